Source: an optimization exercise on an open RTL-to-GDS flow (aim: small area). Production flows keep margins and buffers that such runs may drop. At most, simulation tests tie the RTL to the original design; equivalence was not proved. The runs stand in the order in which they began. Some may have run side by side, so a run need not build on the results above it, and the first need not be the original design. The series may have gaps, and a smaller design here may also do less where the tests do not look. No functional check of the RTL was part of runs 3 and 10. Power and IR drop assume default switching activity.

===== config.mk =====
export PLATFORM = sky130hd
export DESIGN_NAME = dma_write_top
export DESIGN_NICKNAME = dma_write_top
export VERILOG_FILES = /design/flow/design.v
export SDC_FILE = /design/flow/constraint.sdc
export NUM_CORES = 4
export LEC_CHECK = 0
export CAP_MARGIN = 20
export CORE_MARGIN = 2
export CORE_UTILIZATION = 40
export SLEW_MARGIN = 20

===== constraint.sdc =====
create_clock -name core_clock -period 5.0 [get_ports {clk}]
set_input_delay 1.0000 -clock core_clock [delete_from_list [all_inputs] [get_ports {clk}]]
set_output_delay 1.0000 -clock core_clock [all_outputs]
set_load 0.01 [all_outputs]

===== run.sh =====
#!/bin/bash
# synth_recipe.tcl (not shown) runs the flow's synth.tcl, then flattens the netlist and writes it again
# the make line also repeats each setting of config.mk as NAME=value (left out here)
make -C /OpenROAD-flow-scripts/flow DESIGN_CONFIG=/design/flow/config.mk WORK_HOME=/design/flow/orfs CLKGATE_MAP_FILE= SYNTH_SCRIPT=/design/flow/synth_recipe.tcl finish

===== design.v =====
package avalon_pkg;
    typedef logic [32-1:0] bus_word_t;
    typedef logic [31:0] bus_addr_t;           
    typedef logic [16-1:0] burst_cnt_t;  
    localparam int BYTES_PER_WORD = 32 / 8;
endpackage
package dma_pkg;
    typedef struct packed {
        logic [31:0] control;
        logic [31:0] pkt_begin;      
        logic [31:0] pkt_end;        
        logic [31:0] write_address;  
    } wr_desc_t;
    localparam int CTRL_IRQ_EN = 0;
    typedef enum logic [1:0] {
        st_idle,
        st_run,   
        st_done   
    } wr_state_t;
endpackage
module sync_fifo #(
    parameter int width = 32,
    parameter int depth_log2 = 4
) (
    input  logic     clk,
    input  logic     reset,
    input  logic     push,
    input  logic [width-1:0] din,
    output logic     full,
    input  logic     pop,
    output logic [width-1:0] dout,
    output logic     empty
);
    localparam int depth = 1 << depth_log2;
    logic [width-1:0]      mem [depth];
    logic [depth_log2-1:0] wr_ptr;
    logic [depth_log2-1:0] rd_ptr;
    logic [depth_log2:0]   count;  
    logic                  do_push;
    logic                  do_pop;
    assign full    = count[depth_log2];
    assign empty   = (count == '0);
    assign do_push = push && !full;  
    assign do_pop  = pop && !empty;
    always_ff @(posedge clk) begin
        if (!reset) begin
            wr_ptr <= '0;
            rd_ptr <= '0;
            count  <= '0;
        end else begin
            if (do_push) begin
                wr_ptr <= wr_ptr + 1'b1;
            end
            if (do_pop) begin
                rd_ptr <= rd_ptr + 1'b1;
            end
            case ({do_push, do_pop})
                2'b10:   count <= count + 1'b1;
                2'b01:   count <= count - 1'b1;
                default: count <= count;
            endcase
        end
    end
    always_ff @(posedge clk) begin
        if (do_push) begin
            mem[wr_ptr] <= din;
        end
        if (do_pop) begin
            dout <= mem[rd_ptr];
        end
    end
endmodule
module desc_dispatcher (
    input  logic              clk,
    input  logic              reset,
    input  logic              desc_empty,
    output logic              desc_pop,
    input  dma_pkg::wr_desc_t desc,
    input  logic              wr_busy,
    input  logic              wr_done,
    output logic              start,
    output dma_pkg::wr_desc_t start_desc,
    output logic [15:0]       xfer_count,
    output logic [15:0]       drop_count
);
    typedef enum logic [1:0] {
        disp_idle,
        disp_check,  
        disp_wait    
    } disp_state_t;
    disp_state_t state;
    logic [31:0] byte_len;
    logic        desc_ok;
    assign byte_len = desc.pkt_end - desc.pkt_begin;
    assign desc_ok = (desc.pkt_end > desc.pkt_begin)
                  && (desc.pkt_begin[1:0] == 2'b00)
                  && (desc.pkt_end[1:0] == 2'b00)
                  && (byte_len <= 255 * 4);
    assign desc_pop = (state == disp_idle) && !wr_busy && !desc_empty;
    assign start      = (state == disp_check) && desc_ok;
    assign start_desc = desc;
    always_ff @(posedge clk) begin
        if (!reset) begin
            state      <= disp_idle;
            xfer_count <= '0;
            drop_count <= '0;
        end else begin
            case (state)
                disp_idle: begin
                    if (desc_pop) begin
                        state <= disp_check;
                    end
                end
                disp_check: begin
                    if (desc_ok) begin
                        state <= disp_wait;
                    end else begin
                        drop_count <= drop_count + 16'd1;  
                        state      <= disp_idle;
                    end
                end
                disp_wait: begin
                    if (wr_done) begin
                        xfer_count <= xfer_count + 16'd1;
                        state      <= disp_idle;
                    end
                end
                default: state <= disp_idle;
            endcase
        end
    end
endmodule
module wr_burst_master (
    input  logic                  clk,
    input  logic                  reset,
    input  logic                  start,
    input  dma_pkg::wr_desc_t     start_desc,
    output logic                  busy,
    output logic                  done,
    output logic                  done_irq,
    output logic                  data_pop,
    input  logic                  data_empty,
    input  avalon_pkg::bus_word_t data_q,
    output avalon_pkg::bus_addr_t avm_address,
    output avalon_pkg::bus_word_t avm_writedata,
    output logic                  avm_write,
    output avalon_pkg::burst_cnt_t avm_burstcount,
    input  logic                  avm_waitrequest
);
    dma_pkg::wr_state_t   state;
    avalon_pkg::bus_addr_t   addr_q;
    avalon_pkg::burst_cnt_t  burst_q;
    avalon_pkg::burst_cnt_t  fetch_left;  
    avalon_pkg::burst_cnt_t  beats_left;  
    logic        irq_q;
    avalon_pkg::bus_word_t   hold_data;
    logic        hold_valid;
    logic        pend;        
    logic        accept;
    logic        move;
    logic [31:0] byte_len;
    avalon_pkg::burst_cnt_t  word_cnt;
    assign byte_len = start_desc.pkt_end - start_desc.pkt_begin;
    assign word_cnt = avalon_pkg::burst_cnt_t'(byte_len / avalon_pkg::BYTES_PER_WORD);
    assign avm_address    = addr_q;
    assign avm_burstcount = burst_q;
    assign avm_write      = hold_valid;
    assign avm_writedata  = hold_data;
    assign accept = hold_valid && !avm_waitrequest;
    assign move = pend && (!hold_valid || accept);
    assign data_pop = (state == dma_pkg::st_run) && (fetch_left != '0) && !data_empty
                   && (!pend || move);
    assign busy     = (state != dma_pkg::st_idle);
    assign done     = (state == dma_pkg::st_done);
    assign done_irq = done && irq_q;
    always_ff @(posedge clk) begin
        if (!reset) begin
            state      <= dma_pkg::st_idle;
            fetch_left <= '0;
            beats_left <= '0;
            irq_q      <= 1'b0;
            hold_valid <= 1'b0;
            pend       <= 1'b0;
        end else begin
            case (state)
                dma_pkg::st_idle: begin
                    if (start) begin
                        state      <= dma_pkg::st_run;
                        fetch_left <= word_cnt;
                        beats_left <= word_cnt;
                        irq_q      <= start_desc.control[dma_pkg::CTRL_IRQ_EN];
                    end
                end
                dma_pkg::st_run: begin
                    if (data_pop) begin
                        fetch_left <= fetch_left - 1'b1;
                    end
                    if (accept) begin
                        beats_left <= beats_left - 1'b1;
                        if (beats_left == avalon_pkg::burst_cnt_t'(1)) begin
                            state <= dma_pkg::st_done;  
                        end
                    end
                end
                dma_pkg::st_done: state <= dma_pkg::st_idle;
                default: state <= dma_pkg::st_idle;
            endcase
            if (move) begin
                hold_valid <= 1'b1;
            end else if (accept) begin
                hold_valid <= 1'b0;
            end
            if (data_pop) begin
                pend <= 1'b1;  
            end else if (move) begin
                pend <= 1'b0;
            end
        end
    end
    always_ff @(posedge clk) begin
        if ((state == dma_pkg::st_idle) && start) begin
            addr_q  <= start_desc.write_address;
            burst_q <= word_cnt;
        end
        if (move) begin
            hold_data <= data_q;
        end
    end
endmodule
module dma_write_top (
    input  logic                   clk,
    input  logic                   reset,
    input  logic                   desc_push,
    input  logic [31:0]            desc_control,
    input  logic [31:0]            desc_pkt_begin,
    input  logic [31:0]            desc_pkt_end,
    input  logic [31:0]            desc_write_address,
    output logic                   desc_full,
    input  logic                   data_push,
    input  avalon_pkg::bus_word_t  data_in,
    output logic                   data_full,
    output avalon_pkg::bus_addr_t  avm_address,
    output avalon_pkg::bus_word_t  avm_writedata,
    output logic                   avm_write,
    output avalon_pkg::burst_cnt_t avm_burstcount,
    input  logic                   avm_waitrequest,
    output logic                   busy,
    output logic                   done_irq,
    output logic [15:0]            xfer_count,
    output logic [15:0]            drop_count
);
    dma_pkg::wr_desc_t  desc_in;
    dma_pkg::wr_desc_t  desc_q;
    dma_pkg::wr_desc_t  start_desc;
    logic      desc_pop;
    logic      desc_empty;
    logic      data_pop;
    logic      data_empty;
    avalon_pkg::bus_word_t data_q;
    logic      start;
    logic      wr_done;
    assign desc_in = {desc_control, desc_pkt_begin, desc_pkt_end, desc_write_address};
    sync_fifo #(.width($bits(desc_in)), .depth_log2(2)) u_desc_fifo (
        .clk(clk), .reset(reset),
        .push(desc_push), .din(desc_in), .full(desc_full),
        .pop(desc_pop), .dout(desc_q), .empty(desc_empty)
    );
    sync_fifo #(.width($bits(data_in)), .depth_log2(4)) u_data_fifo (
        .clk(clk), .reset(reset),
        .push(data_push), .din(data_in), .full(data_full),
        .pop(data_pop), .dout(data_q), .empty(data_empty)
    );
    desc_dispatcher u_dispatcher (
        .clk(clk), .reset(reset),
        .desc_empty(desc_empty), .desc_pop(desc_pop), .desc(desc_q),
        .wr_busy(busy), .wr_done(wr_done),
        .start(start), .start_desc(start_desc),
        .xfer_count(xfer_count), .drop_count(drop_count)
    );
    wr_burst_master u_writer (
        .clk(clk), .reset(reset),
        .start(start), .start_desc(start_desc),
        .busy(busy), .done(wr_done), .done_irq(done_irq),
        .data_pop(data_pop), .data_empty(data_empty), .data_q(data_q),
        .avm_address(avm_address), .avm_writedata(avm_writedata), .avm_write(avm_write),
        .avm_burstcount(avm_burstcount), .avm_waitrequest(avm_waitrequest)
    );
endmodule

==> results of run 1 <==
## cell type report
cell class | count | area, um^2
diodes | 4 | 10.0
fillers | 9637 | 60500
inverters | 65 | 246
multi-input cells | 1275 | 11300
repair buffers | 306 | 3110
flip-flops and latches | 1200 | 35100
well taps | 1524 | 1910
clock inverters | 65 | 696
clock buffers | 165 | 3510
## path summary, 6_finish.rpt
kind	start	to	slack, ns	depth (start not counted)
max	u_desc_fifo.dout[33]	u_writer.beats_left[12]	0.57	12
min	u_desc_fifo.dout[22]	u_writer.addr_q[22]	0.41	0
max reg2reg	u_desc_fifo.dout[33]	u_writer.beats_left[12]	0.57	12
min reg2reg	u_desc_fifo.dout[22]	u_writer.addr_q[22]	0.41	0
## flip-flops by register name, summed over array words and instances (netlist names), 5 cells and up
name and count:
u_data_fifo.count 5, u_data_fifo.dout 32, u_data_fifo.mem 512, u_desc_fifo.dout 97, u_desc_fifo.mem 388, u_dispatcher.drop_count 16, u_dispatcher.xfer_count 16, u_writer.addr_q 32
u_writer.beats_left 16, u_writer.burst_q 16, u_writer.fetch_left 16, u_writer.hold_data 32
## critical path, delay by kind of cell (launching register included)
kind                       cells  cell delay (ns)
AOI/OAI and AO/OA              5             1.75
xor gates and xnor gates       1             0.87
and+or+nand+nor                4             0.68
DFF                            1             0.45
adders and majority gates      1             0.33
buffers and inverters          1             0.21
## stage by stage
| step | total power, mW | instances |
|---|---|---|
| finish | 28.3 | 4604 |
| CTS | 28.5 | 4600 |
| global placement | 19.0 | 4370 |
| floorplan | 17.0 | 2671 |
| detailed placement | 19.1 | 4370 |
| global route | 29.6 | 4601 |
## Yosys cell counts (12+ instances only)
| master | instances | area share |
|---|---|---|
| o21ai_0 | 104 | 0.011 |
| mux2_2 | 27 | 0.0065 |
| clkbuf_1 | 87 | 0.0069 |
| buf_1 | 29 | 0.0023 |
| inv_1 | 64 | 0.0051 |
| edfxtp_1 | 1109 | 0.71 |
| a221oi_1 | 33 | 0.0061 |
| a21o_1 | 12 | 0.0019 |
| o22ai_1 | 12 | 0.0016 |
| nand2_1 | 133 | 0.011 |
| nor3_1 | 36 | 0.0038 |
| nand3_1 | 24 | 0.0026 |
| xor2_1 | 32 | 0.0060 |
| and3_1 | 13 | 0.0017 |
| nand2b_1 | 14 | 0.0019 |
| nand4_1 | 28 | 0.0037 |
| nor4_1 | 12 | 0.0016 |
| mux2i_1 | 106 | 0.023 |
| a31oi_1 | 13 | 0.0017 |
| mux4_2 | 161 | 0.077 |
| nor2_1 | 105 | 0.0084 |
| a21oi_1 | 119 | 0.013 |
| ha_1 | 51 | 0.014 |
| xnor2_1 | 18 | 0.0033 |
| o31ai_1 | 14 | 0.0022 |
| a22oi_1 | 37 | 0.0059 |
| dfxtp_1 | 91 | 0.039 |
| or3_1 | 13 | 0.0017 |
| or4_1 | 13 | 0.0021 |
## cells by family after synthesis
| logic type | Yosys count | synth area share |
|---|---|---|
| buffers and inverters | 196 | 0.0166 |
| flip-flops | 1200 | 0.746 |
| XOR/XNOR | 50 | 0.00931 |
| multiplexers | 294 | 0.106 |
| adder cells (fa/ha/maj) | 54 | 0.0148 |
| AND/OR/NAND/NOR | 447 | 0.0475 |
| AO/OA/AOI/OAI | 430 | 0.0594 |
## power by group through the flow
stage	clock network [mW]	registers [mW]	logic [mW]
global route	9.96	12.7	6.96
CTS	9.56	12.6	6.36
floorplan	0	12.7	4.36
global placement	0	12.7	6.29
detailed placement	0	12.8	6.34
finish	9.34	12.6	6.38
## layer usage
metal,vias up,part of all wire
met5,-,0.0023
met4,38,0.023
met3,206,0.072
met2,734,0.49
met1,12957,0.42
li1,11338,-
==> impl_metrics.yaml, run 1 <==
synth:
  postSynth.asyncResetShare: 0
  synth_seq_cells: 1200
  synth_warnings: 4
  syn-mean-instance-area_um2: 17.6
  ys_seq_area_frac: 0.746
  syn-instance-count: 2671
  yosys_most_used_dff: "edfxtp_1"
  ys_types: 78
  syn-cell-area_um2: 47100
  synth-edff-count: 1109
drt:
  wirelength_um: 107000
  via_count: 25273
  via_per_inst: 5.49
  detail-route-antenna-nets: 0
  drc: 0
  first_pass_iters: 5
  drt_iter0_markers: 1854
  drt-wirelength-per-cell_um: 23.3
placed_design:
  dp_slack_ns: 0.652
  numPortBuffers: 250
  hpwl_um: 63500
  gp_congestion: 0.836
  place_area_um2: 51800
power_and_ir_drop:
  switching_share: 0.296
  p_int_mw: 19.9
  peakVddDrop_uv: 359
  power_frac_comb: 0.226
  power.static_leakage_nw: 17.9
  seq_power_share: 0.444
  power_switching_mw: 8.37
  pwr_density_cell_nw_per_um2: 506
  power.share.clock: 0.330
clock_network:
  clk_latency_ns: 0.74
  cts_tree: "built"
  cts_resized: 0
  hold_buffers: 0
  cts_sinks: 1200
  htreeDepth: 4
  path_clk_slew_ns: 0.06
  cts_made_buffers: 130
  postCtsSetupRepairBufs: 0
  cts.path.max_buffers: 3
  cts-root-buf: "clkbuf_16"
timing:
  maxSlewViolCount: 0
  skew_ns: 0.0344
  rsz0062_at_grt: "false"
  period_share: 0.887
  postLayoutSetupSlackWorst_ns: 0.565
  max_freq_ghz: 0.225
  relSlewSlack: 0.257
  hold_viol: 0
  tightest_slew_ns: 1.11
  whs_ns: 0.406
  setup-tns-final_ns: 0
  finalCriticalPeriod_ns: 4.43
  setup_viol: 0
die:
  core_um2: 117000
  dieArea_um2: 120000
  io_pins: 282
  die_w_um: 347
  start_util: 0.404
  die_h_um: 347
  num_rows: 125
final_layout:
  post-route-cell-area_um2: 56000
  drive_gt1_frac: 0.161
  postLayoutCoreUtil: 0.480
  mostFrequentLayoutCells: "edfxtp_1 (1,109), clkdlybuf4s50_1 (250), mux4_2 (161)"
  nets: 3197
  area_growth_pct: 18.9
  layout_commonest_cell: "edfxtp_1"
setup_path:
  path_max_fanout: 13
  cpPeakStageDelay_ns: 0.87
  cp.required_ns: 5.58
  endpoint_kind: "flop"
  startpoint_type: "flop"
  path_cells: "ha_1 > nand2b_1 > a211oi_1 > or2_2 > o31ai_1 > xnor2_1 > a31oi_1 > nand4b_1 > nor4_2 > buf_4 > o21ai_1 > o22ai_1"
  path_class: "reg2reg"
  worstPathArrival_ns: 5.02
  cp_slowest_cell: "xnor2_1"
global_routing:
  grt_max_degree: 98
  top_usage_layer: "met2"
  grt_pass1_wl_um: 160000
  antenna_found_initial: 25
  grtUsageMet1: 0.226
  grt_use_met2: 0.291
  track_usage: 0.177
  gr-usage-met3: 0.0520
  grt_pass1_vias: 25896
  grt_overflow: 0
run_status:
  status: "finished clean"
run:
  maxCapViolations: 0
min_path:
  worstHoldPathType: "reg2reg"
==> run 2: changes to the inputs <==
==> design.v (replaced) <==
package avalon_pkg;
    typedef logic [32-1:0] bus_word_t;
    typedef logic [31:0] bus_addr_t;           
    typedef logic [16-1:0] burst_cnt_t;  
    localparam int BYTES_PER_WORD = 32 / 8;
endpackage
package dma_pkg;
    typedef struct packed {
        logic [31:0] control;
        logic [31:0] pkt_begin;      
        logic [31:0] pkt_end;        
        logic [31:0] write_address;  
    } wr_desc_t;
    localparam int CTRL_IRQ_EN = 0;
    typedef enum logic [1:0] {
        st_idle,
        st_run,   
        st_done   
    } wr_state_t;
endpackage
module dma_write_top (
    input  logic                   clk,
    input  logic                   reset,
    input  logic                   desc_push,
    input  logic [31:0]            desc_control,
    input  logic [31:0]            desc_pkt_begin,
    input  logic [31:0]            desc_pkt_end,
    input  logic [31:0]            desc_write_address,
    output logic                   desc_full,
    input  logic                   data_push,
    input  avalon_pkg::bus_word_t  data_in,
    output logic                   data_full,
    output avalon_pkg::bus_addr_t  avm_address,
    output avalon_pkg::bus_word_t  avm_writedata,
    output logic                   avm_write,
    output avalon_pkg::burst_cnt_t avm_burstcount,
    input  logic                   avm_waitrequest,
    output logic                   busy,
    output logic                   done_irq,
    output logic [15:0]            xfer_count,
    output logic [15:0]            drop_count
);
    localparam int DW = 41;  
    logic [30:0] wdiff;
    logic        len_ok;
    logic [7:0]  wcnt;
    assign wdiff  = {1'b0, desc_pkt_end[31:2]} - {1'b0, desc_pkt_begin[31:2]};
    assign len_ok = (desc_pkt_end[1:0] == 2'b00) && (desc_pkt_begin[1:0] == 2'b00)
                 && (wdiff[30:8] == '0);
    assign wcnt   = len_ok ? wdiff[7:0] : 8'd0;  
    logic [DW-1:0] dmem [4];
    logic [1:0]    dwr, drd;
    logic [2:0]    dcnt;
    logic          dempty, dpush, dpop;
    logic [DW-1:0] dq;  
    assign desc_full = dcnt[2];
    assign dempty    = (dcnt == 3'd0);
    assign dpush     = desc_push && !desc_full;
    logic [31:0] mem [16];
    logic [3:0]  wr, rd;
    logic [4:0]  cnt;
    logic        empty, push, pop;
    logic [31:0] pend_data;
    assign data_full = cnt[4];
    assign empty     = (cnt == 5'd0);
    assign push      = data_push && !data_full;
    typedef enum logic [1:0] {s_idle, s_check, s_run, s_done} state_t;
    state_t      state;
    logic [7:0]  beats_left;
    logic        hold_valid, pend, accept, move, ok, last;
    logic [31:0] hold_data;
    assign ok     = (dq[39:32] != 8'd0);
    assign dpop   = (state == s_idle) && !dempty;
    assign accept = hold_valid && !avm_waitrequest;
    assign move   = pend && (!hold_valid || accept);
    assign pop    = (state == s_run) && (beats_left != {6'd0, pend & hold_valid, pend ^ hold_valid})
                 && !empty && (!pend || move);
    assign last   = (beats_left == 8'd1);
    assign busy           = state[1];
    assign done_irq       = (state == s_done) && dq[40];
    assign avm_address    = dq[31:0];
    assign avm_burstcount = {8'd0, dq[39:32]};
    assign avm_write      = hold_valid;
    assign avm_writedata  = hold_data;
    always_ff @(posedge clk) begin
        if (!reset) begin
            dwr        <= '0;
            drd        <= '0;
            dcnt       <= '0;
            wr         <= '0;
            rd         <= '0;
            cnt        <= '0;
            state      <= s_idle;
            hold_valid <= 1'b0;
            pend       <= 1'b0;
            xfer_count <= '0;
            drop_count <= '0;
        end else begin
            if (dpush) dwr <= dwr + 1'b1;
            if (dpop)  drd <= drd + 1'b1;
            case ({dpush, dpop})
                2'b10:   dcnt <= dcnt + 1'b1;
                2'b01:   dcnt <= dcnt - 1'b1;
                default: ;
            endcase
            if (push) wr <= wr + 1'b1;
            if (pop)  rd <= rd + 1'b1;
            case ({push, pop})
                2'b10:   cnt <= cnt + 1'b1;
                2'b01:   cnt <= cnt - 1'b1;
                default: ;
            endcase
            case (state)
                s_idle:  if (dpop) state <= s_check;
                s_check: begin
                    if (ok) state <= s_run;
                    else begin
                        state      <= s_idle;
                        drop_count <= drop_count + 16'd1;
                    end
                end
                s_run:   if (accept && last) state <= s_done;
                s_done:  begin
                    state      <= s_idle;
                    xfer_count <= xfer_count + 16'd1;
                end
            endcase
            if (move)        hold_valid <= 1'b1;
            else if (accept) hold_valid <= 1'b0;
            if (pop)         pend <= 1'b1;
            else if (move)   pend <= 1'b0;
        end
    end
    logic [31:0] rdata;
    always_comb begin
        rdata = '0;
        for (int i = 0; i < 16; i++) rdata = rdata | (mem[i] & {32{rd == 4'(i)}});
    end
    logic [DW-1:0] drdata;
    always_comb begin
        drdata = '0;
        for (int i = 0; i < 4; i++) drdata = drdata | (dmem[i] & {DW{drd == 2'(i)}});
    end
    always_ff @(posedge clk) begin
        if (state == s_check)    beats_left <= dq[39:32];
        else if (accept)         beats_left <= beats_left - 1'b1;
        if (dpush) dmem[dwr] <= {desc_control[0], wcnt, desc_write_address};
        if (dpop)  dq <= drdata;
        if (push)  mem[wr] <= data_in;
        if (pop)   pend_data <= rdata;
        if (move)  hold_data <= pend_data;
    end
endmodule
==> run 2 against run 1 <==
  * Critical endpoint is now dmem[1][32]
  * Power down 38%
  * Die area fell by 29%
  * Sequential cell count shrank 355
==> impl_metrics.yaml, run 2 <==
clock_network:
  htreeDepth: 3
  cts_sinks: 845
  postCtsSetupRepairBufs: 0
  cts-root-buf: "clkbuf_16"
  cts.path.max_buffers: 3
  clk_latency_ns: 0.66
  cts_resized: 0
  cts_made_buffers: 88
  cts_tree: "built"
  hold_buffers: 0
  path_clk_slew_ns: 0.06
setup_path:
  worstPathArrival_ns: 4.81
  path_max_fanout: 8
  startpoint: "desc_pkt_begin[2]"
  path_class: "in2reg"
  cp_slowest_cell: "nor4_1"
  startpoint_type: "primary input"
  crit_buf_inv: 2
  endpoint_kind: "flop"
  rr_startpoint: "beats_left[2]"
  critPathTopFamily: "compound AO/OA/AOI/OAI gates"
  cpPeakStageDelay_ns: 0.84
  path_cells: "clkdlybuf4s50_1 > ha_1 > inv_1 > fa_1 > a211oi_2 > o211ai_1 > a211oi_1 > o31ai_1 > a21oi_1 > mux2_2 > o2111ai_2 > nor4_1"
  cp.required_ns: 5.31
final_layout:
  area_growth_pct: 19.7
  fin_cells: 3457
  nets: 2536
  drive_gt1_frac: 0.0961
  mostFrequentLayoutCells: "edfxtp_1 (789), clkdlybuf4s50_1 (242), a221oi_1 (129)"
  fillers: 6764
  largest_reg_flops: 512
  post-route-cell-area_um2: 39700
  layout_commonest_cell: "edfxtp_1"
drt:
  drt_iter0_markers: 1847
  detail-route-antenna-nets: 0
  first_pass_iters: 8
  wirelength_um: 84500
  via_count: 19418
  via_per_inst: 5.62
  drc: 0
  drt-wirelength-per-cell_um: 24.5
die:
  die_w_um: 292
  dieArea_um2: 85200
  num_rows: 105
  core_um2: 82100
  start_util: 0.404
  io_pins: 282
  die_h_um: 292
run_status:
  status: "finished clean"
synth:
  yosys.area.top_type: "edfxtp_1"
  yosys-top-cells-area: "edfxtp_1 (71%), a221oi_1 (3.4%), a22o_1 (3.4%), dfxtp_1 (3.4%), ha_1 (2.1%)"
  ys_seq_area_frac: 0.749
  postSynth.asyncResetShare: 0
  synth_top_area_frac: 0.715
  synth-edff-count: 789
  syn-instance-count: 2079
  yosysMostFrequentCell: "edfxtp_1"
  synthTopCellsByCount: "edfxtp_1 (789), a221oi_1 (129), a22o_1 (128), nand2_1 (118), clkbuf_1 (101)"
  yosys_most_used_dff: "edfxtp_1"
  ys_types: 72
  syn-mean-instance-area_um2: 15.9
  synth_seq_cells: 845
  syn-cell-area_um2: 33100
  synth_warnings: 1
timing:
  relSlewSlack: 0.215
  setup_viol: 0
  maxSlewViolCount: 0
  period_share: 0.900
  tightest_slew_ns: 1.18
  hold_viol: 0
  rsz0062_at_grt: "false"
  max_freq_ghz: 0.222
  skew_ns: 0.0745
  finalCriticalPeriod_ns: 4.50
global_routing:
  antenna_found_initial: 6
  grt_overflow: 0
  grt_max_degree: 57
  grt_pass1_vias: 19558
  grt_pass1_wl_um: 125000
  track_usage: 0.196
power_and_ir_drop:
  power.static_leakage_nw: 13.1
  pwr_density_cell_nw_per_um2: 440
  peakVddDrop_uv: 285
placed_design:
  gp_congestion: 0.830
  numPortBuffers: 242
  place_area_um2: 36800
  hpwl_um: 46300
  dp_cells: 3292
min_path:
  worstHoldPathType: "reg2reg"
  hp-start: "pend_data[31]"
run:
  maxCapViolations: 0
-- run 2: cell types whose count changed after synthesis, moves of 45 or more --
cell | before | now
a21oi_1 | 119 | 44
a221oi_1 | 33 | 129
a22o_1 | 0 | 128
a22oi_1 | 37 | 84
and2_1 | 9 | 60
buf_4 | 5 | 50
edfxtp_1 | 1109 | 789
mux2i_1 | 106 | 4
mux4_2 | 161 | 0
nor2_1 | 105 | 47
o21ai_0 | 104 | 33
-- run 2: per-layer routing --
metal | vias up | GRT usage | wire [um]
met2 | 748 | 0.326 | 41200
li1 | 8690 | - | -
met3 | 145 | 0.0336 | 5890
met1 | 9831 | 0.263 | 35400
met4 | 4 | 0.0595 | 1970
met5 | - | 0 | 26
-- run 2: cells by family (layout without fill, tap and decap cells) --
group	after synthesis	count (layout)	synth area share
mux	5	5	0.00155
buf+inv	222	519	0.0313
other cells	1	12	0.000113
fa+ha+maj	59	59	0.0230
flops	845	845	0.749
compound gates	505	505	0.120
xor+xnor	63	63	0.0166
simple gates	379	379	0.0590
-- run 2: per-stage QoR --
| step | utilization | TNS, ns | worst slack [ns] | hold WS [ns] | power (mW) |
|---|---|---|---|---|---|
| 2_1_floorplan | - | 0 | 0.770 | 0.400 | 10.2 |
| 3_3_place_gp | 0.448 | 0 | 0.0638 | 0.403 | 11.1 |
| 3_5_place_dp | 0.448 | -0.138 | -0.0346 | 0.405 | 11.2 |
| 4_1_cts | 0.483 | 0 | 0.620 | 0.404 | 17.6 |
| 5_1_grt | 0.483 | 0 | 0.160 | 0.404 | 18.1 |
| 6_report | 0.483 | 0 | 0.498 | 0.402 | 17.5 |
-- run 2: cell type report --
| class | count | area, um^2 | area share |
|---|---|---|---|
| Clock buffer | 108 | 2310 | 0.0582 |
| Sequential cell | 845 | 24800 | 0.625 |
| Antenna cell | 4 | 10.0 | 0.000252 |
| Tap cell | 1070 | 1340 | 0.0337 |
| Multi-Input combinational cell | 1019 | 7460 | 0.188 |
| Inverter | 58 | 218 | 0.00549 |
| Clock inverter | 53 | 594 | 0.0150 |
| Timing Repair Buffer | 300 | 2950 | 0.0742 |
-- run 2: final timing paths --
| path | endpoint | cells past startpoint | slack, ns |
|---|---|---|---|
| setup / recovery | dmem[1][32] | 12 | 0.50 |
| hold / removal | hold_data[31] | 0 | 0.40 |
| setup reg to reg | cnt[4] | 13 | 1.69 |
| hold reg to reg | hold_data[31] | 0 | 0.40 |
-- run 2: worst register-to-register path: cells and delay by family, from the launching register on --
| kind | cells | cell delay, ns |
|---|---|---|
| AOI/OAI and AO/OA | 4 | 0.67 |
| adders and majority gates | 2 | 0.44 |
| xor gates and xnor gates | 1 | 0.11 |
| and+or+nand+nor | 4 | 1.39 |
| DFF | 1 | 0.44 |
| buffers and inverters | 2 | 0.17 |
-- run 2: where the power goes --
group / total [mW] / internal, mW / switching, mW
combinational: 2.35 / 0.941 / 1.41
sequential: 8.64 / 8.42 / 0.215
clock: 6.49 / 3.74 / 2.75
total: 17.5 / 13.1 / 4.38
==> run 3: changes to the inputs <==
--- a/design.v
+++ b/design.v
@@ -43,24 +43,27 @@
     localparam int DW = 41;  
-    logic [30:0] wdiff;
+    logic [8:0]  wdiff;
+    logic [22:0] carry;
     logic        len_ok;
     logic [7:0]  wcnt;
-    assign wdiff  = {1'b0, desc_pkt_end[31:2]} - {1'b0, desc_pkt_begin[31:2]};
+    assign wdiff    = {1'b0, desc_pkt_end[9:2]} - {1'b0, desc_pkt_begin[9:2]};
+    assign carry[0] = wdiff[8];
+    for (genvar i = 0; i < 22; i++) begin : g_carry
+        assign carry[i+1] = carry[i] & desc_pkt_begin[10+i];
+    end
     assign len_ok = (desc_pkt_end[1:0] == 2'b00) && (desc_pkt_begin[1:0] == 2'b00)
-                 && (wdiff[30:8] == '0);
+                 && ((desc_pkt_end[31:10] ^ desc_pkt_begin[31:10]) == carry[21:0]) && !carry[22];
     assign wcnt   = len_ok ? wdiff[7:0] : 8'd0;  
     logic [DW-1:0] dmem [4];
-    logic [1:0]    dwr, drd;
-    logic [2:0]    dcnt;
+    logic [2:0]    dwr, drd;  
     logic          dempty, dpush, dpop;
     logic [DW-1:0] dq;  
-    assign desc_full = dcnt[2];
-    assign dempty    = (dcnt == 3'd0);
+    assign desc_full = (dwr == {~drd[2], drd[1:0]});
+    assign dempty    = (dwr == drd);
     assign dpush     = desc_push && !desc_full;
     logic [31:0] mem [16];
-    logic [3:0]  wr, rd;
-    logic [4:0]  cnt;
+    logic [4:0]  wr, rd;  
     logic        empty, push, pop;
     logic [31:0] pend_data;
-    assign data_full = cnt[4];
-    assign empty     = (cnt == 5'd0);
+    assign data_full = (wr == {~rd[4], rd[3:0]});
+    assign empty     = (wr == rd);
     assign push      = data_push && !data_full;
@@ -68,3 +71,3 @@
     state_t      state;
-    logic [7:0]  beats_left;
+    logic [7:0]  fetch_left;  
     logic        hold_valid, pend, accept, move, ok, last;
@@ -75,5 +78,7 @@
     assign move   = pend && (!hold_valid || accept);
-    assign pop    = (state == s_run) && (beats_left != {6'd0, pend & hold_valid, pend ^ hold_valid})
+    assign pop    = (state == s_run) && (fetch_left != 8'd0)
                  && !empty && (!pend || move);
-    assign last   = (beats_left == 8'd1);
+    assign last   = (fetch_left == 8'd0) && !pend;
+    logic [15:0] cnt_inc;
+    assign cnt_inc = (state[1] ? xfer_count : drop_count) + 16'd1;
     assign busy           = state[1];
@@ -88,6 +93,4 @@
             drd        <= '0;
-            dcnt       <= '0;
             wr         <= '0;
             rd         <= '0;
-            cnt        <= '0;
             state      <= s_idle;
@@ -100,14 +103,4 @@
             if (dpop)  drd <= drd + 1'b1;
-            case ({dpush, dpop})
-                2'b10:   dcnt <= dcnt + 1'b1;
-                2'b01:   dcnt <= dcnt - 1'b1;
-                default: ;
-            endcase
             if (push) wr <= wr + 1'b1;
             if (pop)  rd <= rd + 1'b1;
-            case ({push, pop})
-                2'b10:   cnt <= cnt + 1'b1;
-                2'b01:   cnt <= cnt - 1'b1;
-                default: ;
-            endcase
             case (state)
@@ -118,3 +111,3 @@
                         state      <= s_idle;
-                        drop_count <= drop_count + 16'd1;
+                        drop_count <= cnt_inc;
                     end
@@ -124,3 +117,3 @@
                     state      <= s_idle;
-                    xfer_count <= xfer_count + 16'd1;
+                    xfer_count <= cnt_inc;
                 end
@@ -136,3 +129,3 @@
         rdata = '0;
-        for (int i = 0; i < 16; i++) rdata = rdata | (mem[i] & {32{rd == 4'(i)}});
+        for (int i = 0; i < 16; i++) rdata = rdata | (mem[i] & {32{rd[3:0] == 4'(i)}});
     end
@@ -141,10 +134,10 @@
         drdata = '0;
-        for (int i = 0; i < 4; i++) drdata = drdata | (dmem[i] & {DW{drd == 2'(i)}});
+        for (int i = 0; i < 4; i++) drdata = drdata | (dmem[i] & {DW{drd[1:0] == 2'(i)}});
     end
     always_ff @(posedge clk) begin
-        if (state == s_check)    beats_left <= dq[39:32];
-        else if (accept)         beats_left <= beats_left - 1'b1;
-        if (dpush) dmem[dwr] <= {desc_control[0], wcnt, desc_write_address};
+        if (state == s_check)    fetch_left <= dq[39:32];
+        else if (pop)            fetch_left <= fetch_left - 1'b1;
+        if (dpush) dmem[dwr[1:0]] <= {desc_control[0], wcnt, desc_write_address};
         if (dpop)  dq <= drdata;
-        if (push)  mem[wr] <= data_in;
+        if (push)  mem[wr[3:0]] <= data_in;
         if (pop)   pend_data <= rdata;
--- a/config.mk
+++ b/config.mk
@@ -9,3 +9,7 @@
 export CORE_MARGIN = 2
-export CORE_UTILIZATION = 40
+export CORE_UTILIZATION = 60
+export CTS_BUF_LIST = sky130_fd_sc_hd__clkbuf_8
+export CTS_CLUSTER_DIAMETER = 50
+export CTS_CLUSTER_SIZE = 15
+export PLACE_DENSITY = 0.7
 export SLEW_MARGIN = 20
==> run 3 against run 2 <==
  * Still clean
  * Register-to-register slack improved by 0.17 ns
  * Via count decreased by 6.8%
  * First-iteration DRC count decreased by 0.54%
  * Combinational power decreased by about 20%
  * Worst setup slack improved by 0.39 ns
==> impl_metrics.yaml, run 3 <==
global_routing:
  top_usage_layer: "met2"
  grt_pass1_vias: 18009
  grtUsageMet1: 0.366
  grt_max_degree: 57
  track_usage: 0.271
  grt_overflow: 0
  grt_pass1_wl_um: 112000
  grt_use_met2: 0.456
  gr-usage-met3: 0.0470
  antenna_found_initial: 4
synth:
  postSynth.asyncResetShare: 0
  synth_top_area_frac: 0.739
  yosys-top-cells-area: "edfxtp_1 (74%), a221oi_1 (3.6%), a22o_1 (3.5%), dfxtp_1 (3.2%), a22oi_1 (1.9%)"
  syn-instance-count: 1919
  synth-edff-count: 789
  yosys.area.top_type: "edfxtp_1"
  yosys_most_used_dff: "edfxtp_1"
  syn-cell-area_um2: 32100
  synth_warnings: 1
  ys_seq_area_frac: 0.772
  yosysMostFrequentCell: "edfxtp_1"
  synthTopCellsByCount: "edfxtp_1 (789), a221oi_1 (130), a22o_1 (128), nand2_1 (113), clkbuf_1 (101)"
  ys_types: 61
  syn-mean-instance-area_um2: 16.7
  synth_seq_cells: 841
clock_network:
  htreeDepth: 3
  cts.path.max_buffers: 3
  clk_latency_ns: 0.68
  cts_sinks: 841
  path_clk_slew_ns: 0.09
  postCtsSetupRepairBufs: 0
  hold_buffers: 0
  cts-root-buf: "clkbuf_8"
  cts_resized: 0
  cts_made_buffers: 74
  cts_tree: "built"
die:
  die_w_um: 235
  dieArea_um2: 55300
  die_h_um: 235
  start_util: 0.609
  num_rows: 84
  io_pins: 282
  core_um2: 52700
final_layout:
  drive_gt1_frac: 0.0821
  largest_reg_flops: 512
  nets: 2329
  layout_commonest_cell: "edfxtp_1"
  post-route-cell-area_um2: 36300
  postLayoutCoreUtil: 0.690
  mostFrequentLayoutCells: "edfxtp_1 (789), clkdlybuf4s50_1 (242), a221oi_1 (130)"
  area_growth_pct: 13.4
timing:
  period_share: 0.823
  setup_viol: 0
  tightest_slew_ns: 1.13
  relSlewSlack: 0.236
  maxSlewViolCount: 0
  hold_viol: 0
  max_freq_ghz: 0.243
  finalCriticalPeriod_ns: 4.11
  rsz0062_at_grt: "false"
  skew_ns: 0.0629
  setup-tns-final_ns: 0
  postLayoutSetupSlackWorst_ns: 0.885
setup_path:
  crit_buf_inv: 2
  cp.required_ns: 5.41
  path_class: "in2reg"
  cp_slowest_cell: "nor3_1"
  startpoint_type: "primary input"
  worstPathArrival_ns: 4.52
  cpPeakStageDelay_ns: 0.50
  path_max_fanout: 7
  critPathTopFamily: "compound AO/OA/AOI/OAI gates"
  path_cells: "clkdlybuf4s50_1 > ha_1 > inv_1 > fa_1 > a211o_1 > a21bo_4 > o21ai_4 > nand3_2 > mux2_4 > a2111oi_4 > nand4_2 > nor3_1"
  endpoint_kind: "flop"
drt:
  via_count: 18105
  wirelength_um: 75000
  drc: 0
  detail-route-antenna-nets: 0
  via_per_inst: 6.34
  drt_iter0_markers: 1837
  drt-wirelength-per-cell_um: 26.2
  first_pass_iters: 5
placed_design:
  gp_congestion: 0.806
  hpwl_um: 39700
  numPortBuffers: 242
  place_area_um2: 35100
  dp_slack_ns: 0.252
min_path:
  worstHoldPathType: "reg2reg"
power_and_ir_drop:
  peakVddDrop_uv: 275
  pwr_density_cell_nw_per_um2: 383
  finalPower_mw: 13.9
  power.static_leakage_nw: 11.7
run:
  maxCapViolations: 0
run_status:
  status: "finished clean"
==> run 3: changes by cell type after synthesis, moves of 12 or more <==
cell,delta
nor2_1,-12
nor4_1,-14
nand3b_1,+12
ha_1,-29
a21oi_1,-29
inv_1,-32
==> run 3: final cells by class <==
| class | instances | area (um^2) |
|---|---|---|
| flip-flops and latches | 841 | 24700 |
| fillers | 3447 | 16300 |
| multi-input cells | 905 | 6620 |
| repair buffers | 288 | 2780 |
| clock buffers | 77 | 1060 |
| well taps | 688 | 861 |
| clock inverters | 30 | 180 |
| inverters | 26 | 97.6 |
| diodes | 2 | 5.00 |
==> run 3: logic make-up after synthesis <==
group,synth area share
AND/OR/NAND/NOR,0.0601
flip-flops,0.772
buffers and inverters,0.0268
adder cells (fa/ha/maj),0.0112
XOR/XNOR,0.0178
other,0.000117
AO/OA/AOI/OAI,0.109
multiplexers,0.00394
==> run 3: worst paths after layout <==
path / start / endpoint / slack, ns / cells past startpoint
hold / removal: pend_data[15] / hold_data[15] / 0.42 / 0
setup reg to reg: fetch_left[5] / fetch_left[0] / 1.86 / 4
hold reg to reg: pend_data[15] / hold_data[15] / 0.42 / 0
setup / recovery: desc_pkt_begin[2] / dmem[3][34] / 0.89 / 12
==> run 3: layer usage <==
metal / up-vias / routed length [um]
met4: 4 / 1940
met2: 793 / 37200
met5: - / 29
met3: 137 / 5920
li1: 7997 / -
met1: 9174 / 29900
==> run 3: where the power goes <==
part / internal (mW) / switching, mW / total, mW
clock network: 1.44 / 2.18 / 3.62
logic: 0.773 / 1.10 / 1.87
registers: 8.23 / 0.178 / 8.41
total: 10.4 / 3.46 / 13.9
==> run 3: metrics by stage <==
stage	instances	hold slack (ns)
floorplan	1926	0.400
global placement	2748	0.401
detailed placement	2748	0.405
CTS	2855	0.425
global route	2856	0.430
finish	2857	0.421
==> run 4: changes to the inputs <==
--- a/design.v
+++ b/design.v
@@ -56,14 +56,14 @@
     logic [DW-1:0] dmem [4];
-    logic [2:0]    dwr, drd;  
+    logic [2:0]    didx;
     logic          dempty, dpush, dpop;
     logic [DW-1:0] dq;  
-    assign desc_full = (dwr == {~drd[2], drd[1:0]});
-    assign dempty    = (dwr == drd);
+    assign desc_full = (didx == 3'd3);
+    assign dempty    = didx[2];
     assign dpush     = desc_push && !desc_full;
     logic [31:0] mem [16];
-    logic [4:0]  wr, rd;  
+    logic [4:0]  idx;
     logic        empty, push, pop;
     logic [31:0] pend_data;
-    assign data_full = (wr == {~rd[4], rd[3:0]});
-    assign empty     = (wr == rd);
+    assign data_full = (idx == 5'd15);
+    assign empty     = idx[4];
     assign push      = data_push && !data_full;
@@ -91,6 +91,4 @@
         if (!reset) begin
-            dwr        <= '0;
-            drd        <= '0;
-            wr         <= '0;
-            rd         <= '0;
+            didx       <= '1;
+            idx        <= '1;
             state      <= s_idle;
@@ -101,6 +99,12 @@
         end else begin
-            if (dpush) dwr <= dwr + 1'b1;
-            if (dpop)  drd <= drd + 1'b1;
-            if (push) wr <= wr + 1'b1;
-            if (pop)  rd <= rd + 1'b1;
+            case ({dpush, dpop})
+                2'b10:   didx <= didx + 1'b1;
+                2'b01:   didx <= didx - 1'b1;
+                default: ;
+            endcase
+            case ({push, pop})
+                2'b10:   idx <= idx + 1'b1;
+                2'b01:   idx <= idx - 1'b1;
+                default: ;
+            endcase
             case (state)
@@ -129,3 +133,3 @@
         rdata = '0;
-        for (int i = 0; i < 16; i++) rdata = rdata | (mem[i] & {32{rd[3:0] == 4'(i)}});
+        for (int i = 0; i < 16; i++) rdata = rdata | (mem[i] & {32{idx[3:0] == 4'(i)}});
     end
@@ -134,3 +138,3 @@
         drdata = '0;
-        for (int i = 0; i < 4; i++) drdata = drdata | (dmem[i] & {DW{drd[1:0] == 2'(i)}});
+        for (int i = 0; i < 4; i++) drdata = drdata | (dmem[i] & {DW{didx[1:0] == 2'(i)}});
     end
@@ -139,5 +143,11 @@
         else if (pop)            fetch_left <= fetch_left - 1'b1;
-        if (dpush) dmem[dwr[1:0]] <= {desc_control[0], wcnt, desc_write_address};
+        if (dpush) begin
+            dmem[0] <= {desc_control[0], wcnt, desc_write_address};
+            for (int i = 1; i < 4; i++) dmem[i] <= dmem[i-1];
+        end
         if (dpop)  dq <= drdata;
-        if (push)  mem[wr[3:0]] <= data_in;
+        if (push) begin
+            mem[0] <= data_in;
+            for (int i = 1; i < 16; i++) mem[i] <= mem[i-1];
+        end
         if (pop)   pend_data <= rdata;
==> flow/run.sh (new file) <==
#!/bin/bash
# The standard layout, with the port buffers made of the smallest buffer cell instead of
# the resizer's default pick (clkdlybuf4s50_1).
set -uo pipefail
bash standard.sh "BUFFER_PORTS_ARGS=-buffer_cell sky130_fd_sc_hd__buf_1" finish > standard_flow.log 2>&1
status=$?
tail -40 standard_flow.log
exit $status
==> standard.sh (new file) <==
#!/bin/bash
# synth_recipe.tcl (not shown) runs the flow's synth.tcl, then flattens the netlist and writes it again
# the make line also repeats each setting of config.mk as NAME=value (left out here)
make -C /OpenROAD-flow-scripts/flow DESIGN_CONFIG=/design/flow/config.mk WORK_HOME=/design/flow/orfs CLKGATE_MAP_FILE= SYNTH_SCRIPT=/design/flow/synth_recipe.tcl "${@:-finish}"
--- a/config.mk
+++ b/config.mk
@@ -10,5 +10,5 @@
 export CORE_UTILIZATION = 60
-export CTS_BUF_LIST = sky130_fd_sc_hd__clkbuf_8
-export CTS_CLUSTER_DIAMETER = 50
-export CTS_CLUSTER_SIZE = 15
+export CTS_BUF_LIST = sky130_fd_sc_hd__clkbuf_16
+export CTS_CLUSTER_DIAMETER = 60
+export CTS_CLUSTER_SIZE = 30
 export PLACE_DENSITY = 0.7
removed: run.sh
==> run 4 against run 3 <==
  * Still clean on timing, DRC and antenna
  * Critical path depth did not move
  * Sequential cell count fell by 8
  * Non-clock buffer count fell by 18
  * Global-route usage fell by 3.2 points
  * Register-to-register slack improved by 0.10 ns
  * Synthesized area fell by 1.9%
  * Via count fell by 8.0%
  * Synthesized cell count fell by 9.9%
  * Largest cell class unchanged
  * Highest routed layer is now met4
==> impl_metrics.yaml, run 4 <==
placed_design:
  dp_cells: 2563
  hpwl_um: 36200
  dp_slack_ns: 0.755
  place_area_um2: 32900
  gp_congestion: 0.854
  numPortBuffers: 242
setup_path:
  startpoint_type: "primary input"
  cp_slowest_cell: "or4b_1"
  path_cells: "buf_1 > inv_1 > ha_1 > fa_1 > nand2b_1 > a21o_4 > a21oi_4 > nor3_1 > or4b_1 > a221o_1 > a2111oi_4 > and3_1"
  path_class: "in2reg"
  cpPeakStageDelay_ns: 0.48
  worstPathArrival_ns: 4.13
  r2r_setup_slack_ns: 1.96
  path_max_fanout: 14
  cp.required_ns: 5.50
  endpoint_kind: "flop"
die:
  dieArea_um2: 54200
  core_um2: 51500
  num_rows: 83
  die_h_um: 233
  die_w_um: 233
  io_pins: 282
  start_util: 0.610
final_layout:
  largest_reg_flops: 512
  fin_cells: 2644
  multi_input_area_um2: 6260
  post-route-cell-area_um2: 34600
  fillers: 3525
  layout_commonest_cell: "edfxtp_1"
  postLayoutCoreUtil: 0.671
  nets: 2113
  area_growth_pct: 9.98
  drive_gt1_frac: 0.0962
  n_antenna_cell: 0
  seq_area_um2: 24600
  mostFrequentLayoutCells: "edfxtp_1 (789), buf_1 (242), a22o_1 (128), a221oi_1 (128), nand2_1 (70)"
global_routing:
  grt_pass1_vias: 16348
  gr-usage-met3: 0.0391
  grt_overflow: 0
  grt_pass1_wl_um: 97000
  grtUsageMet1: 0.352
  top_usage_layer: "met2"
  grt_use_met2: 0.375
  track_usage: 0.239
  antenna_found_initial: 0
  grt_max_degree: 206
synth:
  syn-cell-area_um2: 31400
  synth_top_area_frac: 0.754
  synth-edff-count: 789
  syn-mean-instance-area_um2: 18.2
  ys_types: 66
  yosysMostFrequentCell: "edfxtp_1"
  yosys.area.top_type: "edfxtp_1"
  postSynth.asyncResetShare: 0
  yosys-top-cells-area: "edfxtp_1 (75%), a221oi_1 (3.6%), a22o_1 (3.6%), mux4_2 (2.9%), dfxtp_1 (2.8%)"
  synth_seq_cells: 833
  syn-instance-count: 1729
  synthTopCellsByCount: "edfxtp_1 (789), a221oi_1 (128), a22o_1 (128), nand2_1 (70), clkbuf_1 (69)"
  ys_seq_area_frac: 0.782
  yosys_most_used_dff: "edfxtp_1"
  synth_warnings: 3
timing:
  tightest_slew_ns: 1.15
  period_share: 0.726
  setup-tns-final_ns: 0
  rsz0062_at_grt: "false"
  relSlewSlack: 0.231
  postLayoutSetupSlackWorst_ns: 1.37
  maxSlewViolCount: 0
  finalCriticalPeriod_ns: 3.63
  hold_viol: 0
  whs_ns: 0.426
  setup_viol: 0
  skew_ns: 0.0449
  max_freq_ghz: 0.275
clock_network:
  htreeDepth: 2
  hold_buffers: 0
  cts_tree: "built"
  path_clk_slew_ns: 0.10
  cts-root-buf: "clkbuf_16"
  cts_sinks: 833
  postCtsSetupRepairBufs: 0
  cts_made_buffers: 45
  cts.path.max_buffers: 3
  cts_resized: 0
  clk_latency_ns: 0.63
min_path:
  worstHoldPathType: "reg2reg"
drt:
  detail-route-antenna-nets: 0
  via_count: 16664
  drc: 0
  first_pass_iters: 5
  drt-wirelength-per-cell_um: 24.4
  wirelength_um: 64600
  drt_iter0_markers: 1870
  via_per_inst: 6.30
power_and_ir_drop:
  peakVddDrop_uv: 258
  power.static_leakage_nw: 11.3
  pwr_density_cell_nw_per_um2: 469
  finalPower_mw: 16.2
run_status:
  status: "finished clean"
run:
  maxCapViolations: 0
-- run 4: kinds of logic (layout without fill, tap and decap cells) --
logic type,Yosys count,after routing,synth area share
multiplexers,50,50,0.0324
buffers and inverters,148,376,0.0236
adder cells (fa/ha/maj),18,18,0.00788
AO/OA/AOI/OAI,344,344,0.0904
flip-flops,833,833,0.782
AND/OR/NAND/NOR,278,278,0.0481
XOR/XNOR,57,57,0.0159
other,1,8,0.000119
-- run 4: cell type report --
class,count,area share
Clock buffer,47,0.0340
Clock inverter,34,0.0135
Inverter,25,0.00297
Multi-Input combinational cell,755,0.181
Sequential cell,833,0.711
Tap cell,680,0.0246
Timing Repair Buffer,270,0.0331
-- run 4: path summary, 6_finish.rpt --
path | from | endpoint | cells after the start
setup / recovery | desc_pkt_end[2] | dmem[0][34] | 12
hold / removal | mem[6][16] | mem[7][16] | 0
setup reg to reg | didx[1] | dmem[1][26] | 6
hold reg to reg | mem[6][16] | mem[7][16] | 0
-- run 4: power by group --
part           switching (mW)  internal [mW]
sequential              0.473           9.01
combinational            1.45          0.912
clock                    2.41           1.97
total                    4.33           11.9
-- run 4: critical path: cells and delay by family --
| kind | cells | cell delay [ns] |
|---|---|---|
| adders and majority gates | 2 | 0.61 |
| and+or+nand+nor | 4 | 1.04 |
| buffers and inverters | 2 | 0.11 |
| AOI/OAI and AO/OA | 4 | 1.35 |
-- run 4: metal layers --
| layer | wire [um] | share of wire |
|---|---|---|
| met2 | 30400 | 0.47 |
| met1 | 27400 | 0.42 |
| met5 | 0 | 0 |
| met3 | 5160 | 0.080 |
| met4 | 1670 | 0.026 |
==> run 5: changes to the inputs <==
--- a/config.mk
+++ b/config.mk
@@ -10,5 +10,5 @@
 export CORE_UTILIZATION = 60
-export CTS_BUF_LIST = sky130_fd_sc_hd__clkbuf_16
-export CTS_CLUSTER_DIAMETER = 60
-export CTS_CLUSTER_SIZE = 30
+export CTS_BUF_LIST = sky130_fd_sc_hd__clkbuf_8
+export CTS_CLUSTER_DIAMETER = 50
+export CTS_CLUSTER_SIZE = 15
 export PLACE_DENSITY = 0.7
==> run 5 against run 4 <==
  * Still clean
  * Clock power decreased by 11%
  * Cell area fell by 0.79%
  * Clock skew is 0.021 ns lower
  * Sequential share of layout area is 0.57 points higher
  * Cell count up 1.2%
  * Largest cell class unchanged
==> impl_metrics.yaml, run 5 <==
run_status:
  status: "finished clean"
global_routing:
  grt_overflow: 0
  track_usage: 0.243
  grt_pass1_vias: 16563
  grt_max_degree: 206
  grt_pass1_wl_um: 98100
  antenna_found_initial: 0
clock_network:
  htreeDepth: 3
  cts_resized: 0
  clk_latency_ns: 0.68
  cts_sinks: 833
  cts_made_buffers: 73
  cts-root-buf: "clkbuf_8"
  postCtsSetupRepairBufs: 0
  path_clk_slew_ns: 0.09
  cts_tree: "built"
  hold_buffers: 0
  cts.path.max_buffers: 3
die:
  die_w_um: 233
  die_h_um: 233
  num_rows: 83
  core_um2: 51500
  dieArea_um2: 54200
  start_util: 0.610
  io_pins: 282
timing:
  rsz0062_at_grt: "false"
  finalCriticalPeriod_ns: 3.59
  skew_ns: 0.0236
  postLayoutSetupSlackWorst_ns: 1.41
  hold_viol: 0
  maxSlewViolCount: 0
  whs_ns: 0.419
  tightest_slew_ns: 1.15
  relSlewSlack: 0.232
  setup_viol: 0
  max_freq_ghz: 0.279
  period_share: 0.718
synth:
  synth_compound_area_frac: 0.0904
  yosys.area_share.simple: 0.0481
  synth_seq_cells: 833
  yosysMostFrequentCell: "edfxtp_1"
  yosys-top-cells-area: "edfxtp_1 (75%), a221oi_1 (3.6%), a22o_1 (3.6%), mux4_2 (2.9%), dfxtp_1 (2.8%)"
  synth-xor-area-share: 0.0159
  synth_warnings: 3
  yosys_most_used_dff: "edfxtp_1"
  synthTopCellsByCount: "edfxtp_1 (789), a221oi_1 (128), a22o_1 (128), nand2_1 (70), clkbuf_1 (69)"
  ys_types: 66
  yosys.area.top_type: "edfxtp_1"
  muxShareOfSynthArea: 0.0324
  synth_top_area_frac: 0.754
  syn-instance-count: 1729
  ys_seq_area_frac: 0.782
  postSynth.asyncResetShare: 0
  syn-mean-instance-area_um2: 18.2
  synth_comb_area_leader: "compound AO/OA/AOI/OAI gates"
  synthAdderAreaFrac: 0.00788
  syn-cell-area_um2: 31400
  synth-edff-count: 789
placed_design:
  numPortBuffers: 242
  dp_slack_ns: 0.755
  dp_cells: 2563
  place_area_um2: 32900
  hpwl_um: 36200
  gp_congestion: 0.854
power_and_ir_drop:
  seq_power_share: 0.603
  power.share.clock: 0.248
  p_int_mw: 11.6
  finalPower_mw: 15.7
  power_switching_mw: 4.17
  pwr_density_cell_nw_per_um2: 459
  peakVddDrop_uv: 346
  power_frac_comb: 0.150
  switching_share: 0.265
  power.static_leakage_nw: 11.2
final_layout:
  mostFrequentLayoutCells: "edfxtp_1 (789), buf_1 (242), a22o_1 (128), a221oi_1 (128), clkbuf_8 (75)"
  post-route-cell-area_um2: 34300
  fin_cells: 2676
  nets: 2141
  largest_reg_flops: 512
  drive_gt1_frac: 0.106
  n_antenna_cell: 0
  area_growth_pct: 9.11
  fillers: 3576
  layout_commonest_cell: "edfxtp_1"
setup_path:
  cp.required_ns: 5.53
  path_max_fanout: 14
  path_class: "in2reg"
  startpoint_type: "primary input"
  worstPathArrival_ns: 4.12
  endpoint_kind: "flop"
drt:
  drt_iter0_markers: 1934
  drt-wirelength-per-cell_um: 24.3
  first_pass_iters: 7
  via_count: 16884
  detail-route-antenna-nets: 0
  drc: 0
  wirelength_um: 65100
  via_per_inst: 6.31
run:
  maxCapViolations: 0
min_path:
  worstHoldPathType: "reg2reg"
run 5: cell types whose count changed in the layout (fill, tap and decap cells not counted), moves of 5 or more:
cell	before	now
clkbuf_16	47	0
inv_6	3	10
clkinv_2	0	5
clkinv_1	1	7
inv_8	9	2
clkbuf_8	0	75
clkinv_8	10	1
run 5: worst max-delay path, stage by stage:
cell	delay (ns)
buf_1	0.07
inv_1	0.04
ha_1	0.21
fa_1	0.39
nand2b_1	0.23
a21o_4	0.26
a21oi_4	0.33
nor3_1	0.09
or4b_1	0.48
a221o_1	0.34
a2111oi_4	0.43
and2_1	0.22
run 5: area by class of cell:
class / instances / area, um^2 / share of cell area
Multi-Input combinational cell: 755 / 6260 / 0.183
Clock buffer: 75 / 1030 / 0.0301
Tap cell: 680 / 851 / 0.0248
Clock inverter: 38 / 338 / 0.00985
Timing Repair Buffer: 270 / 1140 / 0.0333
Sequential cell: 833 / 24600 / 0.716
Inverter: 25 / 103 / 0.00299
run 5: stage by stage:
step                utilization  TNS (ns)
finish                    0.666         0
detailed placement        0.639         0
floorplan                     -  -2121.60
global route              0.666         0
CTS                       0.666         0
global placement          0.639         0
run 5: path summary, 6_finish.rpt:
kind	from	to	slack, ns	cells past startpoint
worst max-delay path	desc_pkt_end[2]	dmem[0][37]	1.41	12
worst min-delay path	pend_data[15]	hold_data[15]	0.42	0
worst max register to register	didx[1]	dmem[0][15]	1.93	6
worst min register to register	pend_data[15]	hold_data[15]	0.42	0
run 5: logic make-up (layout without fill, tap and decap cells):
logic type / after synthesis / count (layout)
compound gates: 344 / 344
xor+xnor: 57 / 57
fa+ha+maj: 18 / 18
buf+inv: 148 / 408
flops: 833 / 833
mux: 50 / 50
other cells: 1 / 8
simple gates: 278 / 278
run 5: metal layers:
layer  track usage  wire length (um)  share of wire
met5             0                 0              0
met4        0.0786              1450          0.022
met3        0.0414              5520          0.085
met2         0.376             30800           0.47
met1         0.356             27400           0.42
run 5: power by group through the flow:
stage,Clock [mW],Sequential [mW],Combinational [mW]
global route,4.24,9.59,2.55
global placement,0,9.58,2.32
finish,3.89,9.48,2.36
floorplan,0,9.58,1.79
CTS,4.01,9.48,2.38
detailed placement,0,9.62,2.37
==> run 6: changes to the inputs <==
--- a/flow/run.sh
+++ b/flow/run.sh
@@ -4,3 +4,3 @@
 set -uo pipefail
-bash standard.sh "BUFFER_PORTS_ARGS=-buffer_cell sky130_fd_sc_hd__buf_1" finish > standard_flow.log 2>&1
+bash standard.sh "BUFFER_PORTS_ARGS=-buffer_cell sky130_fd_sc_hd__buf_1" REMOVE_ABC_BUFFERS=1 finish > standard_flow.log 2>&1
 status=$?
--- a/config.mk
+++ b/config.mk
@@ -9,7 +9,7 @@
 export CORE_MARGIN = 2
-export CORE_UTILIZATION = 60
+export CORE_UTILIZATION = 70
 export CTS_BUF_LIST = sky130_fd_sc_hd__clkbuf_8
 export CTS_CLUSTER_DIAMETER = 50
-export CTS_CLUSTER_SIZE = 15
-export PLACE_DENSITY = 0.7
+export CTS_CLUSTER_SIZE = 20
+export PLACE_DENSITY = 0.78
 export SLEW_MARGIN = 20
==> run 6 against run 5 <==
  * Still clean
  * Worst setup slack improved by 0.022 ns
  * Global-route usage increased by 3.6 points
  * Fmax increased by 0.62%
  * Cell area decreased by 1.0%
  * Power decreased by 3.0%
  * Sequential share of layout area increased by 0.74 points
  * Sequential power about the same
  * Synthesized cell count unchanged
  * Largest cell class unchanged
  * Highest routed layer unchanged
==> impl_metrics.yaml, run 6 <==
die:
  die_h_um: 216
  dieArea_um2: 46600
  num_rows: 77
  core_um2: 44300
  start_util: 0.709
  io_pins: 282
  die_w_um: 216
run_status:
  status: "finished clean"
timing:
  period_share: 0.713
  relSlewSlack: 0.347
  tightest_slew_ns: 0.977
  max_freq_ghz: 0.280
  maxSlewViolCount: 0
  finalCriticalPeriod_ns: 3.57
  setup_viol: 0
  skew_ns: 0.0318
  hold_viol: 0
  rsz0062_at_grt: "false"
placed_design:
  numPortBuffers: 242
  gp_congestion: 0.859
  dp_cells: 2475
  hpwl_um: 37400
synth:
  synth_top_area_frac: 0.754
  syn-instance-count: 1729
  synth_seq_cells: 833
  ys_seq_area_frac: 0.782
  synth-edff-count: 789
  syn-mean-instance-area_um2: 18.2
  ys_types: 66
  yosysMostFrequentCell: "edfxtp_1"
  yosys_most_used_dff: "edfxtp_1"
  syn-cell-area_um2: 31400
  yosys.area.top_type: "edfxtp_1"
  yosys-top-cells-area: "edfxtp_1 (75%), a221oi_1 (3.6%), a22o_1 (3.6%), mux4_2 (2.9%), dfxtp_1 (2.8%)"
  synth_warnings: 3
  synthTopCellsByCount: "edfxtp_1 (789), a221oi_1 (128), a22o_1 (128), nand2_1 (70), clkbuf_1 (69)"
  postSynth.asyncResetShare: 0
setup_path:
  endpoint_kind: "flop"
  crit_buf_inv: 2
  path_cells: "buf_1 > inv_1 > ha_1 > fa_1 > nand2b_1 > a21o_4 > a21oi_4 > nor3_1 > or4b_1 > a221o_1 > a2111oi_4 > and3_1"
  path_max_fanout: 14
  cp_slowest_cell: "or4b_1"
  path_class: "in2reg"
  cpPeakStageDelay_ns: 0.47
  startpoint_type: "primary input"
  r2r_cells: 11
  worstPathArrival_ns: 4.14
  r2r_setup_slack_ns: 1.83
  cp.required_ns: 5.57
  rr_startpoint: "idx[2]"
  critPathTopFamily: "compound AO/OA/AOI/OAI gates"
  r2r-end: "idx[4]"
global_routing:
  grt_pass1_vias: 16949
  antenna_found_initial: 1
  track_usage: 0.279
  grt_pass1_wl_um: 98000
  grt_overflow: 0
  grt_max_degree: 129
final_layout:
  fin_cells: 2565
  layout_commonest_cell: "edfxtp_1"
  mostFrequentLayoutCells: "edfxtp_1 (789), buf_1 (242), a22o_1 (128), a221oi_1 (128), nand2_1 (70)"
  drive_gt1_frac: 0.0963
  area_growth_pct: 8.00
  nets: 2122
  largest_reg_flops: 512
clock_network:
  cts_made_buffers: 54
  postCtsSetupRepairBufs: 0
  hold_buffers: 0
  cts_tree: "built"
  cts_sinks: 833
  cts.path.max_buffers: 3
  clk_latency_ns: 0.71
  cts_resized: 0
  path_clk_slew_ns: 0.11
  htreeDepth: 2
  cts-root-buf: "clkbuf_8"
drt:
  detail-route-antenna-nets: 0
  drc: 0
  via_count: 16977
  via_per_inst: 6.62
  first_pass_iters: 5
  wirelength_um: 64600
  drt-wirelength-per-cell_um: 25.2
  drt_iter0_markers: 1924
run:
  maxCapViolations: 0
power_and_ir_drop:
  peakVddDrop_uv: 280
  finalPower_mw: 15.3
  pwr_density_cell_nw_per_um2: 449
  power.static_leakage_nw: 11.0
min_path:
  min_path_cells: 0
  worstHoldPathType: "reg2reg"
  hp-start: "pend_data[30]"
  hold_path_end: "hold_data[30]"
## run 6: cell counts after synthesis
Identical to the previous run, type by type.
## run 6: final cells by class
type                       count  area [um^2]
antenna                        1         2.50
clock buffer                  57          785
clock inverter                32          298
fill                        2553        10400
inverter                      25          109
multi-input combinational    755         6280
sequential                   833        24600
tap                          592          741
timing repair buffer         270         1170
## run 6: metal layers
layer / up-vias / global-route usage / wire [um]
li1: 7400 / - / -
met1: 8493 / 0.411 / 25900
met2: 943 / 0.434 / 30600
met3: 141 / 0.0455 / 6150
met4: 0 / 0.0957 / 1990
met5: - / 0 / 0
## run 6: power by group
part	switching [mW]	total (mW)	internal [mW]	leakage [nW]
registers	0.495	9.49	9.00	7.97
clock network	2.13	3.39	1.26	0.564
logic	1.46	2.37	0.919	2.51
## run 6: worst max-delay path by stage
stage / startpoint / cells past startpoint / slack [ns] / end
detailed placement: desc_pkt_end[2] / 12 / 0.75 / dmem[0][34]
global route: desc_pkt_end[2] / 12 / 1.27 / dmem[0][34]
finish: desc_pkt_end[2] / 12 / 1.43 / dmem[0][34]
global placement: desc_pkt_end[2] / 12 / 0.83 / dmem[0][34]
floorplan: data_push / 2 / -6.82 / mem[0][0]
CTS: desc_pkt_end[2] / 12 / 1.50 / dmem[0][34]
## run 6: cell families (layout without fill, tap and decap cells)
group,count (synthesis),after routing,synth area share
AO/OA/AOI/OAI,344,344,0.0904
XOR/XNOR,57,57,0.0159
adder cells (fa/ha/maj),18,18,0.00788
buffers and inverters,148,384,0.0236
flip-flops,833,833,0.782
multiplexers,50,50,0.0324
other,1,9,0.000119
AND/OR/NAND/NOR,278,278,0.0481
## run 6: metrics by stage
stage               utilization  TNS (ns)  hold slack [ns]  instance area (um^2)  setup WS (ns)
finish                    0.766         0            0.416                 34000           1.43
global route              0.766         0            0.436                 34000           1.27
CTS                       0.766         0            0.409                 34000           1.50
detailed placement        0.742         0            0.405                 32900          0.748
global placement          0.742         0            0.401                 32900          0.831
floorplan                     -  -3576.03            0.400                 30800          -6.82
==> run 7: changes to the inputs <==
--- a/config.mk
+++ b/config.mk
@@ -9,7 +9,7 @@
 export CORE_MARGIN = 2
-export CORE_UTILIZATION = 70
+export CORE_UTILIZATION = 78
 export CTS_BUF_LIST = sky130_fd_sc_hd__clkbuf_8
-export CTS_CLUSTER_DIAMETER = 50
+export CTS_CLUSTER_DIAMETER = 40
 export CTS_CLUSTER_SIZE = 20
-export PLACE_DENSITY = 0.78
+export PLACE_DENSITY = 0.86
 export SLEW_MARGIN = 20
==> run 7 against run 6 <==
  * Critical endpoint is now dmem[0][37]
  * Combinational power rose by 5%
  * Worst setup slack got worse by 0.099 ns
  * Routed wire length rose by 14%
  * Cell count rose by 0.12%
  * Worst hold slack got worse by 0.013 ns
  * Cell area rose by 2.1%
  * Via count rose by 8.0%
  * Critical path type unchanged
  * Largest cell class unchanged
  * Die area fell by 10%
  * Non-clock buffer count rose by 10
  * First-iteration DRC count rose by 51%
  * Still clean on timing, DRC and antenna
  * Global-route usage rose by 7.7 points
==> impl_metrics.yaml, run 7 <==
run_status:
  status: "finished clean"
setup_path:
  cp.required_ns: 5.52
  startpoint_type: "primary input"
  endpoint_kind: "flop"
  path_class: "in2reg"
  path_max_fanout: 14
  worstPathArrival_ns: 4.18
timing:
  setup-tns-final_ns: 0
  finalCriticalPeriod_ns: 3.67
  max_freq_ghz: 0.273
  tightest_slew_ns: 1.10
  period_share: 0.733
  rsz0062_at_grt: "false"
  skew_ns: 0.0651
  hold_viol: 0
  relSlewSlack: 0.264
  setup_viol: 0
  maxSlewViolCount: 0
synth:
  syn-cell-area_um2: 31400
  postSynth.asyncResetShare: 0
  ys_types: 66
  synthTopCellsByCount: "edfxtp_1 (789), a221oi_1 (128), a22o_1 (128), nand2_1 (70), clkbuf_1 (69)"
  yosysMostFrequentCell: "edfxtp_1"
  yosys.area.top_type: "edfxtp_1"
  syn-instance-count: 1729
  synth_warnings: 3
  synth_seq_cells: 833
  ys_seq_area_frac: 0.782
  synth-edff-count: 789
  syn-mean-instance-area_um2: 18.2
  yosys-top-cells-area: "edfxtp_1 (75%), a221oi_1 (3.6%), a22o_1 (3.6%), mux4_2 (2.9%), dfxtp_1 (2.8%)"
  synth_top_area_frac: 0.754
  yosys_most_used_dff: "edfxtp_1"
clock_network:
  hold_buffers: 0
  cts_sinks: 833
  cts_made_buffers: 80
  cts-root-buf: "clkbuf_8"
  postCtsSetupRepairBufs: 0
  cts_tree: "built"
  path_clk_slew_ns: 0.10
  htreeDepth: 3
  cts.path.max_buffers: 3
  clk_latency_ns: 0.71
  cts_resized: 0
die:
  start_util: 0.791
  io_pins: 282
  die_h_um: 205
  core_um2: 39700
  die_w_um: 205
  num_rows: 73
  dieArea_um2: 41900
final_layout:
  drive_gt1_frac: 0.127
  multi_input_area_um2: 6230
  nets: 2158
  fillers: 1489
  seq_area_um2: 24600
  area_growth_pct: 10.2
  largest_reg_flops: 512
  mostFrequentLayoutCells: "edfxtp_1 (789), buf_1 (242), a22o_1 (128), a221oi_1 (128), clkbuf_8 (84)"
  layout_commonest_cell: "edfxtp_1"
  postLayoutCoreUtil: 0.872
power_and_ir_drop:
  peakVddDrop_uv: 321
  pwr_density_cell_nw_per_um2: 482
  power.static_leakage_nw: 11.5
drt:
  detail-route-antenna-nets: 0
  via_per_inst: 7.14
  first_pass_iters: 6
  drt-wirelength-per-cell_um: 28.6
  via_count: 18336
  wirelength_um: 73300
  drc: 0
  drt_iter0_markers: 2910
global_routing:
  grt_pass1_vias: 18249
  grt_max_degree: 147
  track_usage: 0.356
  antenna_found_initial: 1
  grt_pass1_wl_um: 109000
  grt_overflow: 0
min_path:
  worstHoldPathType: "reg2reg"
placed_design:
  gp_congestion: 0.889
  hpwl_um: 41100
  numPortBuffers: 242
run:
  maxCapViolations: 0
[run 7: cell types whose count changed in the layout (fill, tap and decap cells not counted), sizes merged]
cell and change:
buf +10, bufinv +2, clkbuf +27, clkinv +8
clkinvlp +7, inv +16
[run 7: stage by stage]
stage               cell area (um^2)  hold WS (ns)  worst slack (ns)  instances  total power, mW
floorplan                      30800         0.400             -6.82       1613             11.3
global placement               32800         0.401             0.832       2418             11.8
finish                         34700         0.402              1.33       2568             16.7
detailed placement             32800         0.405             0.734       2418             12.0
global route                   34700         0.410              1.26       2568             17.2
CTS                            34700         0.411              1.43       2567             16.7
[run 7: worst paths after layout]
kind                    from           end  slack, ns  depth (start not counted)
max          desc_pkt_end[2]   dmem[0][37]       1.33                         12
max reg2reg    fetch_left[2]        idx[4]       1.61                         13
min             pend_data[4]  hold_data[4]       0.40                          0
min reg2reg     pend_data[4]  hold_data[4]       0.40                          0
[run 7: critical path, cell delays in order]
cell	delay (ns)
buf_1	0.07
inv_1	0.04
ha_1	0.21
fa_1	0.40
nand2b_1	0.25
a21o_4	0.26
a21oi_4	0.33
nor3_1	0.09
or4b_1	0.47
a221o_1	0.35
a2111oi_4	0.47
and2_1	0.23
[run 7: power by group]
part           switching [mW]  internal [mW]
clock network            2.65           2.00
registers               0.547           9.01
logic                    1.56          0.931
[run 7: kinds of logic after synthesis]
group                    count (synthesis)  synth area share
buffers and inverters                  148            0.0236
XOR/XNOR                                57            0.0159
other                                    1          0.000119
AO/OA/AOI/OAI                          344            0.0904
flip-flops                             833             0.782
adder cells (fa/ha/maj)                 18           0.00788
multiplexers                            50            0.0324
AND/OR/NAND/NOR                        278            0.0481
[run 7: final cells by class]
type | instances | share of cell area
clock buffer | 84 | 0.0334
multi-input combinational | 755 | 0.180
inverter | 25 | 0.00307
clock inverter | 65 | 0.0197
sequential | 833 | 0.709
tap | 525 | 0.0190
antenna | 1 | 0.0000722
timing repair buffer | 280 | 0.0359
[run 7: routing by layer]
layer / GRT usage / part of all wire / vias up
met5: 0 / 0 / -
met4: 0.157 / 0.041 / 0
met3: 0.0682 / 0.12 / 274
met2: 0.564 / 0.49 / 1588
met1: 0.496 / 0.35 / 8963
li1: - / - / 7511
==> run 8: changes to the inputs <==
--- a/config.mk
+++ b/config.mk
@@ -7,9 +7,9 @@
 export LEC_CHECK = 0
-export CAP_MARGIN = 20
+export CAP_MARGIN = 5
 export CORE_MARGIN = 2
-export CORE_UTILIZATION = 78
+export CORE_UTILIZATION = 70
 export CTS_BUF_LIST = sky130_fd_sc_hd__clkbuf_8
-export CTS_CLUSTER_DIAMETER = 40
+export CTS_CLUSTER_DIAMETER = 50
 export CTS_CLUSTER_SIZE = 20
-export PLACE_DENSITY = 0.86
-export SLEW_MARGIN = 20
+export PLACE_DENSITY = 0.78
+export SLEW_MARGIN = 5
==> run 8 against run 7 <==
  * Clock power fell by 27%
  * Combinational power fell by 5%
  * Clock skew fell by 0.034 ns
  * Sequential power fell by 0.5%
  * Critical path depth did not move
  * Critical path type unchanged
  * Critical endpoint is now dmem[0][34]
==> impl_metrics.yaml, run 8 <==
die:
  dieArea_um2: 46600
  io_pins: 282
  num_rows: 77
  die_h_um: 216
  core_um2: 44300
  die_w_um: 216
  start_util: 0.709
clock_network:
  cts.path.max_buffers: 3
  postCtsSetupRepairBufs: 0
  clk_latency_ns: 0.71
  htreeDepth: 2
  cts_tree: "built"
  hold_buffers: 0
  cts-root-buf: "clkbuf_8"
  cts_resized: 0
  path_clk_slew_ns: 0.11
  cts_made_buffers: 54
  cts_sinks: 833
setup_path:
  path_max_fanout: 14
  startpoint_type: "primary input"
  r2r_setup_slack_ns: 1.63
  path_class: "in2reg"
  r2r-end: "idx[4]"
  path_cells: "buf_1 > inv_1 > ha_1 > fa_1 > nand2b_1 > a21o_4 > a21oi_4 > nor3_1 > or4b_1 > a221o_1 > a2111oi_4 > and3_1"
  cp_slowest_cell: "or4b_1"
  cpPeakStageDelay_ns: 0.47
  r2r_cells: 11
  cp.required_ns: 5.57
  endpoint_kind: "flop"
  worstPathArrival_ns: 4.14
timing:
  relSlewSlack: 0.222
  rsz0062_at_grt: "false"
  skew_ns: 0.0307
  postLayoutSetupSlackWorst_ns: 1.43
  finalCriticalPeriod_ns: 3.57
  hold_viol: 0
  setup_viol: 0
  maxSlewViolCount: 0
  whs_ns: 0.419
  setup-tns-final_ns: 0
  period_share: 0.713
  max_freq_ghz: 0.280
  tightest_slew_ns: 1.17
final_layout:
  layout_commonest_cell: "edfxtp_1"
  nets: 2122
  postLayoutCoreUtil: 0.766
  drive_gt1_frac: 0.0958
  fin_cells: 2565
  mostFrequentLayoutCells: "edfxtp_1 (789), buf_1 (242), a22o_1 (128), a221oi_1 (128), nand2_1 (70)"
  largest_reg_flops: 512
  post-route-cell-area_um2: 34000
  area_growth_pct: 7.99
placed_design:
  gp_congestion: 0.859
  numPortBuffers: 242
  dp_slack_ns: 0.748
  dp_cells: 2475
  hpwl_um: 37400
  place_area_um2: 32900
min_path:
  min_path_cells: 0
  worstHoldPathType: "reg2reg"
  hold_path_end: "hold_data[30]"
  hp-start: "pend_data[30]"
drt:
  detail-route-antenna-nets: 0
  first_pass_iters: 5
  drt_iter0_markers: 1921
  drt-wirelength-per-cell_um: 25.2
  wirelength_um: 64700
  via_per_inst: 6.62
  drc: 0
  via_count: 16976
synth:
  synth_seq_cells: 833
  synth_warnings: 3
  synth_top_area_frac: 0.754
  synthTopCellsByCount: "edfxtp_1 (789), a221oi_1 (128), a22o_1 (128), nand2_1 (70), clkbuf_1 (69)"
  yosys-top-cells-area: "edfxtp_1 (75%), a221oi_1 (3.6%), a22o_1 (3.6%), mux4_2 (2.9%), dfxtp_1 (2.8%)"
  syn-instance-count: 1729
  ys_seq_area_frac: 0.782
  ys_types: 66
  syn-cell-area_um2: 31400
  yosys_most_used_dff: "edfxtp_1"
  synth-edff-count: 789
  yosys.area.top_type: "edfxtp_1"
  yosysMostFrequentCell: "edfxtp_1"
  postSynth.asyncResetShare: 0
  syn-mean-instance-area_um2: 18.2
power_and_ir_drop:
  peakVddDrop_uv: 280
  power.static_leakage_nw: 11.0
  pwr_density_cell_nw_per_um2: 449
  finalPower_mw: 15.3
global_routing:
  antenna_found_initial: 1
  grt_pass1_wl_um: 98000
  grt_pass1_vias: 16949
  track_usage: 0.279
  grt_max_degree: 129
  grt_overflow: 0
run_status:
  status: "finished clean"
run:
  maxCapViolations: 0
run 8: cell counts after synthesis:
Identical to the previous run, type by type.
run 8: final cells by class:
type	instances	area, um^2
antenna	1	2.50
sequential	833	24600
timing repair buffer	270	1170
multi-input combinational	755	6280
tap	592	741
clock inverter	32	298
inverter	25	106
fill	2554	10400
clock buffer	57	785
run 8: worst max-delay path by stage:
stage | startpoint | endpoint | slack (ns) | cells past startpoint
floorplan | data_push | mem[0][0] | -6.82 | 2
global placement | desc_pkt_end[2] | dmem[0][34] | 0.83 | 12
detailed placement | desc_pkt_end[2] | dmem[0][34] | 0.75 | 12
CTS | desc_pkt_end[2] | dmem[0][34] | 1.50 | 12
global route | desc_pkt_end[2] | dmem[0][34] | 1.27 | 12
finish | desc_pkt_end[2] | dmem[0][34] | 1.43 | 12
run 8: logic make-up after synthesis:
kind of cell,share of synthesized area
flip-flops,0.782
adder cells (fa/ha/maj),0.00788
multiplexers,0.0324
buffers and inverters,0.0236
AND/OR/NAND/NOR,0.0481
AO/OA/AOI/OAI,0.0904
XOR/XNOR,0.0159
other,0.000119
run 8: report_power, final:
group	total [mW]	switching (mW)	internal, mW
sequential	9.50	0.495	9.00
combinational	2.37	1.46	0.919
clock	3.39	2.13	1.26
run 8: critical path: cells and delay by family:
| family | cells | cell delay (ns) |
|---|---|---|
| fa+ha+maj | 2 | 0.62 |
| compound gates | 4 | 1.37 |
| simple gates | 4 | 1.04 |
| buf+inv | 2 | 0.11 |
run 8: routing by layer:
layer | part of all wire | track usage
met5 | 0 | 0
met4 | 0.031 | 0.0957
met3 | 0.096 | 0.0455
met2 | 0.47 | 0.434
met1 | 0.40 | 0.411
==> run 9: changes to the inputs <==
==> config.mk (replaced) <==
export PLATFORM = sky130hd
export DESIGN_NAME = dma_write_top
export DESIGN_NICKNAME = dma_write_top
export VERILOG_FILES = /design/flow/design.v
export SDC_FILE = /design/flow/constraint.sdc
export NUM_CORES = 4
export LEC_CHECK = 0
export CAP_MARGIN = 20
export CORE_MARGIN = 2
export CORE_UTILIZATION = 74
export CTS_BUF_LIST = sky130_fd_sc_hd__clkbuf_8
export CTS_CLUSTER_DIAMETER = 70
export CTS_CLUSTER_SIZE = 18
export PLACE_DENSITY = 0.82
export SLEW_MARGIN = 20
==> run 9 against run 8 <==
  * Die area fell by 5.3%
  * Cell area fell by 0.82%
  * Register-to-register slack improved by 0.27 ns
  * Non-clock buffer count rose by 8
  * Routed wire length rose by 0.64%
  * Still clean on timing, DRC and antenna
  * Critical path depth did not move
  * Sequential cell count did not move
  * Sequential power barely moved
  * Worst setup slack got worse by 0.058 ns
  * First-iteration DRC count rose by 12%
  * Worst hold slack improved by 0.0091 ns
  * Largest power group unchanged
  * Via count rose by 1.3%
==> impl_metrics.yaml, run 9 <==
timing:
  setup_viol: 0
  tightest_slew_ns: 1.18
  hold_viol: 0
  skew_ns: 0.0318
  max_freq_ghz: 0.276
  whs_ns: 0.428
  relSlewSlack: 0.213
  period_share: 0.725
  rsz0062_at_grt: "false"
  finalCriticalPeriod_ns: 3.62
  maxSlewViolCount: 0
placed_design:
  dp_cells: 2430
  hpwl_um: 39500
  numPortBuffers: 242
  gp_congestion: 0.850
setup_path:
  critical_path.endpoint: "dmem[0][34]"
  crit_buf_inv: 2
  cp_slowest_cell: "or4b_1"
  cpPeakStageDelay_ns: 0.49
  startpoint_type: "primary input"
  critPathTopFamily: "compound AO/OA/AOI/OAI gates"
  worstPathArrival_ns: 4.18
  path_cells: "buf_1 > inv_1 > ha_1 > fa_1 > nand2b_1 > a21o_4 > a21oi_4 > nor3_1 > or4b_1 > a221o_1 > a2111oi_4 > and3_1"
  path_class: "in2reg"
  path_max_fanout: 14
  cp.required_ns: 5.56
  r2r-end: "idx[4]"
  rr_startpoint: "idx[3]"
  r2r_cells: 11
  endpoint_kind: "flop"
  path_depth: 12
  startpoint: "desc_pkt_end[2]"
  r2r_setup_slack_ns: 1.90
final_layout:
  mostFrequentLayoutCells: "edfxtp_1 (789), buf_1 (242), a22o_1 (128), a221oi_1 (128), nand2_1 (70)"
  largest_reg_flops: 512
  nets: 2128
  area_growth_pct: 7.11
  fillers: 2065
  n_antenna_cell: 0
  drive_gt1_frac: 0.0904
  layout_commonest_cell: "edfxtp_1"
  fin_cells: 2498
synth:
  ys_types: 66
  syn-cell-area_um2: 31400
  yosysMostFrequentCell: "edfxtp_1"
  syn-mean-instance-area_um2: 18.2
  syn-instance-count: 1729
  postSynth.asyncResetShare: 0
  synthTopCellsByCount: "edfxtp_1 (789), a221oi_1 (128), a22o_1 (128), nand2_1 (70), clkbuf_1 (69)"
  synth_seq_cells: 833
  synth-edff-count: 789
  yosys.area.top_type: "edfxtp_1"
  synth_top_area_frac: 0.754
  ys_seq_area_frac: 0.782
  yosys_most_used_dff: "edfxtp_1"
  yosys-top-cells-area: "edfxtp_1 (75%), a221oi_1 (3.6%), a22o_1 (3.6%), mux4_2 (2.9%), dfxtp_1 (2.8%)"
  synth_warnings: 3
clock_network:
  path_clk_slew_ns: 0.10
  cts_sinks: 833
  cts.path.max_buffers: 3
  cts_made_buffers: 52
  postCtsSetupRepairBufs: 0
  cts_resized: 0
  clk_latency_ns: 0.69
  htreeDepth: 2
  cts_tree: "built"
  hold_buffers: 0
  cts-root-buf: "clkbuf_8"
die:
  io_pins: 282
  core_um2: 41900
  die_w_um: 210
  dieArea_um2: 44200
  start_util: 0.750
  die_h_um: 210
  num_rows: 75
drt:
  drc: 0
  via_count: 17197
  wirelength_um: 65100
  drt-wirelength-per-cell_um: 26.1
  first_pass_iters: 6
  drt_iter0_markers: 2145
  detail-route-antenna-nets: 0
  via_per_inst: 6.88
power_and_ir_drop:
  seq_power_share: 0.639
  power_switching_mw: 3.94
  p_int_mw: 11.0
  peakVddDrop_uv: 286
  switching_share: 0.264
  power.share.clock: 0.201
  pwr_density_cell_nw_per_um2: 442
  power.static_leakage_nw: 11.0
  power_frac_comb: 0.160
global_routing:
  top_usage_layer: "met2"
  gr-usage-met3: 0.0575
  track_usage: 0.296
  grt_pass1_vias: 16937
  grt_use_met2: 0.455
  grt_max_degree: 132
  grt_overflow: 0
  grtUsageMet1: 0.435
  antenna_found_initial: 0
  grt_pass1_wl_um: 97700
min_path:
  hp-start: "pend_data[29]"
  worstHoldPathType: "reg2reg"
run_status:
  status: "finished clean"
run:
  maxCapViolations: 0
run 9: cell counts after synthesis:
Identical to the previous run, type by type.
run 9: metrics by stage:
| step | power, mW | setup WS, ns | setup TNS (ns) | cell area (um^2) | utilization |
|---|---|---|---|---|---|
| CTS | 14.9 | 1.44 | 0 | 33700 | 0.803 |
| global placement | 11.9 | 0.826 | 0 | 32800 | 0.783 |
| finish | 14.9 | 1.38 | 0 | 33700 | 0.803 |
| floorplan | 11.3 | -6.82 | -3576.03 | 30800 | - |
| detailed placement | 12.0 | 0.693 | 0 | 32800 | 0.783 |
| global route | 15.4 | 1.27 | 0 | 33700 | 0.803 |
run 9: per-layer routing:
layer / vias up / wire (um)
li1: 7391 / -
met1: 8553 / 25500
met2: 1084 / 30600
met3: 169 / 6830
met4: 0 / 2200
met5: - / 0
run 9: kinds of logic (layout without fill, tap and decap cells):
logic type	count (synthesis)	after routing	synth area share
flops	833	833	0.782
other cells	1	8	0.000119
compound gates	344	344	0.0904
mux	50	50	0.0324
fa+ha+maj	18	18	0.00788
xor+xnor	57	57	0.0159
simple gates	278	278	0.0481
buf+inv	148	371	0.0236
run 9: worst min-delay path by stage:
| stage | cells after the start | to | slack (ns) |
|---|---|---|---|
| after floorplan | 0 | hold_data[0] | 0.40 |
| after global placement | 0 | hold_data[21] | 0.40 |
| after detailed placement | 0 | hold_data[17] | 0.40 |
| after CTS | 1 | mem[0][2] | 0.42 |
| after global routing | 0 | hold_data[21] | 0.43 |
| final | 0 | hold_data[29] | 0.43 |
run 9: final cells by class:
cell class	instances	area, um^2	share of cell area
Sequential cell	833	24600	0.730
Multi-Input combinational cell	755	6240	0.185
Timing Repair Buffer	278	1250	0.0372
Inverter	25	106	0.00316
Tap cell	539	674	0.0200
Clock buffer	53	729	0.0217
Clock inverter	15	96.3	0.00286
run 9: power by group through the flow:
stage / registers [mW] / logic (mW) / clock network [mW]
floorplan: 9.85 / 1.44 / 0
global placement: 9.57 / 2.30 / 0
CTS: 9.51 / 2.39 / 3.03
global route: 9.61 / 2.57 / 3.23
finish: 9.51 / 2.39 / 2.99
detailed placement: 9.65 / 2.39 / 0
==> run 10: changes to the inputs <==
--- a/design.v
+++ b/design.v
@@ -115,3 +115,3 @@
                         state      <= s_idle;
-                        drop_count <= cnt_inc;
+                        drop_count <= drop_count + 16'd1;
                     end
@@ -121,3 +121,3 @@
                     state      <= s_idle;
-                    xfer_count <= cnt_inc;
+                    xfer_count <= xfer_count + 16'd1;
                 end
==> run 10 against run 9 <==
  * Combinational power fell by 3%
  * Count of clock-buffer cells in the layout unchanged
  * Register-to-register slack about the same
  * Still clean
  * Critical path depth up 1
  * Die area down 0.46%
  * Clock power shrank 2%
  * Routed wire length is 3.4% lower
  * Via count shrank 3.2%
  * Largest cell class unchanged
==> impl_metrics.yaml, run 10 <==
run_status:
  status: "finished clean"
final_layout:
  mostFrequentLayoutCells: "edfxtp_1 (789), buf_1 (242), a22o_1 (128), a221oi_1 (128), clkbuf_8 (53)"
  largest_reg_flops: 512
  n_antenna_cell: 0
  nets: 2080
  area_growth_pct: 6.95
  layout_commonest_cell: "edfxtp_1"
  drive_gt1_frac: 0.0897
  post-route-cell-area_um2: 33500
drt:
  wirelength_um: 62900
  drc: 0
  drt-wirelength-per-cell_um: 25.6
  detail-route-antenna-nets: 0
  first_pass_iters: 5
  via_per_inst: 6.78
  drt_iter0_markers: 2069
  via_count: 16647
clock_network:
  cts_made_buffers: 52
  cts.path.max_buffers: 3
  postCtsSetupRepairBufs: 0
  cts-root-buf: "clkbuf_8"
  cts_resized: 0
  htreeDepth: 2
  clk_latency_ns: 0.70
  path_clk_slew_ns: 0.11
  cts_sinks: 833
  hold_buffers: 0
  cts_tree: "built"
die:
  core_um2: 41900
  num_rows: 75
  die_w_um: 210
  start_util: 0.748
  io_pins: 282
  dieArea_um2: 43900
  die_h_um: 210
timing:
  period_share: 0.662
  max_freq_ghz: 0.302
  rsz0062_at_grt: "false"
  relSlewSlack: 0.270
  maxSlewViolCount: 0
  skew_ns: 0.0496
  tightest_slew_ns: 1.09
  setup-tns-final_ns: 0
  setup_viol: 0
  hold_viol: 0
  whs_ns: 0.426
  finalCriticalPeriod_ns: 3.31
setup_path:
  crit_buf_inv: 3
  cp.required_ns: 5.49
  endpoint_kind: "flop"
  path_cells: "buf_1 > inv_1 > ha_1 > fa_1 > nand2b_1 > a21o_1 > a32oi_2 > buf_4 > nor4_4 > or4b_1 > a31oi_2 > o2111ai_4 > nor3_1"
  startpoint: "desc_pkt_end[2]"
  path_max_fanout: 11
  critPathTopFamily: "simple AND/OR/NAND/NOR gates"
  worstPathArrival_ns: 3.80
  cp_slowest_cell: "or4b_1"
  cpPeakStageDelay_ns: 0.50
  path_class: "in2reg"
  rr_startpoint: "idx[0]"
  startpoint_type: "primary input"
global_routing:
  grt_max_degree: 112
  grt_pass1_wl_um: 94000
  antenna_found_initial: 0
  grt_overflow: 0
  track_usage: 0.285
  grt_pass1_vias: 16474
power_and_ir_drop:
  switching_share: 0.262
  peakVddDrop_uv: 437
  power.share.clock: 0.199
  p_int_mw: 10.9
  seq_power_share: 0.644
  power_frac_comb: 0.157
  power_switching_mw: 3.87
  power.static_leakage_nw: 11.0
  pwr_density_cell_nw_per_um2: 441
synth:
  synthTopCellsByCount: "edfxtp_1 (789), a221oi_1 (128), a22o_1 (128), clkbuf_1 (68), buf_4 (48)"
  synth_top_area_frac: 0.757
  postSynth.asyncResetShare: 0
  yosys.area.top_type: "edfxtp_1"
  yosys_most_used_dff: "edfxtp_1"
  syn-mean-instance-area_um2: 18.6
  syn-instance-count: 1682
  synth-edff-count: 789
  ys_seq_area_frac: 0.785
  syn-cell-area_um2: 31300
  yosysMostFrequentCell: "edfxtp_1"
  synth_seq_cells: 833
  yosys-top-cells-area: "edfxtp_1 (76%), a221oi_1 (3.6%), a22o_1 (3.6%), mux4_2 (3.0%), dfxtp_1 (2.8%)"
  synth_warnings: 3
  ys_types: 63
placed_design:
  place_area_um2: 32600
  hpwl_um: 37500
  numPortBuffers: 242
  gp_congestion: 0.833
run:
  maxCapViolations: 0
min_path:
  worstHoldPathType: "reg2reg"
  hp-start: "pend_data[26]"
## run 10: cell types whose count changed in the layout (fill, tap and decap cells not counted), moves of 6 or more
cell      change
and3_1        +6
inv_1         +7
nand2_1      -25
nor3_1        +8
a21boi_1      -7
o21ai_0      -12
nand3_1       -9
## run 10: worst reg2reg max path, delay by kind of cell (launching register included)
kind | cells | cell delay, ns
AO/OA/AOI/OAI | 3 | 0.79
adder cells (fa/ha/maj) | 2 | 0.74
flip-flops | 1 | 0.62
AND/OR/NAND/NOR | 3 | 0.59
buffers and inverters | 2 | 0.17
XOR/XNOR | 1 | 0.13
## run 10: kinds of logic after synthesis
group | synth area share
AO/OA/AOI/OAI | 0.0847
flip-flops | 0.785
AND/OR/NAND/NOR | 0.0468
buffers and inverters | 0.0237
XOR/XNOR | 0.0176
adder cells (fa/ha/maj) | 0.00832
multiplexers | 0.0335
other | 0.000120
## run 10: final timing paths
kind / end / slack [ns] / depth (start not counted)
max: dmem[0][32] / 1.69 / 13
min reg2reg: hold_data[26] / 0.43 / 0
max reg2reg: idx[4] / 1.91 / 11
min: hold_data[26] / 0.43 / 0
## run 10: per-layer routing
layer | vias up | wire (um) | GRT usage
li1 | 7220 | - | -
met4 | 0 | 1890 | 0.0934
met2 | 953 | 30400 | 0.456
met5 | - | 0 | 0
met1 | 8330 | 24400 | 0.406
met3 | 144 | 6190 | 0.0576
## run 10: area by class of cell
| class | instances | area, um^2 |
|---|---|---|
| multi-input cells | 709 | 6080 |
| clock buffers | 53 | 729 |
| clock inverters | 23 | 100 |
| flip-flops and latches | 833 | 24600 |
| fillers | 2082 | 8390 |
| well taps | 539 | 674 |
| inverters | 23 | 98.8 |
| repair buffers | 277 | 1210 |
## run 10: through the flow
stage               cells  worst slack [ns]  power (mW)   util
global route         2457              1.53        15.3  0.800
detailed placement   2381             0.999        12.0  0.780
finish               2457              1.69        14.8  0.800
CTS                  2457              1.71        14.8  0.800
floorplan            1565             -6.82        11.3      -
global placement     2380              1.14        11.8  0.780
## run 10: power groups by stage
| stage | logic, mW | clock network, mW | registers [mW] |
|---|---|---|---|
| floorplan | 1.42 | 0 | 9.84 |
| finish | 2.32 | 2.94 | 9.51 |
| detailed placement | 2.33 | 0 | 9.64 |
| CTS | 2.32 | 2.99 | 9.50 |
| global route | 2.48 | 3.18 | 9.60 |
| global placement | 2.23 | 0 | 9.56 |
==> run 11: changes to the inputs <==
--- a/design.v
+++ b/design.v
@@ -81,4 +81,2 @@
     assign last   = (fetch_left == 8'd0) && !pend;
-    logic [15:0] cnt_inc;
-    assign cnt_inc = (state[1] ? xfer_count : drop_count) + 16'd1;
     assign busy           = state[1];
==> run 11 against run 10 <==
  * Critical path depth down 1
  * Largest power group unchanged
  * Synthesized cell count up 1.2%
  * Combinational power about the same
  * Clock skew down 0.023 ns
  * Sequential power about the same
  * Utilization up 0.15 points
  * Sequential share of layout area down 0.14 points
  * Cell count up 1.1%
  * Sequential cell count unchanged
==> impl_metrics.yaml, run 11 <==
setup_path:
  rr_startpoint: "fetch_left[3]"
  cpMostUsedCell: "nor3_1"
  cpPeakStageDelay_ns: 0.54
  path_cells: "buf_1 > inv_1 > ha_1 > fa_1 > nand2b_1 > a21o_1 > a21oi_1 > nor3_1 > maj3_1 > nor4_4 > nand4_4 > nor3_1"
  startpoint_type: "primary input"
  path_max_fanout: 10
  startpoint: "desc_pkt_end[2]"
  crit_buf_inv: 2
  endpoint_kind: "flop"
  critPathTopFamily: "simple AND/OR/NAND/NOR gates"
  cp_slowest_cell: "a21oi_1"
  cp.required_ns: 5.49
  path_class: "in2reg"
  worstPathArrival_ns: 4.06
global_routing:
  antenna_found_initial: 3
  grt_pass1_wl_um: 95700
  grt_max_degree: 101
  grt_pass1_vias: 16797
  grt_overflow: 0
  track_usage: 0.291
synth:
  syn-instance-count: 1703
  postSynth.asyncResetShare: 0
  synth_seq_cells: 833
  ys_seq_area_frac: 0.785
  synth_top_area_frac: 0.757
  ys_types: 61
  syn-cell-area_um2: 31300
  synth_warnings: 3
  yosys_most_used_dff: "edfxtp_1"
  yosys-top-cells-area: "edfxtp_1 (76%), a221oi_1 (3.6%), a22o_1 (3.6%), mux4_2 (2.9%), dfxtp_1 (2.8%)"
  synthTopCellsByCount: "edfxtp_1 (789), a221oi_1 (128), a22o_1 (128), clkbuf_1 (64), nand2_1 (54)"
  yosys.area.top_type: "edfxtp_1"
  syn-mean-instance-area_um2: 18.4
  yosysMostFrequentCell: "edfxtp_1"
  synth-edff-count: 789
final_layout:
  mostFrequentLayoutCells: "edfxtp_1 (789), buf_1 (242), a22o_1 (128), a221oi_1 (128), nand2_1 (54)"
  area_growth_pct: 7.09
  fin_cells: 2485
  layout_commonest_cell: "edfxtp_1"
  drive_gt1_frac: 0.0859
  postLayoutCoreUtil: 0.801
  fillers: 2141
  post-route-cell-area_um2: 33500
  nets: 2106
  largest_reg_flops: 512
power_and_ir_drop:
  peakVddDrop_uv: 332
  power.static_leakage_nw: 11.0
  finalPower_mw: 14.8
  pwr_density_cell_nw_per_um2: 440
drt:
  via_per_inst: 6.83
  wl_met1_um: 24800
  wl_met2_um: 30700
  first_pass_iters: 6
  wl_met3_um: 6390
  highest_layer: "met5"
  detail-route-antenna-nets: 0
  drc: 0
  drt-wirelength-per-cell_um: 25.7
  via_count: 16975
  wirelength_um: 63800
  drt_iter0_markers: 2005
timing:
  tightest_slew_ns: 1.13
  postLayoutSetupSlackWorst_ns: 1.43
  max_freq_ghz: 0.280
  relSlewSlack: 0.246
  period_share: 0.713
  finalCriticalPeriod_ns: 3.57
  setup_viol: 0
  rsz0062_at_grt: "false"
  hold_viol: 0
  maxSlewViolCount: 0
  whs_ns: 0.417
  skew_ns: 0.0263
  setup-tns-final_ns: 0
clock_network:
  cts.path.max_buffers: 3
  cts_made_buffers: 52
  cts_resized: 0
  cts_tree: "built"
  path_clk_slew_ns: 0.11
  htreeDepth: 2
  cts_sinks: 833
  postCtsSetupRepairBufs: 0
  cts-root-buf: "clkbuf_8"
  hold_buffers: 0
  clk_latency_ns: 0.68
placed_design:
  dp_cells: 2407
  place_area_um2: 32700
  numPortBuffers: 242
  dp_slack_ns: 0.747
  hpwl_um: 38500
  gp_congestion: 0.841
die:
  dieArea_um2: 44000
  core_um2: 41900
  start_util: 0.748
  die_w_um: 210
  die_h_um: 210
  io_pins: 282
  num_rows: 75
min_path:
  hp-start: "pend_data[9]"
  worstHoldPathType: "reg2reg"
run:
  maxCapViolations: 0
run_status:
  status: "finished clean"
-- run 11: cell count changes in the layout (fill, tap and decap cells not counted), moves of 5 or more --
cell / previous run / this run
inv_1: 38 / 43
mux2i_1: 9 / 3
nand2_1: 45 / 54
nand4_1: 39 / 44
o21ai_0: 18 / 24
or4_1: 1 / 7
xnor2_1: 40 / 32
-- run 11: power by group --
group	switching (mW)	internal (mW)
Sequential	0.500	9.00
Combinational	1.42	0.892
Clock	1.97	0.982
Total	3.89	10.9
-- run 11: layer usage --
metal / track usage / vias to the layer above
met5: 0 / -
met4: 0.0964 / 2
met3: 0.0608 / 166
met2: 0.461 / 1029
met1: 0.416 / 8448
li1: - / 7330
-- run 11: area by class of cell --
class	count	area, um^2	share of cell area
sequential	833	24600	0.733
clock buffer	53	729	0.0218
antenna	3	7.51	0.000224
clock inverter	22	103	0.00306
timing repair buffer	276	1210	0.0362
tap	539	674	0.0201
inverter	26	110	0.00328
multi-input combinational	733	6120	0.182
-- run 11: worst register-to-register path, stage by stage, from the launching register on --
cell and delay (ns):
edfxtp_1 0.45, nor4_1 0.46, nand2_1 0.17, or3_1 0.36, nand4b_1 0.16, inv_1 0.08, ha_1 0.24, inv_1 0.12
fa_1 0.21, inv_1 0.05, a21o_1 0.17, a21oi_1 0.17, xnor2_1 0.10, or3_1 0.30, nand3_1 0.08
-- run 11: final timing paths --
kind             endpoint  slack [ns]  depth (start not counted)
max           dmem[0][35]        1.43                         12
min reg2reg  hold_data[9]        0.42                          0
max reg2reg        idx[4]        1.86                         14
min          hold_data[9]        0.42                          0
-- run 11: cells by family (layout without fill, tap and decap cells) --
group	Yosys count	after routing	synth area share
DFF	833	833	0.785
AOI/OAI and AO/OA	328	328	0.0864
and+or+nand+nor	273	273	0.0494
buffers and inverters	144	377	0.0231
xor gates and xnor gates	57	57	0.0159
muxes	47	47	0.0315
adders and majority gates	20	20	0.00863
other	1	11	0.000120
==> run 12: changes to the inputs <==
--- a/config.mk
+++ b/config.mk
@@ -9,3 +9,3 @@
 export CORE_MARGIN = 2
-export CORE_UTILIZATION = 74
+export CORE_UTILIZATION = 78
 export CTS_BUF_LIST = sky130_fd_sc_hd__clkbuf_8
@@ -13,3 +13,3 @@
 export CTS_CLUSTER_SIZE = 18
-export PLACE_DENSITY = 0.82
+export PLACE_DENSITY = 0.86
 export SLEW_MARGIN = 20
==> run 12 against run 11 <==
  * Fmax decreased by 2.2%
  * Largest cell class unchanged
  * Cell area about the same
  * Combinational power grew 2%
  * First-iteration DRC count up 11%
  * Cell count decreased by 0.48%
  * Synthesized cell count stayed put
  * Critical path depth did not move
  * Highest routed layer is now met4
  * Worst setup slack worse by 0.079 ns
  * Still clean
  * Routed wire length up 4.3%
  * Synthesized area unchanged
  * Clock power hardly changed
==> impl_metrics.yaml, run 12 <==
final_layout:
  largest_reg_flops: 512
  layout_commonest_cell: "edfxtp_1"
  mostFrequentLayoutCells: "edfxtp_1 (789), buf_1 (242), a22o_1 (128), a221oi_1 (128), nand2_1 (54)"
  nets: 2109
  area_growth_pct: 7.13
  post-route-cell-area_um2: 33500
  postLayoutCoreUtil: 0.846
  fin_cells: 2473
  drive_gt1_frac: 0.0878
  fillers: 1655
setup_path:
  cpPeakStageDelay_ns: 0.62
  endpoint_kind: "flop"
  cpMostUsedCell: "nor3_1"
  crit_buf_inv: 2
  startpoint_type: "primary input"
  path_cells: "buf_1 > inv_1 > ha_1 > fa_1 > nand2b_1 > a211oi_2 > nor3_1 > or4b_2 > a32o_1 > nor4_4 > nand4_4 > nor3_1"
  critPathTopFamily: "simple AND/OR/NAND/NOR gates"
  cp_slowest_cell: "or4b_2"
  path_max_fanout: 8
  cp.required_ns: 5.48
  worstPathArrival_ns: 4.12
  path_class: "in2reg"
power_and_ir_drop:
  switching_share: 0.266
  seq_power_share: 0.643
  p_int_mw: 10.9
  power.static_leakage_nw: 11.0
  power.share.clock: 0.198
  peakVddDrop_uv: 265
  power_frac_comb: 0.159
  power_switching_mw: 3.93
  pwr_density_cell_nw_per_um2: 442
  finalPower_mw: 14.8
placed_design:
  numPortBuffers: 242
  gp_congestion: 0.909
  dp_cells: 2396
  dp_slack_ns: 0.773
  hpwl_um: 41000
  place_area_um2: 32700
timing:
  whs_ns: 0.429
  skew_ns: 0.0263
  hold_viol: 0
  tightest_slew_ns: 1.13
  maxSlewViolCount: 0
  finalCriticalPeriod_ns: 3.65
  max_freq_ghz: 0.274
  relSlewSlack: 0.249
  setup_viol: 0
  period_share: 0.729
  rsz0062_at_grt: "false"
  setup-tns-final_ns: 0
  postLayoutSetupSlackWorst_ns: 1.35
die:
  die_h_um: 204
  start_util: 0.790
  dieArea_um2: 41800
  io_pins: 282
  die_w_um: 204
  num_rows: 73
  core_um2: 39600
clock_network:
  cts-root-buf: "clkbuf_8"
  htreeDepth: 2
  cts_tree: "built"
  clk_latency_ns: 0.67
  cts_sinks: 833
  path_clk_slew_ns: 0.10
  cts_resized: 0
  cts.path.max_buffers: 3
  cts_made_buffers: 52
  hold_buffers: 0
  postCtsSetupRepairBufs: 0
synth:
  muxShareOfSynthArea: 0.0315
  syn-instance-count: 1703
  postSynth.asyncResetShare: 0
  yosysMostFrequentCell: "edfxtp_1"
  yosys.area.top_type: "edfxtp_1"
  syn-mean-instance-area_um2: 18.4
  synth_top_area_frac: 0.757
  synth_comb_area_leader: "compound AO/OA/AOI/OAI gates"
  ys_types: 61
  synth_compound_area_frac: 0.0864
  yosys-top-cells-area: "edfxtp_1 (76%), a221oi_1 (3.6%), a22o_1 (3.6%), mux4_2 (2.9%), dfxtp_1 (2.8%)"
  yosys.area_share.simple: 0.0494
  synth-xor-area-share: 0.0159
  synthTopCellsByCount: "edfxtp_1 (789), a221oi_1 (128), a22o_1 (128), clkbuf_1 (64), nand2_1 (54)"
  synth_warnings: 3
  synthAdderAreaFrac: 0.00863
  yosys_most_used_dff: "edfxtp_1"
  syn-cell-area_um2: 31300
  synth-edff-count: 789
  ys_seq_area_frac: 0.785
  synth_seq_cells: 833
drt:
  drt-wirelength-per-cell_um: 26.9
  drt_iter0_markers: 2233
  via_count: 17354
  wirelength_um: 66500
  drc: 0
  via_per_inst: 7.02
  detail-route-antenna-nets: 0
  first_pass_iters: 5
global_routing:
  grt_pass1_vias: 17253
  grtUsageMet1: 0.452
  gr-usage-met3: 0.0580
  grt_pass1_wl_um: 99300
  grt_overflow: 0
  grt_use_met2: 0.518
  track_usage: 0.321
  top_usage_layer: "met2"
  grt_max_degree: 120
  antenna_found_initial: 1
min_path:
  worstHoldPathType: "reg2reg"
run:
  maxCapViolations: 0
run_status:
  status: "finished clean"
run 12: power groups by stage:
stage | clock network [mW] | registers [mW] | logic (mW)
floorplan | 0 | 9.84 | 1.41
global placement | 0 | 9.56 | 2.22
detailed placement | 0 | 9.66 | 2.34
CTS | 2.96 | 9.52 | 2.34
global route | 3.17 | 9.61 | 2.52
finish | 2.93 | 9.53 | 2.35
run 12: kinds of logic (layout without fill, tap and decap cells):
family	count (synthesis)	count (layout)
and+or+nand+nor	273	273
muxes	47	47
buffers and inverters	144	381
DFF	833	833
AOI/OAI and AO/OA	328	328
adders and majority gates	20	20
other	1	9
xor gates and xnor gates	57	57
run 12: layout make-up:
| cell class | instances | area (um^2) | area share |
|---|---|---|---|
| Antenna cell | 1 | 2.50 | 0.0000746 |
| Clock buffer | 53 | 729 | 0.0217 |
| Clock inverter | 23 | 98.8 | 0.00295 |
| Inverter | 26 | 110 | 0.00328 |
| Multi-Input combinational cell | 733 | 6130 | 0.183 |
| Sequential cell | 833 | 24600 | 0.733 |
| Tap cell | 525 | 657 | 0.0196 |
| Timing Repair Buffer | 279 | 1240 | 0.0371 |
run 12: worst reg2reg max path, stage by stage, from the launching register on:
cell,delay (ns)
edfxtp_1,0.49
nor4_1,0.45
nand2_1,0.17
or3_1,0.36
nand4b_1,0.15
inv_1,0.08
ha_1,0.23
inv_1,0.12
fa_1,0.22
inv_1,0.05
a21o_1,0.17
a21oi_1,0.18
xnor2_1,0.10
or3_1,0.32
nand3_1,0.08
run 12: path summary, 6_finish.rpt:
check	startpoint	end	cells past startpoint	slack (ns)
max	desc_pkt_end[2]	dmem[0][35]	12	1.35
min	pend_data[0]	hold_data[0]	0	0.43
max reg2reg	fetch_left[2]	idx[4]	14	1.78
min reg2reg	pend_data[0]	hold_data[0]	0	0.43
run 12: metal layers:
layer  vias up  share of wire
met5         -              0
met4         0          0.030
met3       171           0.11
met2      1263           0.49
met1      8574           0.37
li1       7346              -
==> run 13: changes to the inputs <==
--- a/flow/run.sh
+++ b/flow/run.sh
@@ -4,3 +4,3 @@
 set -uo pipefail
-bash standard.sh "BUFFER_PORTS_ARGS=-buffer_cell sky130_fd_sc_hd__buf_1" REMOVE_ABC_BUFFERS=1 finish > standard_flow.log 2>&1
+bash standard.sh "BUFFER_PORTS_ARGS=-buffer_cell sky130_fd_sc_hd__buf_1" REMOVE_ABC_BUFFERS=1 RECOVER_POWER=100 finish > standard_flow.log 2>&1
 status=$?
--- a/config.mk
+++ b/config.mk
@@ -9,3 +9,3 @@
 export CORE_MARGIN = 2
-export CORE_UTILIZATION = 78
+export CORE_UTILIZATION = 74
 export CTS_BUF_LIST = sky130_fd_sc_hd__clkbuf_8
@@ -13,3 +13,3 @@
 export CTS_CLUSTER_SIZE = 18
-export PLACE_DENSITY = 0.86
+export PLACE_DENSITY = 0.82
 export SLEW_MARGIN = 20
==> run 13 against run 12 <==
  * The layout now fails its checks (max-capacitance violations, max-slew violations)
  * Worst hold slack got worse by 0.020 ns
  * Fmax decreased by 7.1%
  * Sequential cell count unchanged
  * Largest cell class unchanged
  * First-iteration DRC count decreased by 14%
  * Critical path type is now reg2reg
  * Clock power about the same
  * Count of clock-buffer cells in the layout unchanged
  * Power decreased by 0.20%
==> impl_metrics.yaml, run 13 <==
global_routing:
  grt_pass1_wl_um: 95700
  grt_pass1_vias: 16797
  track_usage: 0.291
  antenna_found_initial: 3
  grt_max_degree: 101
  grt_overflow: 0
timing:
  setup-tns-final_ns: 0
  rsz0062_at_grt: "false"
  max_freq_ghz: 0.255
  finalCriticalPeriod_ns: 3.92
  period_share: 0.784
  relSlewSlack: -1.02
  maxSlewViolCount: 682
  tightest_slew_ns: 3.03
  hold_viol: 0
  skew_ns: 0.0297
  whs_ns: 0.410
  setup_viol: 0
placed_design:
  hpwl_um: 38500
  numPortBuffers: 242
  place_area_um2: 32700
  gp_congestion: 0.841
min_path:
  worstHoldPathType: "reg2reg"
synth:
  ys_types: 61
  syn-mean-instance-area_um2: 18.4
  synth-edff-count: 789
  postSynth.asyncResetShare: 0
  synth_top_area_frac: 0.757
  yosysMostFrequentCell: "edfxtp_1"
  yosys.area.top_type: "edfxtp_1"
  synthTopCellsByCount: "edfxtp_1 (789), a221oi_1 (128), a22o_1 (128), clkbuf_1 (64), nand2_1 (54)"
  ys_seq_area_frac: 0.785
  synth_warnings: 3
  synth_seq_cells: 833
  yosys-top-cells-area: "edfxtp_1 (76%), a221oi_1 (3.6%), a22o_1 (3.6%), mux4_2 (2.9%), dfxtp_1 (2.8%)"
  syn-instance-count: 1703
  yosys_most_used_dff: "edfxtp_1"
  syn-cell-area_um2: 31300
setup_path:
  cpPeakStageDelay_ns: 2.14
  crit_buf_inv: 3
  path_max_fanout: 32
  path_cells: "inv_1 > ha_1 > nand2_1 > or3_1 > nand4b_1 > inv_1 > clkbuf_1"
  path_class: "reg2reg"
  cp.required_ns: 5.23
  cpMostUsedCell: "inv_1"
  endpoint_kind: "flop"
  critPathTopFamily: "buffers and inverters"
  startpoint_type: "flop"
  r2r_setup_slack_ns: 1.08
  worstPathArrival_ns: 4.15
  cp_slowest_cell: "clkbuf_1"
power_and_ir_drop:
  power.static_leakage_nw: 10.9
  pwr_density_cell_nw_per_um2: 443
  peakVddDrop_uv: 333
drt:
  first_pass_iters: 5
  detail-route-antenna-nets: 0
  drt_iter0_markers: 1926
  wirelength_um: 63800
  drc: 0
  via_per_inst: 6.79
  via_count: 16880
  drt-wirelength-per-cell_um: 25.7
final_layout:
  nets: 2106
  fillers: 2162
  area_growth_pct: 6.61
  layout_commonest_cell: "edfxtp_1"
  post-route-cell-area_um2: 33400
  mostFrequentLayoutCells: "edfxtp_1 (789), buf_1 (242), a22o_1 (128), a221oi_1 (128), nand2_1 (54)"
  largest_reg_flops: 512
  drive_gt1_frac: 0.0782
run_status:
  status: "complete, but fails checks"
  check.faults: "max-capacitance violations, max-slew violations"
die:
  io_pins: 282
  die_h_um: 210
  die_w_um: 210
  core_um2: 41900
  start_util: 0.748
  dieArea_um2: 44000
  num_rows: 75
run:
  maxCapViolations: 13
clock_network:
  htreeDepth: 2
  clk_latency_ns: 0.69
  cts_made_buffers: 52
  cts.path.max_buffers: 3
  cts_sinks: 833
  cts-root-buf: "clkbuf_8"
  hold_buffers: 0
  path_clk_slew_ns: 0.11
  postCtsSetupRepairBufs: 0
  cts_tree: "built"
  cts_resized: 0
-- run 13: cell counts after synthesis --
Identical to the previous run, type by type.
-- run 13: worst register-to-register path: cells and delay by family, from the launching register on --
kind / cells / cell delay [ns]
and+or+nand+nor: 3 / 0.42
DFF: 1 / 0.46
buffers and inverters: 3 / 2.32
adders and majority gates: 1 / 0.26
-- run 13: kinds of logic (layout without fill, tap and decap cells) --
group | after synthesis | count (layout) | synth area share
buf+inv | 144 | 377 | 0.0231
other cells | 1 | 11 | 0.000120
fa+ha+maj | 20 | 20 | 0.00863
mux | 47 | 47 | 0.0315
compound gates | 328 | 328 | 0.0864
simple gates | 273 | 273 | 0.0494
xor+xnor | 57 | 57 | 0.0159
flops | 833 | 833 | 0.785
-- run 13: layer usage --
layer  up-vias  global-route usage  routed length (um)
met5         -                   0                  13
met4         2              0.0964                1790
met3       149              0.0608                6210
met2       993               0.461               30900
met1      8402               0.416               24900
li1       7334                   -                   -
-- run 13: metrics by stage --
step                      power [mW]  cells  utilization  setup slack, ns
after floorplan                 11.2   1592            -            -6.82
after global placement          11.8   2407        0.781            0.927
after detailed placement        11.9   2407        0.781            0.747
after CTS                       14.8   2482        0.801             1.46
after global routing            15.3   2484        0.797            0.849
final                           14.8   2485        0.798             1.08
-- run 13: report_power, final --
group / total [mW] / switching [mW] / internal (mW)
registers: 9.54 / 0.500 / 9.04
logic: 2.29 / 1.41 / 0.877
clock network: 2.96 / 1.97 / 0.982
-- run 13: worst paths after layout --
kind,from,to,cells past startpoint
max,fetch_left[0],pend_data[9],7
min,pend_data[9],hold_data[9],0
max reg2reg,fetch_left[0],pend_data[9],7
min reg2reg,pend_data[9],hold_data[9],0
-- run 13: cell type report --
class | instances | area [um^2] | share of cell area
multi-input cells | 733 | 6060 | 0.181
clock inverters | 22 | 103 | 0.00307
inverters | 26 | 110 | 0.00330
well taps | 539 | 674 | 0.0202
clock buffers | 53 | 729 | 0.0219
diodes | 3 | 7.51 | 0.000225
flip-flops and latches | 833 | 24600 | 0.736
repair buffers | 276 | 1120 | 0.0336
==> run 14: changes to the inputs <==
==> flow/run.sh (replaced) <==
#!/bin/bash
# The standard layout, with the port buffers made of the smallest buffer cell instead of
# the resizer's default pick (clkdlybuf4s50_1).
set -uo pipefail
bash standard.sh "BUFFER_PORTS_ARGS=-buffer_cell sky130_fd_sc_hd__buf_1" REMOVE_ABC_BUFFERS=1 finish > standard_flow.log 2>&1
status=$?
tail -40 standard_flow.log
exit $status
--- a/config.mk
+++ b/config.mk
@@ -10,3 +10,3 @@
 export CORE_UTILIZATION = 74
-export CTS_BUF_LIST = sky130_fd_sc_hd__clkbuf_8
+export CTS_BUF_LIST = sky130_fd_sc_hd__clkbuf_4 sky130_fd_sc_hd__clkbuf_8
 export CTS_CLUSTER_DIAMETER = 70
==> run 14 against run 13 <==
  * The run now finishes clean
  * First-iteration DRC count is 0.99% higher
  * Worst setup slack better by 0.36 ns
  * Global-route usage is 0.14 points higher
  * Routed wire length is 0.45% higher
  * Largest cell class unchanged
  * Critical endpoint is now dmem[0][35]
  * Die area stayed put
  * Sequential share of layout area is 0.48 points lower
  * Register-to-register slack better by 0.77 ns
==> impl_metrics.yaml, run 14 <==
setup_path:
  startpoint_type: "primary input"
  r2r_setup_slack_ns: 1.85
  r2r-end: "idx[4]"
  worstPathArrival_ns: 4.05
  rr_startpoint: "fetch_left[3]"
  path_max_fanout: 10
  endpoint_kind: "flop"
  cp.required_ns: 5.49
  path_class: "in2reg"
  r2r_cells: 14
global_routing:
  grt_max_degree: 101
  antenna_found_initial: 4
  grt_pass1_vias: 16833
  grt_pass1_wl_um: 96000
  grt_overflow: 0
  track_usage: 0.292
die:
  num_rows: 75
  die_w_um: 210
  dieArea_um2: 44000
  die_h_um: 210
  io_pins: 282
  start_util: 0.748
  core_um2: 41900
clock_network:
  cts-root-buf: "clkbuf_8"
  path_clk_slew_ns: 0.11
  postCtsSetupRepairBufs: 0
  cts_made_buffers: 52
  cts_resized: 0
  htreeDepth: 2
  cts_sinks: 833
  clk_latency_ns: 0.68
  cts.path.max_buffers: 3
  hold_buffers: 0
  cts_tree: "built"
final_layout:
  largest_reg_flops: 512
  fillers: 2119
  seq_area_um2: 24600
  mostFrequentLayoutCells: "edfxtp_1 (789), buf_1 (242), a22o_1 (128), a221oi_1 (128), nand2_1 (54)"
  layout_commonest_cell: "edfxtp_1"
  area_growth_pct: 7.32
  nets: 2106
  drive_gt1_frac: 0.0957
  multi_input_area_um2: 6120
synth:
  synth_top_area_frac: 0.757
  yosys.area.top_type: "edfxtp_1"
  yosys_most_used_dff: "edfxtp_1"
  synth-edff-count: 789
  synth_seq_cells: 833
  yosysMostFrequentCell: "edfxtp_1"
  ys_seq_area_frac: 0.785
  syn-cell-area_um2: 31300
  syn-mean-instance-area_um2: 18.4
  synth_warnings: 3
  syn-instance-count: 1703
  yosys-top-cells-area: "edfxtp_1 (76%), a221oi_1 (3.6%), a22o_1 (3.6%), mux4_2 (2.9%), dfxtp_1 (2.8%)"
  postSynth.asyncResetShare: 0
  synthTopCellsByCount: "edfxtp_1 (789), a221oi_1 (128), a22o_1 (128), clkbuf_1 (64), nand2_1 (54)"
  ys_types: 61
drt:
  first_pass_iters: 5
  wirelength_um: 64100
  detail-route-antenna-nets: 0
  drt-wirelength-per-cell_um: 25.8
  via_count: 16904
  drt_iter0_markers: 1945
  drc: 0
  via_per_inst: 6.80
timing:
  relSlewSlack: 0.259
  maxSlewViolCount: 0
  setup_viol: 0
  postLayoutSetupSlackWorst_ns: 1.44
  period_share: 0.712
  tightest_slew_ns: 1.11
  max_freq_ghz: 0.281
  hold_viol: 0
  skew_ns: 0.0264
  finalCriticalPeriod_ns: 3.56
  rsz0062_at_grt: "false"
min_path:
  hold_path_end: "hold_data[9]"
  hp-start: "pend_data[9]"
  worstHoldPathType: "reg2reg"
  min_path_cells: 0
power_and_ir_drop:
  power.share.clock: 0.207
  pwr_density_cell_nw_per_um2: 444
  p_int_mw: 11.0
  power_switching_mw: 3.90
  switching_share: 0.261
  finalPower_mw: 14.9
  power.static_leakage_nw: 11.0
  seq_power_share: 0.638
  peakVddDrop_uv: 331
  power_frac_comb: 0.156
placed_design:
  hpwl_um: 38500
  dp_slack_ns: 0.747
  numPortBuffers: 242
  gp_congestion: 0.841
run_status:
  status: "finished clean"
run:
  maxCapViolations: 0
run 14: cell counts after synthesis:
No cell type changed its count.
run 14: power groups by stage:
stage	sequential, mW	combinational, mW	clock, mW
floorplan	9.84	1.41	0
global route	9.60	2.50	3.34
global placement	9.56	2.22	0
detailed placement	9.64	2.31	0
CTS	9.50	2.32	3.14
finish	9.51	2.32	3.08
run 14: worst max-delay path, stage by stage:
cell,delay [ns]
buf_1,0.07
inv_1,0.04
ha_1,0.20
fa_1,0.41
nand2b_1,0.23
a21o_1,0.22
a21oi_1,0.53
nor3_1,0.15
maj3_1,0.42
nor4_4,0.33
nand4_4,0.20
nor3_1,0.26
run 14: worst max path at each step:
stage	startpoint	cells after the start	endpoint	slack (ns)
floorplan	data_push	2	mem[0][0]	-6.82
global placement	desc_pkt_end[2]	12	dmem[0][39]	0.93
detailed placement	desc_pkt_end[2]	12	dmem[0][35]	0.75
CTS	desc_pkt_end[2]	12	dmem[0][35]	1.47
global route	desc_pkt_end[2]	12	dmem[0][35]	1.19
finish	desc_pkt_end[2]	12	dmem[0][35]	1.44
run 14: cells by family (layout without fill, tap and decap cells):
logic type      after synthesis  after routing  share of synthesized area
compound gates              328            328                     0.0864
xor+xnor                     57             57                     0.0159
fa+ha+maj                    20             20                    0.00863
buf+inv                     144            377                     0.0231
flops                       833            833                      0.785
mux                          47             47                     0.0315
other cells                   1             11                   0.000120
simple gates                273            273                     0.0494
run 14: per-stage QoR:
stage / hold WS [ns] / util / area, um^2 / setup TNS, ns / instances
2_1_floorplan: 0.400 / - / 30700 / -3554.44 / 1592
3_3_place_gp: 0.401 / 0.781 / 32700 / 0 / 2407
3_5_place_dp: 0.405 / 0.781 / 32700 / 0 / 2407
4_1_cts: 0.424 / 0.803 / 33600 / 0 / 2482
5_1_grt: 0.432 / 0.803 / 33600 / 0 / 2485
6_report: 0.414 / 0.803 / 33600 / 0 / 2485
run 14: metal layers:
metal / track usage / wire (um) / vias up
met2: 0.463 / 30900 / 1039
li1: - / - / 7334
met5: 0 / 11 / -
met3: 0.0618 / 6380 / 178
met4: 0.102 / 2090 / 2
met1: 0.415 / 24700 / 8351
run 14: final cells by class:
type                       count  share of cell area
antenna                        3            0.000223
clock buffer                  72              0.0260
clock inverter                 3            0.000931
inverter                      26             0.00328
multi-input combinational    733               0.182
sequential                   833               0.731
tap                          539              0.0201
timing repair buffer         276              0.0361

==> static timing again, ports no longer ideal <==
The flow's constraints put no driver on any port. The routed layouts listed below were extracted and timed again, unchanged, in two steps. Step 1: set_driving_cell puts a clkbuf_16 on clk and a buf_2 on each other input, an assumption about the parent block. Step 2, shift: input delay + t, output delay - t, t = (earliest + latest rising clock arrival at the registers) / 2. This alone moves slack from input paths to output paths. Slacks: no drivers / after step 1 / after step 2; pairs: no drivers / after step 1.
run	t (ns)	slack for setup (ns)	worst hold slack (ns)	cell pins on the clock port's net
run 1	0.788	0.565 / 0.565 / 0.565	0.406 / 0.406 / 0.406	1
run 2	0.681	0.498 / 0.529 / -0.152	0.402 / 0.402 / 0.402	1
run 3	0.709	0.885 / 0.912 / 0.203	0.421 / 0.421 / 0.421	1
run 4	0.672	1.369 / 1.409 / 0.737	0.426 / 0.426 / 0.426	1
run 5	0.724	1.412 / 1.447 / 0.723	0.419 / 0.419 / 0.419	1
run 6	0.742	1.434 / 1.457 / 0.716	0.416 / 0.416 / 0.416	1
run 7	0.728	1.335 / 1.360 / 0.632	0.402 / 0.402 / 0.402	1
run 8	0.742	1.433 / 1.456 / 0.714	0.419 / 0.419 / 0.419	1
run 9	0.732	1.375 / 1.401 / 0.669	0.428 / 0.428 / 0.428	1
run 10	0.729	1.690 / 1.720 / 0.991	0.426 / 0.426 / 0.426	1
run 11	0.731	1.433 / 1.462 / 0.731	0.417 / 0.417 / 0.417	1
run 12	0.716	1.355 / 1.386 / 0.669	0.429 / 0.429 / 0.429	1
run 13	0.736	1.078 / 1.078 / 0.472	0.410 / 0.410 / 0.410	1
run 14	0.730	1.438 / 1.465 / 0.735	0.414 / 0.414 / 0.414	1
Met with ideal ports but missed after step 2: setup timing in run 2. For run 8, which loses most, drivers alone change the setup slack by +0.023 ns; drivers and shift together by -0.719 ns.
